This design comes from an exercise in tuning for small area and a short achievable clock period on the open sky130 flow, not from production work. The RTL was checked by simulation tests, not by an equivalence proof against the original design. Runs are listed by start time; runs that overlapped did not see each other's results, and the first one shown may already differ from the original design. Not every run is shown, and edits may drop behaviour that the tests do not exercise. No driver is modelled on the clock port, so clocking that relies on it looks cheaper here than on a real chip. Power figures rest on the tool's default switching activity, not on a simulated workload.

$ cat design.v
`default_nettype none
package sdp_ram_pkg;
    typedef enum logic {
        INIT = 1'b0,
        RUN  = 1'b1
    } ram_state_e;
    localparam int RDW_OLD = 0;
    localparam int RDW_NEW = 1;
    function automatic logic [7:0] byte_merge(input logic [7:0] old_byte,
                                              input logic [7:0] new_byte,
                                              input logic       be);
        byte_merge = be ? new_byte : old_byte;
    endfunction
endpackage
`default_nettype wire
`default_nettype none
module sdp_ram_rd_pipe #(
    parameter int DATA_WIDTH = 32,
    parameter int LATENCY    = 1
) (
    input  wire logic                  clk,
    input  wire logic                  rst,
    input  wire logic                  i_valid,
    input  wire logic [DATA_WIDTH-1:0] i_data,
    output logic                       o_valid,
    output logic [DATA_WIDTH-1:0]      o_data
);
    logic [LATENCY-1:0]    valid_q, valid_d;
    logic [DATA_WIDTH-1:0] data_q [LATENCY];
    logic [DATA_WIDTH-1:0] data_d [LATENCY];
    always_comb begin
        valid_d[0] = i_valid;
        data_d[0]  = i_valid ? i_data : data_q[0];
        for (int s = 1; s < LATENCY; s++) begin
            valid_d[s] = valid_q[s-1];
            data_d[s]  = valid_q[s-1] ? data_q[s-1] : data_q[s];
        end
    end
    always_ff @(posedge clk) begin
        if (rst) begin
            valid_q <= '0;
            for (int s = 0; s < LATENCY; s++) data_q[s] <= '0;
        end else begin
            valid_q <= valid_d;
            for (int s = 0; s < LATENCY; s++) data_q[s] <= data_d[s];
        end
    end
    assign o_valid = valid_q[LATENCY-1];
    assign o_data  = data_q[LATENCY-1];
endmodule
`default_nettype wire
`default_nettype none
module sdp_ram_be #(
    parameter int DATA_WIDTH   = 32,
    parameter int ADDR_WIDTH   = 6,
    parameter int DEPTH        = 2**ADDR_WIDTH,
    parameter int READ_LATENCY = 2,
    parameter int RDW_MODE     = 1
) (
    input  wire logic                    clk,
    input  wire logic                    rst,
    input  wire logic                    wr_en,
    input  wire logic [ADDR_WIDTH-1:0]   wr_addr,
    input  wire logic [DATA_WIDTH-1:0]   wr_data,
    input  wire logic [DATA_WIDTH/8-1:0] wr_be,
    input  wire logic                    rd_en,
    input  wire logic [ADDR_WIDTH-1:0]   rd_addr,
    output logic      [DATA_WIDTH-1:0]   rd_data,
    output logic                         rd_valid,
    output logic                         init_busy
);
    localparam int                  c_num_bytes = DATA_WIDTH / 8;
    localparam logic [ADDR_WIDTH:0] c_depth_ext = (ADDR_WIDTH+1)'(DEPTH);
    localparam logic [ADDR_WIDTH-1:0] c_last_addr = ADDR_WIDTH'(DEPTH - 1);
    if (DATA_WIDTH % 8 != 0) begin : g_chk_dw
        $error("sdp_ram_be: DATA_WIDTH must be a multiple of 8");
    end
    if (DEPTH < 1 || DEPTH > 2**ADDR_WIDTH) begin : g_chk_depth
        $error("sdp_ram_be: DEPTH must lie in 1..2**ADDR_WIDTH");
    end
    if (READ_LATENCY != 1 && READ_LATENCY != 2) begin : g_chk_lat
        $error("sdp_ram_be: READ_LATENCY must be 1 or 2");
    end
    if (RDW_MODE != sdp_ram_pkg::RDW_OLD && RDW_MODE != sdp_ram_pkg::RDW_NEW) begin : g_chk_rdw
        $error("sdp_ram_be: RDW_MODE must be 0 or 1");
    end
    sdp_ram_pkg::ram_state_e            state_q, state_d;
    logic [ADDR_WIDTH-1:0] cnt_q, cnt_d;
    logic                  init_busy_q, init_busy_d;
    logic [DATA_WIDTH-1:0] mem [DEPTH];
    logic                   mem_we;
    logic [ADDR_WIDTH-1:0]  mem_waddr;
    logic [DATA_WIDTH-1:0]  mem_wdata;
    logic [c_num_bytes-1:0] mem_wbe;
    logic                   wr_in_range, rd_in_range, rd_accept, rdw_hit;
    logic [DATA_WIDTH-1:0]  rd_old, rd_word;
    always_comb begin
        state_d = state_q;
        cnt_d   = cnt_q;
        if (state_q == sdp_ram_pkg::INIT) begin
            cnt_d = cnt_q + ADDR_WIDTH'(1);
            if (cnt_q == c_last_addr) begin
                state_d = sdp_ram_pkg::RUN;
                cnt_d   = '0;
            end
        end
        init_busy_d = (state_d == sdp_ram_pkg::INIT);
    end
    always_ff @(posedge clk) begin
        if (rst) begin
            state_q     <= sdp_ram_pkg::INIT;
            cnt_q       <= '0;
            init_busy_q <= 1'b1;
        end else begin
            state_q     <= state_d;
            cnt_q       <= cnt_d;
            init_busy_q <= init_busy_d;
        end
    end
    assign wr_in_range = {1'b0, wr_addr} < c_depth_ext;
    assign rd_in_range = {1'b0, rd_addr} < c_depth_ext;
    always_comb begin
        if (state_q == sdp_ram_pkg::INIT) begin
            mem_we    = !rst;
            mem_waddr = cnt_q;
            mem_wdata = '0;
            mem_wbe   = '1;
        end else begin
            mem_we    = !rst && wr_en && wr_in_range;
            mem_waddr = wr_addr;
            mem_wdata = wr_data;
            mem_wbe   = wr_be;
        end
    end
    always_ff @(posedge clk) begin
        if (mem_we) begin
            for (int i = 0; i < c_num_bytes; i++) begin
                if (mem_wbe[i]) mem[mem_waddr][8*i +: 8] <= mem_wdata[8*i +: 8];
            end
        end
    end
    assign rd_accept = !rst && (state_q == sdp_ram_pkg::RUN) && rd_en;
    assign rd_old    = rd_in_range ? mem[rd_addr] : '0;
    assign rdw_hit   = (RDW_MODE == sdp_ram_pkg::RDW_NEW) && (state_q == sdp_ram_pkg::RUN) && wr_en
                       && wr_in_range && (wr_addr == rd_addr);
    for (genvar b = 0; b < c_num_bytes; b++) begin : g_rdw_merge
        assign rd_word[8*b +: 8] = rdw_hit
            ? sdp_ram_pkg::byte_merge(rd_old[8*b +: 8], wr_data[8*b +: 8], wr_be[b])
            : rd_old[8*b +: 8];
    end
    sdp_ram_rd_pipe #(
        .DATA_WIDTH (DATA_WIDTH),
        .LATENCY    (READ_LATENCY)
    ) u_rd_pipe (
        .clk     (clk),
        .rst     (rst),
        .i_valid (rd_accept),
        .i_data  (rd_word),
        .o_valid (rd_valid),
        .o_data  (rd_data)
    );
    assign init_busy = init_busy_q;
endmodule
`default_nettype wire
$ cat run.sh
#!/bin/bash
# synth_recipe.tcl (not shown) runs the flow's synth.tcl, then flattens the netlist and writes it again
# the make line also repeats each setting of config.mk as NAME=value (left out here)
make -C /OpenROAD-flow-scripts/flow DESIGN_CONFIG=/design/flow/config.mk WORK_HOME=/design/flow/orfs CLKGATE_MAP_FILE= SYNTH_SCRIPT=/design/flow/synth_recipe.tcl finish
$ cat config.mk
export PLATFORM = sky130hd
export DESIGN_NAME = sdp_ram_be
export DESIGN_NICKNAME = sdp_ram_be
export VERILOG_FILES = /design/flow/design.v
export SDC_FILE = /design/flow/constraint.sdc
export NUM_CORES = 4
export LEC_CHECK = 0
export CAP_MARGIN = 20
export CORE_MARGIN = 2
export CORE_UTILIZATION = 40
export SLEW_MARGIN = 20
$ cat constraint.sdc
create_clock -name core_clock -period 4.0 [get_ports {clk}]
set_input_delay 0.8000 -clock core_clock [delete_from_list [all_inputs] [get_ports {clk}]]
set_output_delay 0.8000 -clock core_clock [all_outputs]
set_load 0.01 [all_outputs]
==> summary.txt, run 1 <==
status=timing/DRC/antenna clean; Yosys cell types=66; fmax=308.6 MHz; DR vias=44169; Synth Flop Type=edfxtp_1; Reg2Reg Setup Slack=0.76 ns; drt first-iter violations=5221; Critical Path RT=4.48 ns; FF+latch area=62980 um2; Worst Tran Pin Value=0.9220 ns; clock skew=0.02687 ns; Worst-Skew Late Latency=0.85 ns; Fill cells=16914; Worst Hold Path EP=u_rd_pipe.data_q[1][5]$_SDFFE_PP0P_; pin count of the biggest net entering global routing=65; Vias/cell=5.842; crit path max fanout=31; Crit path arrival time=3.72 ns; RSZ-0062 raised after global routing=false; flops & latches, synth=2122; Die Ht=458.3 um; post-route ant nets=0; sequential area share after synthesis=76.30%; Post-CTS Setup Inserts=0; Final Max Tran Viols=0; worst reg2reg path endpoint=mem[46][20]$_DFFE_PP_; routed wire length=237.7 mm; gr usage total=22.48%; Setup crit start kind=flip-flop; P_leak=33.04 nW; proportion of layout cells with a drive suffix above 1=28.19%; H-tree Lvls=4; count of final setup violators=0; Max VDD drop=498.7 uV; first-pass GRT wire length=334.9 mm; Post-synth EDFFs=2048; clk buf depth=3; Syn. warnings=4; antenna violations before repair=7; dpl hpwl=158.1 mm; Num CTS Buffers=203; Hold Worst Slack=0.4351 ns; final setup TNS=0 ns; Post-Layout Cell Count=7561; Area Growth Syn to Fin=17.07%; DR WL/cell=31.43 um; max_cap viols=0; FF-to-FF Start=state_q$_SDFF_PP0_; Overflow after GRT=0; CP Capture Type=flip-flop; hold path depth=2; TritonCTS Sinks=2122; I/O Pins=86; Mapped Area=82540 um2; CTS tree=done; # rows=166; Worst Reg-to-Reg Cells=6; Power Dens Cells=471.7 nW/um2; # nets final=4746; Root Driver=clkbuf_16; final period utilization=81.00%; Pre-antenna DRT Iters=8; crit path time final=3.240 ns; Core Box Area=204800 um2; Slew HR=38.40%; drc violations=0; crit path kind=flip-flop to flip-flop; RD Place Congestion=0.8665; die area=210000 um2; vias in the first global route=43855; min-delay src=rst; multi-input logic area=18290 um2; Synthesized Nets=4162; Initial Util=40.31%; Hold Crit Class=input port to flip-flop; # hold bufs at CTS=0; Final Hold Fails=0; dpl cells=7176; Die W=458.3 um; post-CTS resize count=0; Post-synth ARST share=0%; port bufs=85; mean post-synth cell area=20.09 um2; Cells after Synth=4109; clock slew seen by the registers of the worst setup and hold paths=0.06 ns
report_power, final:
| part | total, mW | switching (mW) | internal [mW] |
|---|---|---|---|
| sequential | 24.1 | 0.0182 | 24.1 |
| clock | 19.5 | 8.35 | 11.1 |
| combinational | 2.05 | 1.24 | 0.813 |
| total | 45.6 | 9.61 | 36.0 |
state kept, by name, indices dropped and copies added, names as in the netlist:
name	flops
cnt_q	6
init_busy_q	1
mem	2048
state_q	1
u_rd_pipe.data_q	64
u_rd_pipe.valid_q	2
kinds of logic after synthesis:
family | after synthesis | share of synthesized area, %
simple gates | 682 | 3.567
flops | 2122 | 76.30
xor+xnor | 11 | 0.1167
mux | 665 | 14.96
compound gates | 390 | 3.353
fa+ha+maj | 1 | 0.01516
buf+inv | 238 | 1.684
cell usage in the layout (no fill, tap or decap), drive strengths merged, types with 34 or more instances in the layout:
cell type / n
a21oi: 57
clkdlybuf4s50: 78
nor2: 366
and2: 46
clkbuf: 254
mux2i: 193
buf: 535
mux4: 453
edfxtp: 2048
clkinv: 82
dfxtp: 74
o22ai: 54
a22oi: 111
nand2: 134
a221oi: 34
o21ai: 36
critical path, cell delays in order (launching register included):
cell and delay, ns:
dfxtp_2 0.38, buf_4 0.41, a21oi_1 0.30, nor2_1 0.40
buf_4 0.30, nand2_1 0.29, nor2_1 0.76
Yosys cell counts, types with 17 or more instances:
| library cell | instances | area, um2 |
|---|---|---|
| a211oi_1 | 19 | 142.6 |
| a21oi_1 | 57 | 285.3 |
| a221oi_1 | 34 | 297.8 |
| a22o_1 | 17 | 148.9 |
| a22oi_1 | 111 | 833.3 |
| and2_1 | 44 | 275.3 |
| buf_1 | 28 | 105.1 |
| buf_2 | 54 | 270.3 |
| buf_4 | 45 | 337.8 |
| buf_6 | 23 | 259.0 |
| clkbuf_1 | 78 | 292.8 |
| dfxtp_1 | 74 | 1481 |
| edfxtp_1 | 2048 | 61500 |
| mux2_2 | 19 | 214.0 |
| mux2i_1 | 193 | 1932 |
| mux4_2 | 452 | 10180 |
| nand2_1 | 134 | 503.0 |
| nand3_1 | 33 | 165.2 |
| nor2_1 | 366 | 1374 |
| nor2b_1 | 19 | 118.9 |
| nor3_1 | 33 | 165.2 |
| nor4_1 | 19 | 118.9 |
| o21ai_0 | 35 | 175.2 |
| o22ai_1 | 54 | 337.8 |
stage by stage:
| step | cell area, um2 | util [%] | worst slack, ns | total power [mW] |
|---|---|---|---|---|
| 6_report | 96630 | 47.18 | 0.7598 | 45.58 |
| 5_1_grt | 96610 | 47.18 | 0.6640 | 46.72 |
| 4_1_cts | 96600 | 47.17 | 0.8253 | 45.84 |
| 3_3_place_gp | 89900 | 43.90 | 0.1349 | 26.59 |
| 2_1_floorplan | 82540 | - | 1.234 | 25.68 |
| 3_5_place_dp | 89900 | 43.90 | 0.1492 | 26.59 |
worst max path at each step:
stage | endpoint | from | slack (ns) | cells after the start
after CTS | mem[46][22]$_DFFE_PP_ | state_q$_SDFF_PP0_ | 0.83 | 6
final | mem[46][20]$_DFFE_PP_ | state_q$_SDFF_PP0_ | 0.76 | 6
after floorplan | mem[0][10]$_DFFE_PP_ | state_q$_SDFF_PP0_ | 1.23 | 5
after detailed placement | mem[44][22]$_DFFE_PP_ | wr_addr[0] | 0.15 | 6
after global placement | mem[28][6]$_DFFE_PP_ | wr_addr[0] | 0.13 | 7
after global routing | mem[46][22]$_DFFE_PP_ | state_q$_SDFF_PP0_ | 0.66 | 6
area by class of cell:
cell class	instances	share of cell area (%)
diodes	9	0.02331
flip-flops and latches	2122	65.18
well taps	2688	3.481
repair buffers	613	5.436
multi-input cells	1749	18.93
clock buffers	254	5.570
inverters	4	0.01683
clock inverters	122	1.361
per-layer routing:
layer  vias up  track usage [%]  wire length (um)
met2      2139            36.34            115300
met3       385            3.909             18670
li1      18097                -                 -
met1     23546            30.27             93760
met4         2            9.205              9944
met5         -                0                10
==> run 2, diff against run 1 <==
==> design.v (replaced) <==
`default_nettype none
package sdp_ram_pkg;
    typedef enum logic {
        INIT = 1'b0,
        RUN  = 1'b1
    } ram_state_e;
    localparam int RDW_OLD = 0;
    localparam int RDW_NEW = 1;
    function automatic logic [7:0] byte_merge(input logic [7:0] old_byte,
                                              input logic [7:0] new_byte,
                                              input logic       be);
        byte_merge = be ? new_byte : old_byte;
    endfunction
endpackage
`default_nettype wire
`default_nettype none
module sdp_ram_rd_pipe #(
    parameter int DATA_WIDTH = 32
) (
    input  wire logic                  clk,
    input  wire logic                  rst,
    input  wire logic                  i_valid,
    input  wire logic                  i_hold,
    input  wire logic [DATA_WIDTH-1:0] i_data,
    output logic                       o_valid,
    output logic [DATA_WIDTH-1:0]      o_data
);
    always_ff @(posedge clk) begin
        o_valid <= i_valid && !rst;
        o_data  <= i_data | (o_data & {DATA_WIDTH{i_hold}});
    end
endmodule
`default_nettype wire
`default_nettype none
module sdp_ram_be #(
    parameter int DATA_WIDTH   = 32,
    parameter int ADDR_WIDTH   = 6,
    parameter int DEPTH        = 2**ADDR_WIDTH,
    parameter int READ_LATENCY = 2,
    parameter int RDW_MODE     = 1
) (
    input  wire logic                    clk,
    input  wire logic                    rst,
    input  wire logic                    wr_en,
    input  wire logic [ADDR_WIDTH-1:0]   wr_addr,
    input  wire logic [DATA_WIDTH-1:0]   wr_data,
    input  wire logic [DATA_WIDTH/8-1:0] wr_be,
    input  wire logic                    rd_en,
    input  wire logic [ADDR_WIDTH-1:0]   rd_addr,
    output logic      [DATA_WIDTH-1:0]   rd_data,
    output logic                         rd_valid,
    output logic                         init_busy
);
    localparam int c_num_bytes = DATA_WIDTH / 8;
    logic [5:0] cnt_q;
    logic       init_busy_q;
    always_ff @(posedge clk) begin
        if (rst) begin
            cnt_q       <= '0;
            init_busy_q <= 1'b1;
        end else if (init_busy_q) begin
            cnt_q <= cnt_q + 6'd1;
            if (&cnt_q) init_busy_q <= 1'b0;
        end
    end
    logic                   wr_accept;
    logic [DATA_WIDTH-1:0]  wdata;
    logic [7:0]             wa_lo, wa_hi;
    logic [c_num_bytes-1:0] wbe;
    assign wr_accept = wr_en && !init_busy_q;
    assign wdata     = rst ? '0 : wr_data;
    assign wbe       = rst ? '1 : (wr_accept ? wr_be : '0);
    for (genvar i = 0; i < 8; i++) begin : g_wdec
        assign wa_lo[i] = rst || (wr_addr[2:0] == 3'(i));
        assign wa_hi[i] = rst || (wr_addr[5:3] == 3'(i));
    end
    logic [7:0] ra_lo_q, ra_hi_q, ra_hi_g;
    logic       rv_q;
    always_ff @(posedge clk) begin
        for (int i = 0; i < 8; i++) begin
            ra_lo_q[i] <= (rd_addr[2:0] == 3'(i));
            ra_hi_q[i] <= (rd_addr[5:3] == 3'(i));
        end
        rv_q <= !rst && !init_busy_q && rd_en;
    end
    logic rd_hold;
    assign ra_hi_g = (rv_q && !rst) ? ra_hi_q : '0;
    assign rd_hold = !rv_q && !rst;
    logic [DATA_WIDTH-1:0] mem_q [DEPTH];
    logic [DATA_WIDTH-1:0] grp [8];
    for (genvar h = 0; h < 8; h++) begin : g_hi
        logic [DATA_WIDTH-1:0] terms [8];
        for (genvar l = 0; l < 8; l++) begin : g_lo
            for (genvar b = 0; b < c_num_bytes; b++) begin : g_byte
                always_ff @(posedge clk) begin
                    if (wa_hi[h] && wa_lo[l] && wbe[b])
                        mem_q[8*h+l][8*b +: 8] <= wdata[8*b +: 8];
                end
            end
            assign terms[l] = ra_lo_q[l] ? mem_q[8*h+l] : '0;
        end
        always_comb begin
            grp[h] = '0;
            for (int l = 0; l < 8; l++) grp[h] = grp[h] | terms[l];
        end
    end
    logic [DATA_WIDTH-1:0] rd_word;
    always_comb begin
        rd_word = '0;
        for (int h = 0; h < 8; h++) rd_word = rd_word | (ra_hi_g[h] ? grp[h] : '0);
    end
    sdp_ram_rd_pipe #(
        .DATA_WIDTH (DATA_WIDTH)
    ) u_rd_pipe (
        .clk     (clk),
        .rst     (rst),
        .i_valid (rv_q),
        .i_hold  (rd_hold),
        .i_data  (rd_word),
        .o_valid (rd_valid),
        .o_data  (rd_data)
    );
    assign init_busy = init_busy_q;
endmodule
`default_nettype wire
==> flow/run.sh (new file) <==
#!/bin/bash
# Standard ORFS layout, run in three parts so that the setup margin is only
# asked of timing repair once the clock tree exists (from CTS on). Port
# buffers are plain buffers, and sizing may change a cell's footprint.
set -eo pipefail
cd "$(dirname "$0")/.."
K="MATCH_CELL_FOOTPRINT=0"
M="SETUP_SLACK_MARGIN=${SETUP_MARGIN:-2.0}"
bash standard.sh $K "BUFFER_PORTS_ARGS=-buffer_cell sky130_fd_sc_hd__buf_2" synth floorplan place > flow_place.log 2>&1
bash standard.sh $K $M cts > flow_cts.log 2>&1
bash standard.sh $K $M finish > flow_finish.log 2>&1
==> standard.sh (new file) <==
#!/bin/bash
# synth_recipe.tcl (not shown) runs the flow's synth.tcl, then flattens the netlist and writes it again
# the make line also repeats each setting of config.mk as NAME=value (left out here)
make -C /OpenROAD-flow-scripts/flow DESIGN_CONFIG=/design/flow/config.mk WORK_HOME=/design/flow/orfs CLKGATE_MAP_FILE= SYNTH_SCRIPT=/design/flow/synth_recipe.tcl "${@:-finish}"
--- a/config.mk
+++ b/config.mk
@@ -7,5 +7,8 @@
 export LEC_CHECK = 0
 export CAP_MARGIN = 20
 export CORE_MARGIN = 2
-export CORE_UTILIZATION = 40
+export CORE_UTILIZATION = 65
+export CTS_CLUSTER_DIAMETER = 120
+export CTS_CLUSTER_SIZE = 30
 export SLEW_MARGIN = 20
+export TNS_END_PERCENT = 0
removed: run.sh
==> summary.txt, run 2 <==
status=timing/DRC/antenna clean; # rows=126 (-24%); Synthesized Nets=4269 (+2.6%); mux contribution to synthesized area=0.01304% (-15 points); crit path kind=flip-flop to flip-flop; port bufs=85 (unchanged); Setup crit start kind=flip-flop; final period utilization=56.30% (-25 points); P_leak=27.26 nW (-17%); min-delay src=rd_addr[1]; proportion of layout cells with a drive suffix above 1=20.67% (-7.5 points); Root Driver=clkbuf_16; Synth Flop Type=edfxtp_1; sequential area share after synthesis=81.58% (+5.3 points); die area=120900 um2 (-42%); top post-synthesis cells by count=2048 x edfxtp_1, 1024 x a22oi_1, 256 x a41oi_1; first-pass GRT wire length=320.8 mm (-4.2%); cell with the most instances after synthesis=edfxtp_1; share of the synthesized area in the top cell type=80.10% (+5.6 points); Die W=347.7 um (-24%); most frequent cells in the layout=2048 x edfxtp_1, 1006 x a22oi_1, 307 x buf_4; Crit path arrival time=2.69 ns (-1.03 ns); CTS tree=done; Final Max Tran Viols=0 (unchanged); H-tree Lvls=3 (-1); leading area contributor after synthesis=edfxtp_1; routed wire length=230.3 mm (-3.1%); pin count of the biggest net entering global routing=79 (+22%); Hold Crit Class=input port to flip-flop; fin area=87150 um2 (-9.8%); Reg2Reg Setup Slack=1.75 ns (+0.99 ns); RSZ-0062 raised after global routing=true; most common cell after layout, fill and taps aside=edfxtp_1; dpl hpwl=136.0 mm (-14%); crit path max fanout=64 (+110%); biggest registers after layout=mem_q (2048), u_rd_pipe.o_data (32); Area Growth Syn to Fin=13.51%; DR WL/cell=37.92 um (+21%); Overflow after GRT=0 (unchanged); Yosys cell types=32 (-52%); FF-to-FF Start=init_busy_q$_SDFF_PP1_; count of final setup violators=0 (unchanged); final setup TNS=0 ns (unchanged); simple-gate share of the synthesized area=2.958% (-0.61 points); # nets final=4514 (-4.9%); worst reg2reg path endpoint=mem_q[44][24]$_DFFE_PP_; max reg flops=2048 (unchanged); Critical Path RT=4.44 ns (-0.04 ns); Initial Util=65.29% (+25 points); Worst Reg-to-Reg Cells=6 (unchanged); crit path time final=2.252 ns (-0.9883 ns); Num CTS Buffers=80 (-61%); Die Ht=347.7 um (-24%); Reg with most FFs=mem_q; drc violations=0 (unchanged); Hold Worst Slack=0.3069 ns (-0.1283 ns); CP Capture Type=flip-flop; Compound-Gate Fraction of Synth Area=13.38% (+10 points); drt first-iter violations=7848 (+50%); Final Hold Fails=0 (unchanged); vias in the first global route=43549 (-0.70%); clock slew seen by the registers of the worst setup and hold paths=0.11 ns (+0.05 ns); max_cap viols=0 (unchanged); Post-synth ARST share=0% (unchanged); Cells after Synth=4216 (+2.6%); Slew HR=39.62% (+1.2 points); Synth area leaders=edfxtp_1 80%, a22oi_1 10%, a41oi_1 2.9%, nor3_1 1.7%, dfxtp_1 1.5%; post-route ant nets=0 (unchanged); Mapped Area=76780 um2 (-7.0%); XOR/XNOR share of the synthesized area=0.04563% (-0.071 points); Power Dens Cells=439.4 nW/um2 (-6.8%); fmax=444.1 MHz (+44%); Cell Area, Placed=81080 um2 (-9.8%); Syn. warnings=12 (+8); largest family of logic cells by synthesized area=compound AO/OA/AOI/OAI gates; Worst-Skew Late Latency=0.72 ns (-0.13 ns); Core Box Area=117600 um2 (-43%); hold path depth=2 (unchanged); Worst Hold Path EP=ra_lo_q[0]$_DFF_P_; antenna violations before repair=16 (+9); post-synthesis adder-cell area fraction=0.01630% (+0.0011 points); clock skew=0.02776 ns (+0.0008921 ns); mean post-synth cell area=18.21 um2 (-9.3%); I/O Pins=86 (unchanged); flops & latches, synth=2105 (-0.80%); Post-synth EDFFs=2048 (unchanged); # hold bufs at CTS=0 (unchanged); clk buf depth=3 (unchanged); TritonCTS Sinks=2105 (-0.80%); Pre-antenna DRT Iters=6 (-2); gr usage total=37.45% (+15 points); Max VDD drop=442.6 uV (-11%); Worst Tran Pin Value=0.9057 ns (-0.01632 ns); RD Place Congestion=0.8823 (+1.8%); Vias/cell=7.503 (+28%); DR vias=45576 (+3.2%)
-- run 2: cell types whose count changed after synthesis, moves of 33 or more --
cell / change
a221oi_1: -34
nor2_1: -322
buf_2: +157
o21ai_0: -33
a41oi_1: +255
o22ai_1: -54
mux4_2: -452
mux2i_1: -192
nand2_1: -130
nor3_1: +221
buf_4: -43
a22oi_1: +913
and2_1: -44
-- run 2: routing by layer --
| metal | up-vias | track usage [%] | wire length (um) |
|---|---|---|---|
| met2 | 3529 | 57.59 | 107900 |
| met3 | 464 | 7.636 | 29690 |
| li1 | 18383 | - | - |
| met1 | 23194 | 53.10 | 81270 |
| met4 | 6 | 16.29 | 11440 |
| met5 | - | 0 | 41 |
-- run 2: worst max-delay path by stage --
stage | startpoint | end | slack (ns) | cells after the start
5_1_grt | ra_lo_q[6]$_DFF_P_ | u_rd_pipe.o_data[8]$_DFF_P_ | 1.77 | 6
2_1_floorplan | rst | mem_q[0][0]$_DFFE_PP_ | 0.57 | 4
6_report | init_busy_q$_SDFF_PP1_ | mem_q[44][24]$_DFFE_PP_ | 1.75 | 6
3_5_place_dp | rst | u_rd_pipe.o_data[3]$_DFF_P_ | 0.36 | 8
3_3_place_gp | rst | u_rd_pipe.o_data[23]$_DFF_P_ | 0.37 | 7
4_1_cts | u_rd_pipe.o_data[14]$_DFF_P_ | rd_data[14] | 1.82 | 1
-- run 2: final cells by class --
type,count,area [um2]
inverters,6,33.78
flip-flops and latches,2105,62720
multi-input cells,1777,15390
diodes,10,25.02
well taps,1536,1922
clock buffers,146,2356
repair buffers,491,4654
clock inverters,3,47.55
fillers,6871,30450
-- run 2: report_power, final --
group	internal, mW	total [mW]	switching [mW]
clock	4.09	10.4	6.32
sequential	25.0	25.2	0.198
combinational	0.688	2.72	2.03
-- run 2: critical path, cell delays in order, from the launching register on --
cell     delay, ns
dfxtp_4       0.41
nor2b_1       0.14
buf_4         0.20
a21oi_4       0.08
buf_12        0.19
nor3_2        0.46
buf_4         0.25
-- run 2: what timing repair did --
| item | 4_1_cts | 5_1_grt |
|---|---|---|
| setup endpoints to repair | 2227 | 1999 |
| gates resized for setup | 317 | 166 |
| pin swaps | 20 | 43 |
| hold endpoints to repair | 0 | 0 |
| setup buffers | 54 | 23 |
| cloned | 4 | 8 |
-- run 2: metrics by stage --
stage / total power [mW] / util, % / setup slack [ns] / std cells
after floorplan: 26.74 / - / 0.5660 / 4216
after global placement: 27.84 / 68.81 / 0.3682 / 5816
after detailed placement: 27.95 / 68.94 / 0.3606 / 5825
after CTS: 38.10 / 72.86 / 1.821 / 6032
after global routing: 39.14 / 74.10 / 1.770 / 6070
final: 38.30 / 74.11 / 1.748 / 6074
-- run 2: cell families after synthesis --
| family | Yosys count |
|---|---|
| compound gates | 1335 |
| xor+xnor | 4 |
| fa+ha+maj | 1 |
| buf+inv | 335 |
| flops | 2105 |
| mux | 1 |
| simple gates | 435 |
==> run 3, diff against run 2 <==
==> design.v (replaced) <==
`default_nettype none
package sdp_ram_pkg;
    typedef enum logic {
        INIT = 1'b0,
        RUN  = 1'b1
    } ram_state_e;
    localparam int RDW_OLD = 0;
    localparam int RDW_NEW = 1;
    function automatic logic [7:0] byte_merge(input logic [7:0] old_byte,
                                              input logic [7:0] new_byte,
                                              input logic       be);
        byte_merge = be ? new_byte : old_byte;
    endfunction
endpackage
`default_nettype wire
`default_nettype none
module sdp_ram_rd_pipe #(
    parameter int DATA_WIDTH = 32,
    parameter int DEPTH      = 64
) (
    input  wire logic                        clk,
    input  wire logic                        rst,
    input  wire logic                        i_valid,
    input  wire logic [DEPTH-1:0]            i_sel,
    input  wire logic [DEPTH*DATA_WIDTH-1:0] i_words,
    output logic                             o_valid,
    output logic [DATA_WIDTH-1:0]            o_data
);
    localparam int c_n3 = DEPTH / 3;   
    logic                  hold;
    logic [DATA_WIDTH-1:0] data_d;
    assign hold = !i_valid;
    for (genvar i = 0; i < DATA_WIDTH; i++) begin : g_bit
        logic [21:0] l1_n;   
        logic [5:0]  l2;     
        logic [1:0]  l3_n;   
        for (genvar k = 0; k < c_n3; k++) begin : g_l1
            sdp_gate_aoi222 u_g (
                .a1 (i_sel[3*k]),   .a2 (i_words[(3*k)*DATA_WIDTH + i]),
                .b1 (i_sel[3*k+1]), .b2 (i_words[(3*k+1)*DATA_WIDTH + i]),
                .c1 (i_sel[3*k+2]), .c2 (i_words[(3*k+2)*DATA_WIDTH + i]),
                .y  (l1_n[k])
            );
        end
        sdp_gate_aoi22 u_l1_last (
            .a1 (i_sel[DEPTH-1]), .a2 (i_words[(DEPTH-1)*DATA_WIDTH + i]),
            .b1 (hold),           .b2 (o_data[i]),
            .y  (l1_n[21])
        );
        sdp_gate_nand4 u_l2_0 (.a(l1_n[0]),  .b(l1_n[1]),  .c(l1_n[2]),  .d(l1_n[3]),  .y(l2[0]));
        sdp_gate_nand4 u_l2_1 (.a(l1_n[4]),  .b(l1_n[5]),  .c(l1_n[6]),  .d(l1_n[7]),  .y(l2[1]));
        sdp_gate_nand4 u_l2_2 (.a(l1_n[8]),  .b(l1_n[9]),  .c(l1_n[10]), .d(l1_n[11]), .y(l2[2]));
        sdp_gate_nand4 u_l2_3 (.a(l1_n[12]), .b(l1_n[13]), .c(l1_n[14]), .d(l1_n[15]), .y(l2[3]));
        sdp_gate_nand3 u_l2_4 (.a(l1_n[16]), .b(l1_n[17]), .c(l1_n[18]), .y(l2[4]));
        sdp_gate_nand3 u_l2_5 (.a(l1_n[19]), .b(l1_n[20]), .c(l1_n[21]), .y(l2[5]));
        sdp_gate_nor3 u_l3_0 (.a(l2[0]), .b(l2[1]), .c(l2[2]), .y(l3_n[0]));
        sdp_gate_nor3 u_l3_1 (.a(l2[3]), .b(l2[4]), .c(l2[5]), .y(l3_n[1]));
        sdp_gate_aoi21 u_l4 (.a1(l3_n[0]), .a2(l3_n[1]), .b1(rst), .y(data_d[i]));
    end
    always_ff @(posedge clk) begin
        o_valid <= i_valid && !rst;
        o_data  <= data_d;
    end
endmodule
module sdp_gate_aoi222 (
    input  wire logic a1, a2, b1, b2, c1, c2,
    output logic      y
);
    assign y = !((a1 && a2) || (b1 && b2) || (c1 && c2));
endmodule
module sdp_gate_aoi22 (
    input  wire logic a1, a2, b1, b2,
    output logic      y
);
    assign y = !((a1 && a2) || (b1 && b2));
endmodule
module sdp_gate_aoi21 (
    input  wire logic a1, a2, b1,
    output logic      y
);
    assign y = !((a1 && a2) || b1);
endmodule
module sdp_gate_nand4 (
    input  wire logic a, b, c, d,
    output logic      y
);
    assign y = !(a && b && c && d);
endmodule
module sdp_gate_nand3 (
    input  wire logic a, b, c,
    output logic      y
);
    assign y = !(a && b && c);
endmodule
module sdp_gate_nand2 (
    input  wire logic a, b,
    output logic      y
);
    assign y = !(a && b);
endmodule
module sdp_gate_nor3 (
    input  wire logic a, b, c,
    output logic      y
);
    assign y = !(a || b || c);
endmodule
module sdp_gate_nor2 (
    input  wire logic a, b,
    output logic      y
);
    assign y = !(a || b);
endmodule
`default_nettype wire
`default_nettype none
module sdp_ram_be #(
    parameter int DATA_WIDTH   = 32,
    parameter int ADDR_WIDTH   = 6,
    parameter int DEPTH        = 2**ADDR_WIDTH,
    parameter int READ_LATENCY = 2,
    parameter int RDW_MODE     = 1
) (
    input  wire logic                    clk,
    input  wire logic                    rst,
    input  wire logic                    wr_en,
    input  wire logic [ADDR_WIDTH-1:0]   wr_addr,
    input  wire logic [DATA_WIDTH-1:0]   wr_data,
    input  wire logic [DATA_WIDTH/8-1:0] wr_be,
    input  wire logic                    rd_en,
    input  wire logic [ADDR_WIDTH-1:0]   rd_addr,
    output logic      [DATA_WIDTH-1:0]   rd_data,
    output logic                         rd_valid,
    output logic                         init_busy
);
    localparam int c_num_bytes = DATA_WIDTH / 8;
    logic [5:0] cnt_q;
    logic       init_busy_q;
    always_ff @(posedge clk) begin
        if (rst) begin
            cnt_q       <= '0;
            init_busy_q <= 1'b1;
        end else if (init_busy_q) begin
            cnt_q <= cnt_q + 6'd1;
            if (&cnt_q) init_busy_q <= 1'b0;
        end
    end
    logic                   wr_accept;
    logic [DATA_WIDTH-1:0]  wdata;
    logic [7:0]             wa_lo, wa_hi;
    logic [c_num_bytes-1:0] be_n;
    assign wr_accept = wr_en && !init_busy_q;
    assign wdata     = rst ? '0 : wr_data;
    for (genvar b = 0; b < c_num_bytes; b++) begin : g_be
        assign be_n[b] = !(rst || wr_be[b]);
    end
    for (genvar i = 0; i < 8; i++) begin : g_wdec
        assign wa_lo[i] = rst || (wr_addr[2:0] == 3'(i));
        assign wa_hi[i] = rst || (wr_accept && wr_addr[5:3] == 3'(i));
    end
    logic             rd_accept;
    logic [7:0]       ra_lo_n, ra_hi_n;
    logic [DEPTH-1:0] rsel_d, rsel_q;
    logic             rv_q;
    assign rd_accept = !rst && !init_busy_q && rd_en;
    for (genvar i = 0; i < 8; i++) begin : g_rdec
        assign ra_lo_n[i] = !(rd_addr[2:0] == 3'(i));
        assign ra_hi_n[i] = !(rd_accept && rd_addr[5:3] == 3'(i));
    end
    for (genvar w = 0; w < DEPTH; w++) begin : g_rsel
        sdp_gate_nor2 u_rsel (.a(ra_hi_n[w / 8]), .b(ra_lo_n[w % 8]), .y(rsel_d[w]));
    end
    always_ff @(posedge clk) begin
        rsel_q <= rsel_d;
        rv_q   <= rd_accept;
    end
    logic [DATA_WIDTH-1:0]       mem_q [DEPTH];
    logic [DEPTH*DATA_WIDTH-1:0] mem_flat;
    for (genvar w = 0; w < DEPTH; w++) begin : g_word
        logic wsel_n;
        sdp_gate_nand2 u_wsel (.a(wa_hi[w / 8]), .b(wa_lo[w % 8]), .y(wsel_n));
        for (genvar b = 0; b < c_num_bytes; b++) begin : g_byte
            logic we;
            sdp_gate_nor2 u_we (.a(wsel_n), .b(be_n[b]), .y(we));
            always_ff @(posedge clk) begin
                if (we) mem_q[w][8*b +: 8] <= wdata[8*b +: 8];
            end
        end
        assign mem_flat[w*DATA_WIDTH +: DATA_WIDTH] = mem_q[w];
    end
    sdp_ram_rd_pipe #(
        .DATA_WIDTH (DATA_WIDTH),
        .DEPTH      (DEPTH)
    ) u_rd_pipe (
        .clk     (clk),
        .rst     (rst),
        .i_valid (rv_q),
        .i_sel   (rsel_q),
        .i_words (mem_flat),
        .o_valid (rd_valid),
        .o_data  (rd_data)
    );
    assign init_busy = init_busy_q;
endmodule
`default_nettype wire
--- a/config.mk
+++ b/config.mk
@@ -11,4 +11,6 @@
 export CTS_CLUSTER_DIAMETER = 120
 export CTS_CLUSTER_SIZE = 30
 export SLEW_MARGIN = 20
+export SYNTH_HIERARCHICAL = 1
+export SYNTH_MINIMUM_KEEP_SIZE = 0
 export TNS_END_PERCENT = 0
==> summary.txt, run 3 <==
Crit path arrival time=2.84 ns (+0.15 ns); final period utilization=56.17% (-0.12 points); Mapped Area=74930 um2 (-2.4%); Core Box Area=114300 um2 (-2.8%); Cells after Synth=3646 (-14%); pin count of the biggest net entering global routing=65 (-18%); Fill cells=6733 (-2.0%); Synthesized Nets=3699 (-13%); proportion of layout cells with a drive suffix above 1=18.71% (-2.0 points); GRT Max-Usage Layer=met2; Num CTS Buffers=81 (+1.3%); routed wire length=199.6 mm (-13%); Max VDD drop=381.1 uV (-14%); Power Dens Cells=459.6 nW/um2 (+4.6%); biggest registers after layout=mem_q (2048), rsel_q (64), u_rd_pipe.o_data (32); dpl hpwl=132.2 mm (-2.8%); leading area contributor after synthesis=edfxtp_1; Synth area leaders=edfxtp_1 82%, a222oi_1 9.0%, dfxtp_1 2.8%, nor2_1 1.7%, nand4_1 1.1%; Cell Area, Placed=79150 um2 (-2.4%); XOR/XNOR share of the synthesized area=0.04675% (+0.0011 points); # nets final=4074 (-9.7%); mean post-synth cell area=20.55 um2 (+13%); share of the synthesized area in the top cell type=82.07% (+2.0 points); crit path max fanout=32 (-50%); drc violations=0 (unchanged); mux contribution to synthesized area=0.01336% (+0.00032 points); Initial Util=65.53% (+0.24 points); Hold Worst Slack=0.3946 ns (+0.08774 ns); P_leak=26.84 nW (-1.5%); met2 usage=56.25% (-1.3 points); clock skew=0.02168 ns (-0.006080 ns); Slew HR=22.03% (-18 points); post-synthesis adder-cell area fraction=0.01670% (+0.00040 points); vias in the first global route=39673 (-8.9%); Area Growth Syn to Fin=10.44%; fmax=445.1 MHz (+0.22%); met1 Use GR=45.82% (-7.3 points); Yosys cell types=34 (+6.3%); Synth Flop Type=edfxtp_1; port bufs=85 (unchanged); # hold bufs at CTS=0 (unchanged); fin area=82760 um2 (-5.0%); Pre-antenna DRT Iters=10 (+4); antenna violations before repair=1 (-15); multi-input logic area=12730 um2 (-17%); H-tree Lvls=3 (unchanged); most frequent cells in the layout=2048 x edfxtp_1, 672 x a222oi_1, 197 x buf_4; # rows=124 (-1.6%); Vias/cell=7.476 (-0.37%); CP Capture Type=flip-flop; Reg with most FFs=mem_q; Overflow after GRT=0 (unchanged); met3 Use GR=5.377% (-2.3 points); Die Ht=343.5 um (-1.2%); max reg flops=2048 (unchanged); crit path kind=flip-flop to flip-flop; Post-synth EDFFs=2048 (unchanged); post-route ant nets=0 (unchanged); largest family of logic cells by synthesized area=compound AO/OA/AOI/OAI gates; final setup TNS=0 ns (unchanged); Die W=343.5 um (-1.2%); RSZ-0062 raised after global routing=true; Compound-Gate Fraction of Synth Area=10.09% (-3.3 points); status=timing/DRC/antenna clean; drt first-iter violations=8500 (+8.3%); Final Hold Fails=0 (unchanged); clock slew seen by the registers of the worst setup and hold paths=0.11 ns (about the same); Hold Crit Class=input port to flip-flop; max_cap viols=0 (unchanged); DR WL/cell=35.80 um (-5.6%); Syn. warnings=9 (-3); Final Max Tran Viols=0 (unchanged); flops & latches, synth=2153 (+2.3%); most common cell after layout, fill and taps aside=edfxtp_1; cell with the most instances after synthesis=edfxtp_1; Worst-Skew Late Latency=0.71 ns (about the same); RD Place Congestion=0.9196 (+4.2%); Worst Tran Pin Value=1.168 ns (+0.2626 ns); crit path time final=2.247 ns (-0.005000 ns); Critical Path RT=4.59 ns (+0.15 ns); Post-synth ARST share=0% (unchanged); DR vias=41693 (-8.5%); setup ws final=1.753 ns (+0.005000 ns); Root Driver=clkbuf_16; sequential area share after synthesis=84.88% (+3.3 points); count of final setup violators=0 (unchanged); top post-synthesis cells by count=2048 x edfxtp_1, 672 x a222oi_1, 335 x nor2_1; Final Core Density=72.37% (-1.7 points); worst slack, placed=0.5752 ns (+0.2145 ns); FF+latch area=63620 um2 (+1.4%); Setup crit start kind=flip-flop; simple-gate share of the synthesized area=4.893% (+1.9 points); gr usage total=33.59% (-3.9 points); TritonCTS Sinks=2153 (+2.3%); first-pass GRT wire length=280.2 mm (-13%); CTS tree=done; die area=118000 um2 (-2.4%); I/O Pins=86 (unchanged); clk buf depth=3 (unchanged)
==> run 3: worst max-delay path, cell delays in order (launching register included) <==
cell and delay [ns]:
dfxtp_1 0.32, buf_4 0.25, a222oi_1 0.60, nand4_1 0.41, nor3_4 0.43, a21oi_2 0.10
==> run 3: layout make-up <==
| class | instances | area share, % |
|---|---|---|
| sequential | 2153 | 76.87 |
| multi-input combinational | 1484 | 15.38 |
| clock buffer | 123 | 2.794 |
| timing repair buffer | 297 | 2.623 |
| tap | 1512 | 2.286 |
| clock inverter | 2 | 0.02117 |
| inverter | 4 | 0.01814 |
| antenna | 2 | 0.006048 |
==> run 3: routing by layer <==
layer	wire (um)	up-vias
met5	7	-
met4	7212	2
met3	22280	353
met2	99840	2965
met1	70300	21268
li1	-	17105
==> run 3: per-module statistics from Yosys (local to each module, per instance), a selection <==
module           flip-flops and latches  area (um2)  cells  times used
sdp_gate_aoi21                        0       8.758      1          32
sdp_gate_aoi22                        0       12.51      1          32
sdp_gate_nand2                        0       3.754      1          64
sdp_gate_aoi222                       0       10.01      1         672
sdp_ram_be                         2120       63640   2235           1
sdp_gate_nor2                         0       3.754      1         320
sdp_gate_nand4                        0       6.256      1         128
sdp_gate_nor3                         0       10.01      1          64
sdp_gate_nand3                        0       5.005      1          64
==> run 3: path summary, 6_finish.rpt <==
kind	startpoint	slack, ns	cells past startpoint	endpoint
hold / removal	rd_en	0.39	2	rv_q$_DFF_P_
setup reg to reg	rsel_q[21]$_DFF_P_	1.75	5	u_rd_pipe.o_data[31]$_DFF_P_
hold reg to reg	rv_q$_DFF_P_	0.50	1	u_rd_pipe.o_valid$_DFF_P_
setup / recovery	rsel_q[21]$_DFF_P_	1.75	5	u_rd_pipe.o_data[31]$_DFF_P_
==> run 3: cell families after synthesis <==
kind of cell	after synthesis
buffers and inverters	11
DFF	2153
muxes	1
xor gates and xnor gates	4
adders and majority gates	1
and+or+nand+nor	721
AOI/OAI and AO/OA	755
==> run 3: where the power goes <==
| group | switching [mW] | total [mW] | leakage (nW) | internal (mW) |
|---|---|---|---|---|
| Combinational | 1.32 | 1.61 | 5.21 | 0.283 |
| Clock | 6.21 | 10.3 | 1.12 | 4.06 |
| Sequential | 0.311 | 26.2 | 20.5 | 25.8 |
==> run 3: what timing repair did <==
item / in CTS / in global routing
setup buffers: 3 / 0
resized for setup: 268 / 73
endpoints found under the hold margin: 0 / 0
setup endpoints to repair: 2122 / 2070
cloned: 1 / 1
pin swaps: 8 / 23
==> run 3: stage by stage <==
step                      cells  total power [mW]
after floorplan            3646             27.21
after global placement     5444             28.02
after detailed placement   5445             28.14
after CTS                  5574             38.07
after global routing       5575             38.97
final                      5577             38.03
==> run 4, diff against run 3 <==
--- a/config.mk
+++ b/config.mk
@@ -7,7 +7,7 @@
 export LEC_CHECK = 0
 export CAP_MARGIN = 20
 export CORE_MARGIN = 2
-export CORE_UTILIZATION = 65
+export CORE_UTILIZATION = 72
 export CTS_CLUSTER_DIAMETER = 120
 export CTS_CLUSTER_SIZE = 30
 export SLEW_MARGIN = 20
==> summary.txt, run 4 <==
status=timing/DRC/antenna clean; count of final setup violators=0 (unchanged); vias in the first global route=40097 (+1.1%); share of the synthesized area in the top cell type=82.07% (unchanged); Post-Layout Cell Count=5433 (-2.6%); dpl hpwl=129.9 mm (-1.7%); clock share of power=27.0% (about the same); DR WL/cell=36.48 um (+1.9%); RD Place Congestion=0.9080 (-1.3%); Fill cells=5076 (-25%); top post-synthesis cells by count=2048 x edfxtp_1, 672 x a222oi_1, 335 x nor2_1; Crit path arrival time=2.85 ns (about the same); Root Driver=clkbuf_16; drc violations=0 (unchanged); Post-synth ARST share=0% (unchanged); I/O Pins=86 (unchanged); cell with the most instances after synthesis=edfxtp_1; worst slack, placed=0.5530 ns (-0.02214 ns); DR vias=42632 (+2.3%); Synth area leaders=edfxtp_1 82%, a222oi_1 9.0%, dfxtp_1 2.8%, nor2_1 1.7%, nand4_1 1.1%; Die W=326.6 um (-4.9%); Critical Path RT=4.57 ns (-0.02 ns); crit path time final=2.279 ns (+0.03200 ns); most frequent cells in the layout=2048 x edfxtp_1, 672 x a222oi_1, 176 x buf_4; first-pass GRT wire length=281.3 mm (+0.40%); Setup crit start kind=flip-flop; P_leak=26.80 nW (-0.14%); post-route ant nets=0 (unchanged); clock slew seen by the registers of the worst setup and hold paths=0.11 ns (about the same); dpl cells=5280 (-3.0%); port bufs=85 (unchanged); Vias/cell=7.847 (+5.0%); Hold Crit Class=input port to flip-flop; Yosys cell types=34 (unchanged); Cells after Synth=3646 (unchanged); die area=106700 um2 (-9.6%); # hold bufs at CTS=0 (unchanged); final period utilization=56.97% (+0.80 points); Area Growth Syn to Fin=10.47% (about the same); Syn. warnings=9 (unchanged); internal power contribution=30.21 mW (about the same); pin count of the biggest net entering global routing=65 (unchanged); # rows=118 (-4.8%); Power Dens Cells=460.1 nW/um2 (+0.13%); CP Capture Type=flip-flop; Post-synth EDFFs=2048 (unchanged); RSZ-0062 raised after global routing=true; # nets final=4059 (-0.37%); max_cap viols=0 (unchanged); crit path max fanout=32 (unchanged); H-tree Lvls=3 (unchanged); Reg with most FFs=mem_q; Num CTS Buffers=81 (unchanged); most common cell after layout, fill and taps aside=edfxtp_1; Worst Tran Pin Value=1.290 ns (+0.1214 ns); final setup TNS=0 ns (unchanged); mean post-synth cell area=20.55 um2 (unchanged); P_sw=7.882 mW (+0.51%); Gate power share=4.3% (about the same); sequential share of power=68.7% (about the same); clock skew=0.02768 ns (+0.006007 ns); Die Ht=326.6 um (-4.9%); Core Box Area=103300 um2 (-9.6%); routed wire length=198.2 mm (-0.73%); Slew HR=13.93% (-8.1 points); Max VDD drop=438.6 uV (+15%); Synthesized Nets=3699 (unchanged); proportion of layout cells with a drive suffix above 1=19.85% (+1.1 points); Final Max Tran Viols=0 (unchanged); CTS tree=done; Final Hold Fails=0 (unchanged); clk buf depth=3 (unchanged); max reg flops=2048 (unchanged); Overflow after GRT=0 (unchanged); leading area contributor after synthesis=edfxtp_1; flops & latches, synth=2153 (unchanged); Mapped Area=74930 um2 (unchanged); TritonCTS Sinks=2153 (unchanged); gr usage total=36.97% (+3.4 points); crit path kind=flip-flop to flip-flop; fmax=438.8 MHz (-1.4%); Synth Flop Type=edfxtp_1; Reg2Reg Setup Slack=1.72 ns (-0.03 ns); Worst-Skew Late Latency=0.71 ns (about the same); setup ws final=1.721 ns (-0.03200 ns); drt first-iter violations=9945 (+17%); Final Core Density=80.09% (+7.7 points); Pre-antenna DRT Iters=14 (+4); antenna violations before repair=3 (+2); biggest registers after layout=mem_q (2048), rsel_q (64), u_rd_pipe.o_data (32); sequential area share after synthesis=84.88% (unchanged); Sw Ratio=20.69% (+0.076 points); Initial Util=72.50% (+7.0 points)
[run 4: cell counts after synthesis]
Identical to the previous run, type by type.
[run 4: per-stage QoR]
stage | cell area [um2] | total power, mW | hold WS, ns
finish | 82770 | 38.09 | 0.3817
global route | 82770 | 38.94 | 0.3830
CTS | 81900 | 37.98 | 0.3498
detailed placement | 78780 | 28.12 | 0.4782
global placement | 78780 | 28.00 | 0.4718
floorplan | 74930 | 27.21 | 0.4436
[run 4: kinds of logic after synthesis]
family	synth area share, %
xor+xnor	0.04676
compound gates	10.09
mux	0.01336
fa+ha+maj	0.01670
buf+inv	0.06010
simple gates	4.893
flops	84.88
[run 4: power groups by stage]
stage | combinational, mW | sequential [mW] | clock (mW)
finish | 1.63 | 26.2 | 10.3
global route | 1.70 | 26.2 | 11.0
CTS | 1.52 | 26.2 | 10.3
detailed placement | 1.43 | 26.7 | 0
global placement | 1.36 | 26.6 | 0
floorplan | 0.660 | 26.5 | 0
[run 4: worst max-delay path: stages (launching register included)]
cell and delay [ns]:
dfxtp_1 0.33, buf_4 0.25, a222oi_1 0.59, nand4_1 0.42, nor3_4 0.41, a21oi_2 0.10
[run 4: per-module statistics from Yosys, one instance, submodules excluded, excerpt]
module           cells inside  area (um2)
sdp_gate_nand2              1       3.754
sdp_gate_nor2               1       3.754
sdp_gate_nor3               1       10.01
sdp_gate_aoi22              1       12.51
sdp_gate_aoi222             1       10.01
sdp_gate_aoi21              1       8.758
sdp_gate_nand3              1       5.005
sdp_ram_be               2235       63640
sdp_gate_nand4              1       6.256
[run 4: timing repair]
item,in CTS,in global routing
gates cloned,2,1
gates resized for setup,259,151
pin swaps,7,25
setup buffers,1,19
endpoints found under the setup margin,2168,2115
[run 4: final cells by class]
class / count / area [um2] / share of cell area (%)
clock buffers: 125 / 2320 / 2.803
multi-input cells: 1485 / 12950 / 15.65
flip-flops and latches: 2153 / 63640 / 76.88
repair buffers: 281 / 2101 / 2.538
inverters: 4 / 15.01 / 0.01814
clock inverters: 2 / 17.52 / 0.02116
diodes: 3 / 7.507 / 0.009070
well taps: 1380 / 1727 / 2.086
[run 4: metal layers]
| metal | track usage (%) | part of all wire, % |
|---|---|---|
| met3 | 7.196 | 13 |
| met1 | 50.42 | 33 |
| met2 | 60.92 | 50 |
| met4 | 13.31 | 4.0 |
| met5 | 0 | 0.0066 |
[run 4: worst paths after layout]
path / start / end / cells after the start
worst max-delay path: rsel_q[21]$_DFF_P_ / u_rd_pipe.o_data[9]$_DFF_P_ / 5
worst min-delay path: rd_en / rv_q$_DFF_P_ / 2
worst max register to register: rsel_q[21]$_DFF_P_ / u_rd_pipe.o_data[9]$_DFF_P_ / 5
worst min register to register: rv_q$_DFF_P_ / u_rd_pipe.o_valid$_DFF_P_ / 1
==> run 5, diff against run 4 <==
--- a/design.v
+++ b/design.v
@@ -145,16 +145,22 @@
     end
     logic                   wr_accept;
     logic [DATA_WIDTH-1:0]  wdata;
-    logic [7:0]             wa_lo, wa_hi;
-    logic [c_num_bytes-1:0] be_n;
+    logic [7:0]             lo_n, wa_hi;
+    logic [c_num_bytes-1:0] be;
     assign wr_accept = wr_en && !init_busy_q;
     assign wdata     = rst ? '0 : wr_data;
     for (genvar b = 0; b < c_num_bytes; b++) begin : g_be
-        assign be_n[b] = !(rst || wr_be[b]);
+        assign be[b] = rst || wr_be[b];
     end
     for (genvar i = 0; i < 8; i++) begin : g_wdec
-        assign wa_lo[i] = rst || (wr_addr[2:0] == 3'(i));
+        assign lo_n[i]  = !(rst || (wr_addr[2:0] == 3'(i)));
         assign wa_hi[i] = rst || (wr_accept && wr_addr[5:3] == 3'(i));
+    end
+    logic [c_num_bytes-1:0] hb_n [8];
+    for (genvar h = 0; h < 8; h++) begin : g_hb
+        for (genvar b = 0; b < c_num_bytes; b++) begin : g_b
+            sdp_gate_nand2 u_hb (.a(wa_hi[h]), .b(be[b]), .y(hb_n[h][b]));
+        end
     end
     logic             rd_accept;
     logic [7:0]       ra_lo_n, ra_hi_n;
@@ -175,11 +181,9 @@
     logic [DATA_WIDTH-1:0]       mem_q [DEPTH];
     logic [DEPTH*DATA_WIDTH-1:0] mem_flat;
     for (genvar w = 0; w < DEPTH; w++) begin : g_word
-        logic wsel_n;
-        sdp_gate_nand2 u_wsel (.a(wa_hi[w / 8]), .b(wa_lo[w % 8]), .y(wsel_n));
         for (genvar b = 0; b < c_num_bytes; b++) begin : g_byte
             logic we;
-            sdp_gate_nor2 u_we (.a(wsel_n), .b(be_n[b]), .y(we));
+            sdp_gate_nor2 u_we (.a(hb_n[w / 8][b]), .b(lo_n[w % 8]), .y(we));
             always_ff @(posedge clk) begin
                 if (we) mem_q[w][8*b +: 8] <= wdata[8*b +: 8];
             end
==> summary.txt, run 5 <==
status=timing/DRC/antenna clean; mean post-synth cell area=20.71 um2 (+0.76%); Final Max Tran Viols=0 (unchanged); Reg2Reg Setup Slack=1.75 ns (+0.03 ns); Overflow after GRT=0 (unchanged); top post-synthesis cells by count=2048 x edfxtp_1, 672 x a222oi_1, 330 x nor2_1; max reg flops=2048 (unchanged); FF-to-FF Start=rsel_q[3]$_DFF_P_; Initial Util=72.37% (-0.13 points); Reg with most FFs=mem_q; Power Dens Cells=461.6 nW/um2 (+0.31%); Syn. warnings=11 (+2); routed wire length=203.1 mm (+2.5%); most common cell after layout, fill and taps aside=edfxtp_1; first-pass GRT wire length=285.9 mm (+1.6%); Vias/cell=8.077 (+2.9%); port bufs=85 (unchanged); CP Capture Type=flip-flop; total power=37.97 mW (-0.30%); Worst Hold Path EP=rv_q$_DFF_P_; Worst Tran Pin Value=1.002 ns (-0.2878 ns); clock share of power=26.7% (-0.3 points); post-route ant nets=0 (unchanged); Critical Path RT=4.57 ns (about the same); Gate power share=4.2% (about the same); DR vias=42737 (+0.25%); Synth area leaders=edfxtp_1 82%, a222oi_1 9.0%, dfxtp_1 2.8%, nor2_1 1.7%, nand4_1 1.1%; crit path time final=2.248 ns (-0.03078 ns); Post-Layout Cell Count=5291 (-2.6%); antenna violations before repair=2 (-1); Slew HR=33.20% (+19 points); most frequent cells in the layout=2048 x edfxtp_1, 672 x a222oi_1, 163 x nor2_4; Final Hold Fails=0 (unchanged); sequential share of power=69.0% (+0.3 points); RD Place Congestion=1.006 (+11%); Area Growth Syn to Fin=9.991%; dpl cells=5153 (-2.4%); count of final setup violators=0 (unchanged); vias in the first global route=39663 (-1.1%); sequential area share after synthesis=85.03% (+0.15 points); clock slew seen by the registers of the worst setup and hold paths=0.11 ns (about the same); crit path kind=flip-flop to flip-flop; dpl hpwl=126.2 mm (-2.9%); fin area=82270 um2 (-0.61%); Root Driver=clkbuf_16; final setup TNS=0 ns (unchanged); gr usage total=38.03% (+1.1 points); clk buf depth=3 (unchanged); Num CTS Buffers=81 (unchanged); hold path depth=2 (unchanged); Synthesized Nets=3665 (-0.92%); Pre-antenna DRT Iters=14 (unchanged); clock skew=0.01953 ns (-0.008150 ns); internal power contribution=30.12 mW (-0.30%); Cell Area, Placed=78180 um2 (-0.77%); DR WL/cell=38.38 um (+5.2%); final period utilization=56.20% (-0.77 points); Die Ht=326.3 um (about the same); pin count of the biggest net entering global routing=65 (unchanged); P_leak=26.04 nW (-2.8%); CTS tree=done; Hold Crit Class=input port to flip-flop; setup ws final=1.752 ns (+0.03078 ns); proportion of layout cells with a drive suffix above 1=19.91% (+0.061 points); Max VDD drop=406.1 uV (-7.4%); Cells after Synth=3612 (-0.93%); share of the synthesized area in the top cell type=82.22% (+0.15 points); H-tree Lvls=3 (unchanged); Synth Flop Type=edfxtp_1; Worst Reg-to-Reg Cells=4 (-1); P_sw=7.859 mW (-0.30%); min-delay src=rd_en; Crit path arrival time=2.82 ns (-0.03 ns); Core Box Area=103300 um2 (unchanged); RSZ-0062 raised after global routing=true; Hold Worst Slack=0.4000 ns (+0.01830 ns); max_cap viols=0 (unchanged); die area=106500 um2 (-0.18%); flops & latches, synth=2153 (unchanged); Yosys cell types=35 (+2.9%); Final Core Density=79.61% (-0.49 points); crit path from=rsel_q[3]$_DFF_P_; Post-synth ARST share=0% (unchanged); biggest registers after layout=mem_q (2048), rsel_q (64), u_rd_pipe.o_data (32); cell with the most instances after synthesis=edfxtp_1; worst reg2reg path endpoint=u_rd_pipe.o_data[15]$_DFF_P_; Die W=326.3 um (about the same); crit path max fanout=32 (unchanged); leading area contributor after synthesis=edfxtp_1; # nets final=3910 (-3.7%); Worst-Skew Late Latency=0.70 ns (about the same); TritonCTS Sinks=2153 (unchanged); I/O Pins=86 (unchanged); worst slack, placed=0.7553 ns (+0.2023 ns); Setup crit start kind=flip-flop; Sw Ratio=20.69% (about the same); fmax=444.8 MHz (+1.4%); Post-synth EDFFs=2048 (unchanged); # rows=118 (unchanged); drt first-iter violations=10536 (+5.9%); Mapped Area=74800 um2 (-0.18%); drc violations=0 (unchanged)
-- run 5: cell count changes after synthesis, moves of 3 or more --
| cell | before | now |
|---|---|---|
| a31o_1 | 6 | 3 |
| a31oi_1 | 0 | 8 |
| nand2_1 | 75 | 42 |
| nor2_1 | 335 | 330 |
| o21bai_1 | 4 | 0 |
| or2_1 | 0 | 4 |
-- run 5: worst max-delay path, cell delays in order (launching register included) --
cell and delay (ns):
dfxtp_2 0.54, a222oi_1 0.67, nand4_1 0.27, nor3_2 0.49
a21oi_2 0.12
-- run 5: per-module statistics from Yosys (local to each module, per instance), a selection --
module           area (um2)  flops+latches
sdp_gate_aoi222       10.01              0
sdp_gate_nand3        5.005              0
sdp_gate_nor3         10.01              0
sdp_gate_aoi22        12.51              0
sdp_gate_nand2        3.754              0
sdp_gate_nand4        6.256              0
-- run 5: worst max path at each step --
stage,to,slack [ns],cells past startpoint
after floorplan,mem_q[11][0]$_DFFE_PP_,0.83,4
after global placement,mem_q[16][17]$_DFFE_PP_,0.82,5
after detailed placement,mem_q[23][18]$_DFFE_PP_,0.76,5
after CTS,mem_q[19][24]$_DFFE_PP_,1.86,5
after global routing,mem_q[8][18]$_DFFE_PP_,1.83,4
final,u_rd_pipe.o_data[15]$_DFF_P_,1.75,4
-- run 5: logic make-up (layout without fill, tap and decap cells) --
family	after synthesis	in the layout	share of synthesized area, %
flops	2153	2153	85.03
compound gates	755	755	10.09
simple gates	686	686	4.736
buf+inv	12	307	0.06523
xor+xnor	4	4	0.04685
fa+ha+maj	1	1	0.01673
mux	1	1	0.01338
other cells	0	4	0
-- run 5: repair_timing --
item	in CTS	in global routing
setup endpoints to repair	2114	1702
setup buffers	1	0
hold buffers	0	0
resized for setup	397	134
hold endpoints to repair	0	0
pin swaps	5	20
-- run 5: cell type report --
| cell class | count | area (um2) |
|---|---|---|
| Clock buffer | 130 | 2296 |
| Inverter | 5 | 18.77 |
| Tap cell | 1380 | 1727 |
| Sequential cell | 2153 | 63700 |
| Clock inverter | 3 | 26.28 |
| Antenna cell | 4 | 10.01 |
| Fill cell | 5072 | 21080 |
| Multi-Input combinational cell | 1447 | 13160 |
| Timing Repair Buffer | 169 | 1326 |
-- run 5: layer usage --
metal | track usage (%) | routed length (um)
met5 | 0 | 0
met3 | 8.483 | 30600
met1 | 53.99 | 67630
met2 | 59.32 | 95180
met4 | 14.64 | 9649
-- run 5: power by group through the flow --
stage | sequential [mW] | clock (mW) | combinational (mW)
final | 26.2 | 10.1 | 1.61
after global routing | 26.3 | 10.9 | 1.69
after CTS | 26.2 | 10.2 | 1.51
after detailed placement | 26.7 | 0 | 1.38
after global placement | 26.7 | 0 | 1.31
after floorplan | 26.5 | 0 | 0.658
==> run 6, diff against run 5 <==
--- a/design.v
+++ b/design.v
@@ -33,7 +33,7 @@
     for (genvar i = 0; i < DATA_WIDTH; i++) begin : g_bit
         logic [21:0] l1_n;   
         logic [5:0]  l2;     
-        logic [1:0]  l3_n;   
+        logic [2:0]  l3_n;   
         for (genvar k = 0; k < c_n3; k++) begin : g_l1
             sdp_gate_aoi222 u_g (
                 .a1 (i_sel[3*k]),   .a2 (i_words[(3*k)*DATA_WIDTH + i]),
@@ -53,9 +53,10 @@
         sdp_gate_nand4 u_l2_3 (.a(l1_n[12]), .b(l1_n[13]), .c(l1_n[14]), .d(l1_n[15]), .y(l2[3]));
         sdp_gate_nand3 u_l2_4 (.a(l1_n[16]), .b(l1_n[17]), .c(l1_n[18]), .y(l2[4]));
         sdp_gate_nand3 u_l2_5 (.a(l1_n[19]), .b(l1_n[20]), .c(l1_n[21]), .y(l2[5]));
-        sdp_gate_nor3 u_l3_0 (.a(l2[0]), .b(l2[1]), .c(l2[2]), .y(l3_n[0]));
-        sdp_gate_nor3 u_l3_1 (.a(l2[3]), .b(l2[4]), .c(l2[5]), .y(l3_n[1]));
-        sdp_gate_aoi21 u_l4 (.a1(l3_n[0]), .a2(l3_n[1]), .b1(rst), .y(data_d[i]));
+        sdp_gate_nor2 u_l3_0 (.a(l2[0]), .b(l2[1]), .y(l3_n[0]));
+        sdp_gate_nor2 u_l3_1 (.a(l2[2]), .b(l2[3]), .y(l3_n[1]));
+        sdp_gate_nor2 u_l3_2 (.a(l2[4]), .b(l2[5]), .y(l3_n[2]));
+        sdp_gate_aoi31 u_l4 (.a1(l3_n[0]), .a2(l3_n[1]), .a3(l3_n[2]), .b1(rst), .y(data_d[i]));
     end
     always_ff @(posedge clk) begin
         o_valid <= i_valid && !rst;
@@ -73,6 +74,12 @@
     output logic      y
 );
     assign y = !((a1 && a2) || (b1 && b2));
+endmodule
+module sdp_gate_aoi31 (
+    input  wire logic a1, a2, a3, b1,
+    output logic      y
+);
+    assign y = !((a1 && a2 && a3) || b1);
 endmodule
 module sdp_gate_aoi21 (
     input  wire logic a1, a2, b1,
--- a/config.mk
+++ b/config.mk
@@ -7,7 +7,7 @@
 export LEC_CHECK = 0
 export CAP_MARGIN = 20
 export CORE_MARGIN = 2
-export CORE_UTILIZATION = 72
+export CORE_UTILIZATION = 65
 export CTS_CLUSTER_DIAMETER = 120
 export CTS_CLUSTER_SIZE = 30
 export SLEW_MARGIN = 20
==> summary.txt, run 6 <==
CP Capture Type=flip-flop; Post-synth EDFFs=2048 (unchanged); proportion of layout cells with a drive suffix above 1=18.03% (-1.9 points); Power Dens Cells=462.8 nW/um2 (+0.27%); RSZ-0062 raised after global routing=true; DR WL/cell=38.89 um (+1.3%); max_cap viols=0 (unchanged); most frequent cells in the layout=2048 x edfxtp_1, 672 x a222oi_1, 199 x nor2_1; Reg with most FFs=mem_q; sequential area share after synthesis=85.44% (+0.41 points); clock slew seen by the registers of the worst setup and hold paths=0.11 ns (about the same); clock share of power=27.1% (+0.4 points); Post-synth ARST share=0% (unchanged); Post-Layout Cell Count=5553 (+5.0%); pin count of the biggest net entering global routing=65 (unchanged); Yosys cell types=34 (-2.9%); worst slack, placed=0.3439 ns (-0.4115 ns); Root Driver=clkbuf_16; status=timing/DRC/antenna clean; crit path time final=2.295 ns (+0.04736 ns); Pre-antenna DRT Iters=17 (+3); sequential share of power=68.6% (-0.4 points); RD Place Congestion=0.9660 (-4.0%); max reg flops=2048 (unchanged); # rows=124 (+5.1%); H-tree Lvls=3 (unchanged); dpl hpwl=138.2 mm (+9.5%); Vias/cell=7.743 (-4.1%); Cells after Synth=3644 (+0.89%); Hold Worst Slack=0.4311 ns (+0.03107 ns); Die W=342.4 um (+4.9%); Synth Flop Type=edfxtp_1; # hold bufs at CTS=0 (unchanged); crit path to=u_rd_pipe.o_data[27]$_DFF_P_; DR vias=42996 (+0.61%); I/O Pins=86 (unchanged); crit path kind=flip-flop to flip-flop; crit path max fanout=32 (unchanged); hold path depth=2 (unchanged); Num CTS Buffers=81 (unchanged); max incr delay on CP=0.64 ns (-0.03 ns); Mapped Area=74440 um2 (-0.48%); worst reg2reg path endpoint=u_rd_pipe.o_data[27]$_DFF_P_; port bufs=85 (unchanged); most common cell after layout, fill and taps aside=edfxtp_1; antenna violations before repair=6 (+4); TritonCTS Sinks=2153 (unchanged); vias in the first global route=39716 (+0.13%); Sw Ratio=20.82% (+0.13 points); P_leak=26.43 nW (+1.5%); P_sw=7.951 mW (+1.2%); dpl cells=5410 (+5.0%); Slowest-stage cell, CP=a222oi_1; CTS tree=done; Area Growth Syn to Fin=10.84%; routed wire length=216.0 mm (+6.4%); Initial Util=65.28% (-7.1 points); cell with the most instances after synthesis=edfxtp_1; Synth area leaders=edfxtp_1 83%, a222oi_1 9.0%, dfxtp_1 2.8%, nor2_1 2.1%, nand4_1 1.1%; Reg2Reg Setup Slack=1.70 ns (-0.05 ns); clock skew=0.03320 ns (+0.01367 ns); Syn. warnings=11 (unchanged); Worst-Skew Late Latency=0.72 ns (+0.02 ns); Slew HR=24.41% (-8.8 points); FF-to-FF Start=rsel_q[45]$_DFF_P_; drt first-iter violations=10572 (+0.34%); Hold Crit Class=input port to flip-flop; setup ws final=1.705 ns (-0.04736 ns); Gate power share=4.3% (about the same); internal power contribution=30.24 mW (+0.41%); drc violations=0 (unchanged); share of the synthesized area in the top cell type=82.62% (+0.40 points); Critical Path RT=4.56 ns (about the same); mean post-synth cell area=20.43 um2 (-1.4%); Worst Reg-to-Reg Cells=4 (unchanged); Synthesized Nets=3697 (+0.87%); fmax=435.6 MHz (-2.1%); Die Ht=342.4 um (+4.9%); Overflow after GRT=0 (unchanged); Setup crit start kind=flip-flop; top post-synthesis cells by count=2048 x edfxtp_1, 672 x a222oi_1, 426 x nor2_1; final period utilization=57.39% (+1.2 points); final setup TNS=0 ns (unchanged); flops & latches, synth=2153 (unchanged); die area=117200 um2 (+10%); crit path from=rsel_q[45]$_DFF_P_; post-route ant nets=0 (unchanged); Crit path arrival time=2.85 ns (+0.03 ns); Cell Chain, Critical Path=a222oi_1, nand4_1, nor2_1, a31oi_1; # nets final=4038 (+3.3%); count of final setup violators=0 (unchanged); Final Max Tran Viols=0 (unchanged); biggest registers after layout=mem_q (2048), rsel_q (64), u_rd_pipe.o_data (32); Final Hold Fails=0 (unchanged); clk buf depth=3 (unchanged); Max VDD drop=421.6 uV (+3.8%); first-pass GRT wire length=297.9 mm (+4.2%); Cell Area, Placed=78590 um2 (+0.53%); Worst Tran Pin Value=1.132 ns (+0.1303 ns); fin area=82510 um2 (+0.29%); Core Box Area=114000 um2 (+10%); gr usage total=36.71% (-1.3 points); Fill cells=6711 (+32%); leading area contributor after synthesis=edfxtp_1
## run 6: changes by cell type after synthesis, sizes merged
cell	delta
nor2	+96
a31oi	+32
a21oi	-32
nor3	-64
## run 6: repair_timing
| action | CTS | global route |
|---|---|---|
| endpoints found under the setup margin | 3279 | 2464 |
| resized for setup | 425 | 40 |
| endpoints found under the hold margin | 0 | 0 |
| setup buffers | 4 | 0 |
| pin swaps | 9 | 17 |
## run 6: layer usage
layer  part of all wire (%)  track usage [%]  routed length (um)  vias to the layer above
li1                       -                -                   -                    17020
met1                     34            51.57               73210                    21454
met2                     46            56.10               99610                     3972
met3                     14            7.806               30680                      548
met4                    5.8            17.32               12440                        2
met5                 0.0060                0                  13                        -
## run 6: Yosys stat by module (local to each module, per instance), excerpt
| module | cells | flip-flops and latches | times used | area (um2) |
|---|---|---|---|---|
| sdp_ram_be | 2233 | 2120 | 1 | 63630 |
| sdp_gate_aoi22 | 1 | 0 | 32 | 12.51 |
| sdp_gate_aoi222 | 1 | 0 | 672 | 10.01 |
| sdp_gate_aoi31 | 1 | 0 | 32 | 6.256 |
| sdp_gate_nand4 | 1 | 0 | 128 | 6.256 |
| sdp_gate_nand3 | 1 | 0 | 64 | 5.005 |
| sdp_gate_nand2 | 1 | 0 | 32 | 3.754 |
| sdp_gate_nor2 | 1 | 0 | 416 | 3.754 |
## run 6: power by group through the flow
stage | clock, mW | sequential (mW) | combinational (mW)
floorplan | 0 | 26.5 | 0.659
global placement | 0 | 26.7 | 1.39
detailed placement | 0 | 26.7 | 1.46
CTS | 10.4 | 26.2 | 1.62
global route | 11.1 | 26.3 | 1.73
finish | 10.3 | 26.2 | 1.65
## run 6: critical path, delay by kind of cell (launching register included)
kind | cells | cell delay [ns]
AO/OA/AOI/OAI | 2 | 0.81
AND/OR/NAND/NOR | 2 | 0.69
flip-flops | 1 | 0.62
## run 6: area by class of cell
type / count / area (um2) / share of cell area (%)
Tap cell: 1512 / 1892 / 2.293
Clock inverter: 2 / 17.52 / 0.02123
Clock buffer: 134 / 2354 / 2.852
Multi-Input combinational cell: 1479 / 12570 / 15.23
Timing Repair Buffer: 265 / 2006 / 2.431
Inverter: 5 / 18.77 / 0.02275
Sequential cell: 2153 / 63650 / 77.14
Antenna cell: 3 / 7.507 / 0.009098
## run 6: cells by family after synthesis
logic type / synth area share, %
simple gates: 4.382
xor+xnor: 0.04707
flops: 85.44
buf+inv: 0.06554
fa+ha+maj: 0.01681
compound gates: 10.03
mux: 0.01345
## run 6: per-stage QoR
step / total power [mW] / util (%)
2_1_floorplan: 27.20 / -
3_3_place_gp: 28.07 / 68.92
3_5_place_dp: 28.16 / 68.92
4_1_cts: 38.20 / 72.21
5_1_grt: 39.10 / 72.35
6_report: 38.19 / 72.36
## run 6: how the worst min path moves through the flow
| stage | startpoint | endpoint | slack, ns |
|---|---|---|---|
| finish | wr_data[15] | mem_q[8][15]$_DFFE_PP_ | 0.43 |
| global route | rd_en | rv_q$_DFF_P_ | 0.40 |
| CTS | wr_data[15] | mem_q[8][15]$_DFFE_PP_ | 0.38 |
| detailed placement | cnt_q[5]$_SDFFE_PP0P_ | cnt_q[5]$_SDFFE_PP0P_ | 0.51 |
| global placement | cnt_q[5]$_SDFFE_PP0P_ | cnt_q[5]$_SDFFE_PP0P_ | 0.48 |
| floorplan | rv_q$_DFF_P_ | u_rd_pipe.o_valid$_DFF_P_ | 0.44 |
==> run 7, diff against run 6 <==
--- a/design.v
+++ b/design.v
@@ -26,37 +26,32 @@
     output logic                             o_valid,
     output logic [DATA_WIDTH-1:0]            o_data
 );
-    localparam int c_n3 = DEPTH / 3;   
     logic                  hold;
     logic [DATA_WIDTH-1:0] data_d;
     assign hold = !i_valid;
     for (genvar i = 0; i < DATA_WIDTH; i++) begin : g_bit
-        logic [21:0] l1_n;   
-        logic [5:0]  l2;     
-        logic [2:0]  l3_n;   
-        for (genvar k = 0; k < c_n3; k++) begin : g_l1
-            sdp_gate_aoi222 u_g (
-                .a1 (i_sel[3*k]),   .a2 (i_words[(3*k)*DATA_WIDTH + i]),
-                .b1 (i_sel[3*k+1]), .b2 (i_words[(3*k+1)*DATA_WIDTH + i]),
-                .c1 (i_sel[3*k+2]), .c2 (i_words[(3*k+2)*DATA_WIDTH + i]),
+        logic [31:0] l1_n;   
+        logic [7:0]  l2;     
+        logic [3:0]  l3_n;   
+        logic        ht;     
+        for (genvar k = 0; k < DEPTH / 2; k++) begin : g_l1
+            sdp_gate_aoi22 u_g (
+                .a1 (i_sel[2*k]),   .a2 (i_words[(2*k)*DATA_WIDTH + i]),
+                .b1 (i_sel[2*k+1]), .b2 (i_words[(2*k+1)*DATA_WIDTH + i]),
                 .y  (l1_n[k])
             );
         end
-        sdp_gate_aoi22 u_l1_last (
-            .a1 (i_sel[DEPTH-1]), .a2 (i_words[(DEPTH-1)*DATA_WIDTH + i]),
-            .b1 (hold),           .b2 (o_data[i]),
-            .y  (l1_n[21])
-        );
-        sdp_gate_nand4 u_l2_0 (.a(l1_n[0]),  .b(l1_n[1]),  .c(l1_n[2]),  .d(l1_n[3]),  .y(l2[0]));
-        sdp_gate_nand4 u_l2_1 (.a(l1_n[4]),  .b(l1_n[5]),  .c(l1_n[6]),  .d(l1_n[7]),  .y(l2[1]));
-        sdp_gate_nand4 u_l2_2 (.a(l1_n[8]),  .b(l1_n[9]),  .c(l1_n[10]), .d(l1_n[11]), .y(l2[2]));
-        sdp_gate_nand4 u_l2_3 (.a(l1_n[12]), .b(l1_n[13]), .c(l1_n[14]), .d(l1_n[15]), .y(l2[3]));
-        sdp_gate_nand3 u_l2_4 (.a(l1_n[16]), .b(l1_n[17]), .c(l1_n[18]), .y(l2[4]));
-        sdp_gate_nand3 u_l2_5 (.a(l1_n[19]), .b(l1_n[20]), .c(l1_n[21]), .y(l2[5]));
-        sdp_gate_nor2 u_l3_0 (.a(l2[0]), .b(l2[1]), .y(l3_n[0]));
+        for (genvar j = 0; j < 8; j++) begin : g_l2
+            sdp_gate_nand4 u_g (.a(l1_n[4*j]), .b(l1_n[4*j+1]), .c(l1_n[4*j+2]), .d(l1_n[4*j+3]),
+                                .y(l2[j]));
+        end
+        sdp_gate_and2 u_ht (.a(o_data[i]), .b(hold), .y(ht));
+        sdp_gate_nor3 u_l3_0 (.a(l2[0]), .b(l2[1]), .c(ht), .y(l3_n[0]));
         sdp_gate_nor2 u_l3_1 (.a(l2[2]), .b(l2[3]), .y(l3_n[1]));
         sdp_gate_nor2 u_l3_2 (.a(l2[4]), .b(l2[5]), .y(l3_n[2]));
-        sdp_gate_aoi31 u_l4 (.a1(l3_n[0]), .a2(l3_n[1]), .a3(l3_n[2]), .b1(rst), .y(data_d[i]));
+        sdp_gate_nor2 u_l3_3 (.a(l2[6]), .b(l2[7]), .y(l3_n[3]));
+        sdp_gate_aoi41 u_l4 (.a1(l3_n[0]), .a2(l3_n[1]), .a3(l3_n[2]), .a4(l3_n[3]), .b1(rst),
+                             .y(data_d[i]));
     end
     always_ff @(posedge clk) begin
         o_valid <= i_valid && !rst;
@@ -75,11 +70,17 @@
 );
     assign y = !((a1 && a2) || (b1 && b2));
 endmodule
-module sdp_gate_aoi31 (
-    input  wire logic a1, a2, a3, b1,
-    output logic      y
-);
-    assign y = !((a1 && a2 && a3) || b1);
+module sdp_gate_aoi41 (
+    input  wire logic a1, a2, a3, a4, b1,
+    output logic      y
+);
+    assign y = !((a1 && a2 && a3 && a4) || b1);
+endmodule
+module sdp_gate_and2 (
+    input  wire logic a, b,
+    output logic      y
+);
+    assign y = a && b;
 endmodule
 module sdp_gate_aoi21 (
     input  wire logic a1, a2, b1,
==> flow/run.sh (replaced) <==
#!/bin/bash
# Standard ORFS layout, run in three parts so that the setup margin is only
# asked of timing repair once the clock tree exists (from CTS on). Port
# buffers are plain buffers, and sizing may change a cell's footprint. At the
# end of floorplan, flow/post_floorplan.tcl puts every combinational cell at
# its smallest size, so that only the cells timing needs are sized up later.
# Each part's output goes to its own log file here.
set -eo pipefail
cd "$(dirname "$0")/.."
K="MATCH_CELL_FOOTPRINT=0"
M="SETUP_SLACK_MARGIN=${SETUP_MARGIN:-2.0}"
bash standard.sh $K "BUFFER_PORTS_ARGS=-buffer_cell sky130_fd_sc_hd__buf_2" "POST_FLOORPLAN_TCL=$PWD/flow/post_floorplan.tcl" synth floorplan place > flow_place.log 2>&1
bash standard.sh $K $M cts > flow_cts.log 2>&1
bash standard.sh $K $M finish > flow_finish.log 2>&1
==> flow/post_floorplan.tcl (new file) <==
# Hook run by ORFS at the end of floorplan (POST_FLOORPLAN_TCL): put every
# combinational cell at the smallest drive strength of its family. Synthesis
# sizes cells for a guessed load; the timing repair of the later steps sizes
# up the cells the placed design needs.
set n 0
foreach inst [get_cells *] {
  set cur [get_property $inst ref_name]
  if {![regexp {^(.*_)([0-9]+)$} $cur -> fam sz]} { continue }
  if {[string match "*df*" $cur] || [string match "*clk*" $cur] || [string match "*tap*" $cur] || [string match "*lpflow*" $cur]} { continue }
  set best $cur; set ba [get_property [get_lib_cells */$cur] area]
  foreach lc [get_lib_cells */${fam}*] {
    set c [get_name $lc]
    if {![regexp {^(.*_)([0-9]+)$} $c -> f2 s2] || $f2 ne $fam} { continue }
    set a [get_property $lc area]
    if {$a < $ba} { set ba $a; set best $c }
  }
  if {$best ne $cur} { replace_cell $inst $best; incr n }
}
puts "post_floorplan: $n cells set to their smallest size"
==> summary.txt, run 7 <==
hold path depth=1 (-1); CP Capture Type=flip-flop; flops & latches, synth=2153 (unchanged); Reg with most FFs=mem_q; H-tree Lvls=3 (unchanged); antenna violations before repair=12 (+6); cell with the most instances after synthesis=edfxtp_1; Num CTS Buffers=81 (unchanged); family with the most delay on the worst path=simple AND/OR/NAND/NOR gates; FF+latch area=63690 um2 (about the same); vias in the first global route=40064 (+0.88%); Synth Flop Type=edfxtp_1; final setup TNS=0 ns (unchanged); I/O Pins=86 (unchanged); Worst-Skew Late Latency=0.71 ns (about the same); Final Max Tran Viols=0 (unchanged); crit path kind=flip-flop to flip-flop; Die W=358.0 um (+4.5%); Power Dens Cells=450.2 nW/um2 (-2.7%); leading area contributor after synthesis=edfxtp_1; multi-input logic area=14600 um2 (+16%); TritonCTS Sinks=2153 (unchanged); Synthesized Nets=4145 (+12%); die area=128100 um2 (+9.3%); worst reg2reg path endpoint=u_rd_pipe.o_data[29]$_DFF_P_; Crit path arrival time=2.78 ns (-0.07 ns); Die Ht=358.0 um (+4.5%); pin count of the biggest net entering global routing=65 (unchanged); Initial Util=65.70% (+0.43 points); Worst Hold Path EP=u_rd_pipe.o_valid$_DFF_P_; Syn. warnings=11 (unchanged); routed wire length=214.7 mm (-0.60%); fmax=448.6 MHz (+3.0%); Cell Chain, Critical Path=buf_4, a22oi_1, nand4_1, nor3_1, a41oi_1; gr usage total=33.54% (-3.2 points); Core Box Area=124000 um2 (+8.7%); Area Growth Syn to Fin=4.123%; clock slew seen by the registers of the worst setup and hold paths=0.11 ns (about the same); Vias/cell=7.010 (-9.5%); # rows=129 (+4.0%); WP buf/inv=1 (+1); Worst Tran Pin Value=1.039 ns (-0.09290 ns); Critical Path RT=4.55 ns (about the same); crit path max fanout=17 (-47%); Post-synth ARST share=0% (unchanged); Post-synth EDFFs=2048 (unchanged); most frequent cells in the layout=2048 x edfxtp_1, 1022 x a22oi_1, 258 x nand4_1; Worst Reg-to-Reg Cells=5 (+1); RSZ-0062 raised after global routing=true; Final Hold Fails=0 (unchanged); Root Driver=clkbuf_16; mean post-synth cell area=19.90 um2 (-2.6%); Cells after Synth=4092 (+12%); count of final setup violators=0 (unchanged); biggest registers after layout=mem_q (2048), rsel_q (64), u_rd_pipe.o_data (32); Hold Crit Class=flip-flop to flip-flop; CTS tree=done; proportion of layout cells with a drive suffix above 1=17.13% (-0.90 points); stages on the worst setup path=5 (+1); first-pass GRT wire length=298.5 mm (+0.21%); Yosys cell types=35 (+2.9%); Max VDD drop=383.5 uV (-9.0%); DR vias=42956 (-0.093%); RD Place Congestion=0.9228 (-4.5%); clock skew=0.01917 ns (-0.01403 ns); # hold bufs at CTS=0 (unchanged); max reg flops=2048 (unchanged); Fill cells=8185 (+22%); crit path time final=2.229 ns (-0.06643 ns); max incr delay on CP=0.56 ns (-0.08 ns); Mapped Area=81440 um2 (+9.4%); max_cap viols=0 (unchanged); Reg2Reg Setup Slack=1.77 ns (+0.07 ns); Synth area leaders=edfxtp_1 76%, a22oi_2 16%, dfxtp_1 2.6%, nand4_1 2.0%, nor2_1 2.0%; Slowest-stage cell, CP=nor3_1; drc violations=0 (unchanged); P_leak=26.64 nW (+0.80%); min-delay src=rv_q$_DFF_P_; share of the synthesized area in the top cell type=75.51% (-7.1 points); most common cell after layout, fill and taps aside=edfxtp_1; post-route ant nets=0 (unchanged); FF-to-FF Start=rsel_q[0]$_DFF_P_; DR WL/cell=35.03 um (-9.9%); Overflow after GRT=0 (unchanged); port bufs=85 (unchanged); Pre-antenna DRT Iters=6 (-11); Setup crit start kind=flip-flop; final period utilization=55.73% (-1.7 points); dpl hpwl=139.6 mm (+1.0%); clk buf depth=3 (unchanged); sequential area share after synthesis=78.09% (-7.4 points); # nets final=4486 (+11%); Slew HR=30.71% (+6.3 points); crit path from=rsel_q[0]$_DFF_P_; top post-synthesis cells by count=2048 x edfxtp_1, 1024 x a22oi_2, 426 x nor2_1; status=timing/DRC/antenna clean; drt first-iter violations=7069 (-33%); Hold Worst Slack=0.4698 ns (+0.03871 ns)
-- run 7: worst max-delay path by stage --
stage | endpoint
CTS | init_busy
finish | u_rd_pipe.o_data[29]$_DFF_P_
global route | mem_q[7][9]$_DFFE_PP_
detailed placement | mem_q[60][13]$_DFFE_PP_
floorplan | mem_q[11][0]$_DFFE_PP_
global placement | mem_q[62][13]$_DFFE_PP_
-- run 7: stage by stage --
| stage | instance area, um2 | util, % | setup WS (ns) | power, mW | cells |
|---|---|---|---|---|---|
| final | 84800 | 68.41 | 1.771 | 38.18 | 6128 |
| after global routing | 84790 | 68.40 | 1.780 | 39.18 | 6121 |
| after CTS | 84110 | 67.85 | 1.843 | 38.19 | 6118 |
| after detailed placement | 80120 | 64.64 | 0.5692 | 28.09 | 5969 |
| after global placement | 80100 | 64.61 | 0.6270 | 28.03 | 5968 |
| after floorplan | 81440 | - | 0.8285 | 27.41 | 4092 |
-- run 7: report_power, final --
part | switching, mW | total, mW | internal (mW)
registers | 0.272 | 26.1 | 25.8
logic | 1.40 | 1.71 | 0.311
clock network | 6.33 | 10.4 | 4.02
total | 8.01 | 38.2 | 30.2
-- run 7: cell families (layout without fill, tap and decap cells) --
family	Yosys count	in the layout	synth area share [%]
adders and majority gates	1	1	0.01536
buffers and inverters	12	403	0.05991
and+or+nand+nor	846	846	5.234
muxes	1	1	0.01229
AOI/OAI and AO/OA	1075	1075	16.54
DFF	2153	2153	78.09
other	0	8	0
xor gates and xnor gates	4	4	0.04302
-- run 7: what timing repair did --
action	CTS	global route
pin swaps	8	6
endpoints found under the setup margin	2146	2195
setup buffers	16	2
resized for setup	470	140
-- run 7: metal layers --
metal / global-route usage [%] / vias to the layer above / wire [um]
met5: 0 / - / 106
met4: 9.423 / 14 / 6041
met3: 7.349 / 336 / 23560
met2: 52.02 / 2533 / 100600
met1: 48.88 / 22140 / 84340
li1: - / 17933 / -
-- run 7: cell type report --
| cell class | instances | share of cell area, % |
|---|---|---|
| Clock inverter | 3 | 0.03098 |
| Timing Repair Buffer | 265 | 2.474 |
| Antenna cell | 8 | 0.02361 |
| Multi-Input combinational cell | 1927 | 17.22 |
| Inverter | 5 | 0.02213 |
| Tap cell | 1637 | 2.415 |
| Clock buffer | 130 | 2.707 |
| Sequential cell | 2153 | 75.11 |
-- run 7: worst reg2reg max path: cells and delay by family (launching register included) --
family                 cells  cell delay [ns]
and+or+nand+nor            2             0.73
AOI/OAI and AO/OA          2             0.56
DFF                        1             0.49
buffers and inverters      1             0.30
-- run 7: modules after synthesis, one instance, submodules excluded, excerpt --
module | times used | cells inside
sdp_gate_and2 | 32 | 1
sdp_gate_aoi22 | 1024 | 1
sdp_gate_aoi41 | 32 | 1
sdp_gate_nand2 | 32 | 1
sdp_gate_nand4 | 256 | 1
sdp_gate_nor2 | 416 | 1
sdp_gate_nor3 | 32 | 1
sdp_ram_be | 1 | 2233
==> run 8, diff against run 7 <==
--- a/design.v
+++ b/design.v
@@ -141,21 +141,25 @@
 );
     localparam int c_num_bytes = DATA_WIDTH / 8;
     logic [5:0] cnt_q;
-    logic       init_busy_q;
+    logic       init_busy_q, wr_ok_q;
     always_ff @(posedge clk) begin
         if (rst) begin
             cnt_q       <= '0;
             init_busy_q <= 1'b1;
+            wr_ok_q     <= 1'b0;
         end else if (init_busy_q) begin
             cnt_q <= cnt_q + 6'd1;
-            if (&cnt_q) init_busy_q <= 1'b0;
+            if (&cnt_q) begin
+                init_busy_q <= 1'b0;
+                wr_ok_q     <= 1'b1;
+            end
         end
     end
     logic                   wr_accept;
     logic [DATA_WIDTH-1:0]  wdata;
     logic [7:0]             lo_n, wa_hi;
     logic [c_num_bytes-1:0] be;
-    assign wr_accept = wr_en && !init_busy_q;
+    assign wr_accept = wr_en && wr_ok_q;
     assign wdata     = rst ? '0 : wr_data;
     for (genvar b = 0; b < c_num_bytes; b++) begin : g_be
         assign be[b] = rst || wr_be[b];
==> summary.txt, run 8 <==
Syn. warnings=11 (unchanged); clk buf depth=3 (unchanged); post-route ant nets=0 (unchanged); P_leak=26.51 nW (-0.48%); gr usage total=33.47% (-0.077 points); Cell Area, Placed=80110 um2 (about the same); Root Driver=clkbuf_16; H-tree Lvls=3 (unchanged); clock skew=0.02880 ns (+0.009634 ns); min-delay src=cnt_q[5]$_SDFFE_PP0P_; Worst Tran Pin Value=1.099 ns (+0.05999 ns); Synthesized Nets=4148 (+0.072%); Core Box Area=124100 um2 (+0.13%); fin area=84350 um2 (-0.53%); CTS tree=done; biggest registers after layout=mem_q (2048), rsel_q (64), u_rd_pipe.o_data (32); routed wire length=214.6 mm (about the same); final setup TNS=0 ns (unchanged); cell with the most instances after synthesis=edfxtp_1; Initial Util=65.64% (about the same); DR WL/cell=34.96 um (-0.21%); mean post-synth cell area=19.90 um2 (about the same); RD Place Congestion=0.9525 (+3.2%); Synth Flop Type=edfxtp_1; RSZ-0062 raised after global routing=true; # rows=129 (unchanged); # hold bufs at CTS=0 (unchanged); Max VDD drop=503.8 uV (+31%); Power Dens Cells=453.1 nW/um2 (+0.64%); die area=128200 um2 (about the same); Crit path arrival time=2.86 ns (+0.08 ns); setup ws final=1.625 ns (-0.1460 ns); max reg flops=2048 (unchanged); Fill cells=8154 (-0.38%); status=timing/DRC/antenna clean; first-pass GRT wire length=298.9 mm (+0.11%); DR vias=42938 (-0.042%); Die W=358.0 um (about the same); clock slew seen by the registers of the worst setup and hold paths=0.11 ns (about the same); Worst-Skew Late Latency=0.72 ns (about the same); crit path max fanout=32 (+15); pin count of the biggest net entering global routing=65 (unchanged); Overflow after GRT=0 (unchanged); Hold Crit Class=flip-flop to flip-flop; Critical Path RT=4.48 ns (-0.07 ns); CP Capture Type=flip-flop; TritonCTS Sinks=2154 (+0.046%); Slew HR=26.71% (-4.0 points); dpl hpwl=136.7 mm (-2.1%); crit path kind=flip-flop to flip-flop; Die Ht=358.0 um (about the same); antenna violations before repair=15 (+3); Yosys cell types=33 (-5.7%); Vias/cell=6.993 (-0.24%); Pre-antenna DRT Iters=6 (unchanged); Setup crit start kind=flip-flop; worst reg2reg path endpoint=u_rd_pipe.o_data[30]$_DFF_P_; Mapped Area=81470 um2 (about the same); hold path depth=2 (+1); share of the synthesized area in the top cell type=75.48% (about the same); max_cap viols=0 (unchanged); Final Max Tran Viols=0 (unchanged); Reg with most FFs=mem_q; total power=38.22 mW (+0.11%); final period utilization=59.38% (+3.6 points); crit path time final=2.375 ns (+0.1460 ns); Post-Layout Cell Count=6140 (+0.20%); most common cell after layout, fill and taps aside=edfxtp_1; Worst Reg-to-Reg Cells=5 (unchanged); I/O Pins=86 (unchanged); Num CTS Buffers=81 (unchanged); Post-synth ARST share=0% (unchanged); count of final setup violators=0 (unchanged); Post-synth EDFFs=2048 (unchanged); dpl cells=5973 (+0.067%); Worst Hold Path EP=cnt_q[5]$_SDFFE_PP0P_; drc violations=0 (unchanged); leading area contributor after synthesis=edfxtp_1; Area Growth Syn to Fin=3.531%; port bufs=85 (unchanged); top post-synthesis cells by count=2048 x edfxtp_1, 1024 x a22oi_2, 424 x nor2_1; sequential area share after synthesis=78.09% (about the same); FF-to-FF Start=rsel_q[4]$_DFF_P_; vias in the first global route=39976 (-0.22%); fmax=421.1 MHz (-6.1%); most frequent cells in the layout=2048 x edfxtp_1, 1023 x a22oi_1, 258 x nand4_1; Reg2Reg Setup Slack=1.63 ns (-0.15 ns); Synth area leaders=edfxtp_1 75%, a22oi_2 16%, dfxtp_1 2.6%, nand4_1 2.0%, nor2_1 2.0%; # nets final=4491 (+0.11%); drt first-iter violations=6394 (-9.5%); Final Hold Fails=0 (unchanged); proportion of layout cells with a drive suffix above 1=15.14% (-2.0 points); Cells after Synth=4095 (+0.073%); worst slack, placed=0.5581 ns (-0.01109 ns); flops & latches, synth=2154 (+0.046%)
run 8: kinds of logic after synthesis:
kind of cell	Yosys count	share of synthesized area (%)
AOI/OAI and AO/OA	1076	16.53
xor gates and xnor gates	4	0.04301
adders and majority gates	1	0.01535
buffers and inverters	12	0.06450
DFF	2154	78.09
muxes	1	0.01229
and+or+nand+nor	847	5.246
run 8: final cells by class:
cell class                      count  area [um2]  area share, %
Timing Repair inverter              1       7.507       0.008900
Clock buffer                      140        2333          2.766
Clock inverter                      3       26.28        0.03115
Tap cell                         1637        2048          2.428
Antenna cell                        5       12.51        0.01483
Inverter                            5       22.52        0.02670
Sequential cell                  2154       63630          75.44
Multi-Input combinational cell   1930       14300          16.95
Timing Repair Buffer              265        1969          2.335
run 8: where the power goes:
| group | internal [mW] | switching, mW | total [mW] |
|---|---|---|---|
| sequential | 25.9 | 0.297 | 26.2 |
| clock | 4.05 | 6.33 | 10.4 |
| combinational | 0.295 | 1.38 | 1.67 |
run 8: what timing repair did:
| item | in CTS | in global routing |
|---|---|---|
| gates cloned | 1 | 1 |
| pin swaps | 3 | 6 |
| endpoints found under the setup margin | 2046 | 2371 |
| setup buffers | 11 | 6 |
| resized for setup | 397 | 78 |
run 8: stage by stage:
stage	hold slack, ns	utilization (%)
global placement	0.4699	64.54
floorplan	0.4436	-
detailed placement	0.4772	64.54
CTS	0.4810	67.63
finish	0.4875	67.96
global route	0.4979	67.95
run 8: how the worst max path moves through the flow:
stage,from,to,slack [ns],cells past startpoint
6_report,rsel_q[4]$_DFF_P_,u_rd_pipe.o_data[30]$_DFF_P_,1.63,5
5_1_grt,wr_addr[0],mem_q[34][28]$_DFFE_PP_,1.68,6
3_5_place_dp,wr_addr[3],mem_q[60][26]$_DFFE_PP_,0.56,5
4_1_cts,wr_ok_q$_SDFFE_PP0P_,mem_q[0][13]$_DFFE_PP_,1.76,5
2_1_floorplan,rst,mem_q[0][0]$_DFFE_PP_,0.89,2
3_3_place_gp,wr_addr[3],mem_q[58][25]$_DFFE_PP_,0.59,5
run 8: modules after synthesis (local to each module, per instance), excerpt:
| module | flip-flops and latches | cells | copies in the design |
|---|---|---|---|
| sdp_gate_nand4 | 0 | 1 | 256 |
| sdp_gate_nor2 | 0 | 1 | 416 |
| sdp_gate_aoi22 | 0 | 1 | 1024 |
| sdp_gate_aoi41 | 0 | 1 | 32 |
| sdp_gate_nor3 | 0 | 1 | 32 |
| sdp_ram_be | 2121 | 2236 | 1 |
run 8: worst max-delay path, cell delays in order (launching register included):
cell and delay [ns]:
dfxtp_1 0.31, buf_4 0.24, a22oi_1 0.39, nand4_1 0.17
nor3_1 0.63, a41oi_1 0.41
run 8: routing by layer:
layer  vias up  part of all wire [%]  GRT usage [%]
li1      17978                     -              -
met1     21984                    40          50.55
met2      2629                    46          51.10
met3       329                    11          6.427
met4        18                   2.7          8.502
met5         -                 0.057              0
==> run 9, diff against run 8 <==
==> design.v: back to that of run 5 <==
==> flow/run.sh (replaced) <==
#!/bin/bash
# Standard ORFS layout, run in three parts so that the setup margin is only
# asked of timing repair once the clock tree exists (from CTS on). Port
# buffers are plain buffers, and sizing may change a cell's footprint. At the
# end of CTS, flow/post_cts.tcl runs one more setup repair pass. Each part's
# output goes to its own log file here.
set -eo pipefail
cd "$(dirname "$0")/.."
K="MATCH_CELL_FOOTPRINT=0"
M="SETUP_SLACK_MARGIN=${SETUP_MARGIN:-2.0}"
bash standard.sh $K "BUFFER_PORTS_ARGS=-buffer_cell sky130_fd_sc_hd__buf_2" synth floorplan place > flow_place.log 2>&1
bash standard.sh $K $M "POST_CTS_TCL=$PWD/flow/post_cts.tcl" cts > flow_cts.log 2>&1
bash standard.sh $K $M finish > flow_finish.log 2>&1
==> flow/post_cts.tcl (new file) <==
# Hook run by ORFS at the end of CTS (POST_CTS_TCL): one more setup repair
# pass, which picks up after the one CTS ran, then legalize the placement.
estimate_parasitics -placement
repair_timing -setup -setup_margin 2.1 -repair_tns 0 -max_passes 10000 -verbose
detailed_placement
check_placement -verbose
estimate_parasitics -placement
report_worst_slack
--- a/config.mk
+++ b/config.mk
@@ -7,7 +7,7 @@
 export LEC_CHECK = 0
 export CAP_MARGIN = 20
 export CORE_MARGIN = 2
-export CORE_UTILIZATION = 65
+export CORE_UTILIZATION = 72
 export CTS_CLUSTER_DIAMETER = 120
 export CTS_CLUSTER_SIZE = 30
 export SLEW_MARGIN = 20
removed: flow/post_floorplan.tcl
==> summary.txt, run 9 <==
status=timing/DRC/antenna clean; Slew HR=32.34% (+5.6 points); routed wire length=203.3 mm (-5.3%); met2 usage=59.62% (+8.5 points); gr usage total=38.15% (+4.7 points); top post-synthesis cells by count=2048 x edfxtp_1, 672 x a222oi_1, 330 x nor2_1; Max VDD drop=406.5 uV (-19%); hold path depth=2 (unchanged); FF-to-FF Start=rsel_q[13]$_DFF_P_; Hold Worst Slack=0.3875 ns (-0.09997 ns); Post-synth ARST share=0% (unchanged); Die W=326.3 um (-8.9%); Worst Hold Path EP=rv_q$_DFF_P_; worst slack, placed=0.7553 ns (+0.1972 ns); die area=106500 um2 (-17%); Hold Crit Class=input port to flip-flop; RD Place Congestion=1.006 (+5.7%); Final Max Tran Viols=0 (unchanged); # rows=118 (-8.5%); Critical Path RT=4.57 ns (+0.09 ns); Power Dens Cells=460.2 nW/um2 (+1.6%); final period utilization=55.53% (-3.8 points); Yosys cell types=35 (+6.1%); DR vias=42745 (-0.45%); internal power contribution=30.10 mW (-0.36%); Setup crit start kind=flip-flop; Vias/cell=8.064 (+15%); Syn. warnings=11 (unchanged); WP buf/inv=0 (-1); I/O Pins=86 (unchanged); Fill cells=5061 (-38%); CTS tree=done; TritonCTS Sinks=2153 (-0.046%); fmax=450.2 MHz (+6.9%); Slowest-stage cell, CP=dfxtp_2; clock share of power=26.7% (-0.5 points); share of the synthesized area in the top cell type=82.22% (+6.7 points); met1 Use GR=54.40% (+3.8 points); final setup TNS=0 ns (unchanged); crit path max fanout=32 (unchanged); GRT Max-Usage Layer=met2; Area Growth Syn to Fin=10.23%; most frequent cells in the layout=2048 x edfxtp_1, 672 x a222oi_1, 141 x nor2_4; Initial Util=72.37% (+6.7 points); dpl cells=5153 (-14%); drt first-iter violations=10677 (+67%); clock slew seen by the registers of the worst setup and hold paths=0.11 ns (about the same); P_sw=7.842 mW (-2.1%); Pre-antenna DRT Iters=13 (+7); Final Core Density=79.77% (+12 points); Cell Chain, Critical Path=a222oi_1, nand4_1, nor3_4, a21oi_2; Overflow after GRT=0 (unchanged); pin count of the biggest net entering global routing=65 (unchanged); mean post-synth cell area=20.71 um2 (+4.1%); Worst Reg-to-Reg Cells=4 (-1); port bufs=85 (unchanged); # nets final=3921 (-13%); min-delay src=rd_en; most common cell after layout, fill and taps aside=edfxtp_1; max reg flops=2048 (unchanged); CP Capture Type=flip-flop; worst reg2reg path endpoint=u_rd_pipe.o_data[24]$_DFF_P_; cell with the most instances after synthesis=edfxtp_1; Final Hold Fails=0 (unchanged); Post-Layout Cell Count=5301 (-14%); proportion of layout cells with a drive suffix above 1=20.60% (+5.5 points); Synth Flop Type=edfxtp_1; max incr delay on CP=0.55 ns (-0.08 ns); Gate power share=4.2% (-0.2 points); Synthesized Nets=3665 (-12%); post-route ant nets=0 (unchanged); sequential share of power=69.1% (+0.7 points); Synth area leaders=edfxtp_1 82%, a222oi_1 9.0%, dfxtp_1 2.8%, nor2_1 1.7%, nand4_1 1.1%; Cells after Synth=3612 (-12%); Reg2Reg Setup Slack=1.78 ns (+0.15 ns); crit path time final=2.221 ns (-0.1536 ns); crit path from=rsel_q[13]$_DFF_P_; Sw Ratio=20.67% (-0.29 points); leading area contributor after synthesis=edfxtp_1; RSZ-0062 raised after global routing=true; DR WL/cell=38.36 um (+9.7%); setup ws final=1.779 ns (+0.1536 ns); Mapped Area=74800 um2 (-8.2%); met3 Use GR=8.289% (+1.9 points); Die Ht=326.3 um (-8.9%); drc violations=0 (unchanged); Worst-Skew Late Latency=0.71 ns (about the same); clock skew=0.02453 ns (-0.004274 ns); family with the most delay on the worst path=simple AND/OR/NAND/NOR gates; Reg with most FFs=mem_q; crit path kind=flip-flop to flip-flop; Crit path arrival time=2.79 ns (-0.07 ns); sequential area share after synthesis=85.03% (+6.9 points); count of final setup violators=0 (unchanged); vias in the first global route=39685 (-0.73%); Core Box Area=103300 um2 (-17%); flops & latches, synth=2153 (-0.046%); max_cap viols=0 (unchanged); antenna violations before repair=3 (-12); Worst Tran Pin Value=1.013 ns (-0.08654 ns); Post-synth EDFFs=2048 (unchanged); dpl hpwl=126.2 mm (-7.7%); first-pass GRT wire length=286.8 mm (-4.0%); P_leak=26.15 nW (-1.4%); biggest registers after layout=mem_q (2048), rsel_q (64), u_rd_pipe.o_data (32)
run 9: cell count changes in the layout (fill, tap and decap cells not counted), moves of 60 or more:
cell	before	now
nand3_1	4	68
buf_4	163	69
nand4_1	258	129
dfxtp_1	98	38
a22oi_1	1023	0
nor2_1	188	74
a222oi_1	0	672
run 9: per-stage QoR:
step / instance area [um2] / power, mW
after floorplan: 74800 / 27.20
after global placement: 78150 / 28.02
after detailed placement: 78180 / 28.11
after global routing: 82450 / 38.82
final: 82450 / 37.94
run 9: how the worst max path moves through the flow:
stage,to,slack [ns],cells past startpoint
floorplan,mem_q[11][0]$_DFFE_PP_,0.83,4
global placement,mem_q[16][17]$_DFFE_PP_,0.82,5
detailed placement,mem_q[23][18]$_DFFE_PP_,0.76,5
global route,mem_q[10][10]$_DFFE_PP_,1.83,4
finish,u_rd_pipe.o_data[24]$_DFF_P_,1.78,4
run 9: routing by layer:
metal  up-vias  routed length [um]
met4         0               10230
met5         -                   0
met3       618               30310
met1     21078               67890
li1      16792                   -
met2      4257               94910
run 9: final cells by class:
type                    instances  area (um2)  share of cell area (%)
multi-input cells            1447       13110                   15.90
inverters                       5       18.77                 0.02276
well taps                    1380        1727                   2.094
clock inverters                 3       26.28                 0.03187
clock buffers                 130        2296                   2.785
flip-flops and latches       2153       63770                   77.35
diodes                          3       7.507                0.009106
repair buffers                180        1491                   1.809
run 9: kinds of logic after synthesis:
family	count (synthesis)	share of synthesized area [%]
AND/OR/NAND/NOR	686	4.736
adder cells (fa/ha/maj)	1	0.01673
XOR/XNOR	4	0.04685
AO/OA/AOI/OAI	755	10.09
multiplexers	1	0.01338
flip-flops	2153	85.03
buffers and inverters	12	0.06523
run 9: power by group through the flow:
stage / registers [mW] / logic, mW / clock network [mW]
floorplan: 26.5 / 0.658 / 0
global placement: 26.7 / 1.31 / 0
detailed placement: 26.7 / 1.38 / 0
global route: 26.3 / 1.67 / 10.9
finish: 26.2 / 1.60 / 10.1
run 9: modules after synthesis, one instance, submodules excluded, a selection:
module	cells inside	flops+latches	area, um2
sdp_gate_aoi222	1	0	10.01
sdp_ram_be	2233	2120	63630
sdp_gate_nand3	1	0	5.005
sdp_gate_aoi22	1	0	12.51
sdp_gate_nor3	1	0	10.01
sdp_gate_nand2	1	0	3.754
sdp_gate_aoi21	1	0	8.758
sdp_gate_nand4	1	0	6.256
sdp_gate_nor2	1	0	3.754
==> run 10, diff against run 9 <==
--- a/design.v
+++ b/design.v
@@ -143,18 +143,20 @@
             if (&cnt_q) init_busy_q <= 1'b0;
         end
     end
+    logic                   clr_q;
     logic                   wr_accept;
     logic [DATA_WIDTH-1:0]  wdata;
     logic [7:0]             lo_n, wa_hi;
     logic [c_num_bytes-1:0] be;
+    always_ff @(posedge clk) clr_q <= rst;
     assign wr_accept = wr_en && !init_busy_q;
-    assign wdata     = rst ? '0 : wr_data;
+    assign wdata     = clr_q ? '0 : wr_data;
     for (genvar b = 0; b < c_num_bytes; b++) begin : g_be
-        assign be[b] = rst || wr_be[b];
+        assign be[b] = clr_q || wr_be[b];
     end
     for (genvar i = 0; i < 8; i++) begin : g_wdec
-        assign lo_n[i]  = !(rst || (wr_addr[2:0] == 3'(i)));
-        assign wa_hi[i] = rst || (wr_accept && wr_addr[5:3] == 3'(i));
+        assign lo_n[i]  = !(clr_q || (wr_addr[2:0] == 3'(i)));
+        assign wa_hi[i] = clr_q || (wr_accept && wr_addr[5:3] == 3'(i));
     end
     logic [c_num_bytes-1:0] hb_n [8];
     for (genvar h = 0; h < 8; h++) begin : g_hb
==> summary.txt, run 10 <==
family with the most delay on the worst path=simple AND/OR/NAND/NOR gates; max reg flops=2048 (unchanged); port bufs=85 (unchanged); Final Core Density=80.00% (+0.22 points); Slew HR=26.58% (-5.8 points); Cell Chain, Critical Path=buf_4, a222oi_1, nand4_1, nor3_2, a21oi_2; Initial Util=72.39% (about the same); DR WL/cell=38.53 um (+0.45%); RD Place Congestion=0.9931 (-1.3%); post-route ant nets=0 (unchanged); mean post-synth cell area=20.71 um2 (about the same); stages on the worst setup path=5 (+1); Worst Tran Pin Value=1.101 ns (+0.08853 ns); clock skew=0.02788 ns (+0.003351 ns); Slowest-stage cell, CP=nor3_2; Final Max Tran Viols=0 (unchanged); Yosys cell types=35 (unchanged); crit path time final=2.269 ns (+0.04717 ns); CP Capture Type=flip-flop; Syn. warnings=11 (unchanged); Worst-Skew Late Latency=0.71 ns (about the same); I/O Pins=86 (unchanged); Die W=326.3 um (about the same); FF-to-FF Start=rsel_q[23]$_DFF_P_; DR vias=43022 (+0.65%); crit path max fanout=32 (unchanged); clock slew seen by the registers of the worst setup and hold paths=0.11 ns (about the same); die area=106500 um2 (about the same); antenna violations before repair=4 (+1); most common cell after layout, fill and taps aside=edfxtp_1; vias in the first global route=39791 (+0.27%); final period utilization=56.71% (+1.2 points); Mapped Area=74810 um2 (about the same); setup ws final=1.731 ns (-0.04717 ns); Die Ht=326.3 um (about the same); Hold Crit Class=input port to flip-flop; CTS tree=done; routed wire length=204.7 mm (+0.69%); share of the synthesized area in the top cell type=82.20% (about the same); count of final setup violators=0 (unchanged); Max VDD drop=464.9 uV (+14%); biggest registers after layout=mem_q (2048), rsel_q (64), u_rd_pipe.o_data (32); Overflow after GRT=0 (unchanged); TritonCTS Sinks=2154 (+0.046%); sequential area share after synthesis=85.04% (about the same); proportion of layout cells with a drive suffix above 1=20.26% (-0.33 points); first-pass GRT wire length=288.3 mm (+0.53%); Reg2Reg Setup Slack=1.73 ns (-0.05 ns); cell with the most instances after synthesis=edfxtp_1; Synth area leaders=edfxtp_1 82%, a222oi_1 9.0%, dfxtp_1 2.8%, nor2_1 1.7%, nand4_1 1.1%; # rows=118 (unchanged); max_cap viols=0 (unchanged); pin count of the biggest net entering global routing=65 (unchanged); Critical Path RT=4.56 ns (about the same); crit path from=rsel_q[23]$_DFF_P_; total power=38.17 mW (+0.62%); Power Dens Cells=461.7 nW/um2 (+0.34%); Final Hold Fails=0 (unchanged); drt first-iter violations=11402 (+6.8%); status=timing/DRC/antenna clean; P_leak=26.13 nW (about the same); # nets final=3937 (+0.41%); Area Growth Syn to Fin=10.51%; Reg with most FFs=mem_q; max incr delay on CP=0.54 ns (about the same); Synth Flop Type=edfxtp_1; Crit path arrival time=2.83 ns (+0.04 ns); Pre-antenna DRT Iters=14 (+1); worst reg2reg path endpoint=u_rd_pipe.o_data[23]$_DFF_P_; final setup TNS=0 ns (unchanged); Setup crit start kind=flip-flop; worst slack, placed=0.8267 ns (+0.07141 ns); top post-synthesis cells by count=2048 x edfxtp_1, 672 x a222oi_1, 330 x nor2_1; fmax=440.8 MHz (-2.1%); Post-synth ARST share=0% (unchanged); Cells after Synth=3613 (+0.028%); Synthesized Nets=3666 (+0.027%); flops & latches, synth=2154 (+0.046%); Post-synth EDFFs=2048 (unchanged); gr usage total=38.29% (+0.14 points); RSZ-0062 raised after global routing=true; Worst Reg-to-Reg Cells=5 (+1); drc violations=0 (unchanged); WP buf/inv=1 (+1); leading area contributor after synthesis=edfxtp_1; Cell Area, Placed=78130 um2 (about the same); most frequent cells in the layout=2048 x edfxtp_1, 672 x a222oi_1, 204 x nor2_4; Core Box Area=103300 um2 (unchanged); crit path to=u_rd_pipe.o_data[23]$_DFF_P_; crit path kind=flip-flop to flip-flop; Vias/cell=8.096 (+0.40%); fin area=82680 um2 (+0.28%); dpl hpwl=127.0 mm (+0.63%)
[run 10: stage by stage]
step | hold WS [ns] | cells
2_1_floorplan | 0.4436 | 3613
3_3_place_gp | 0.4615 | 5161
3_5_place_dp | 0.4756 | 5161
5_1_grt | 0.2926 | 5310
6_report | 0.2985 | 5314
[run 10: power breakdown]
part | total, mW | internal, mW | switching [mW]
Clock | 10.2 | 3.99 | 6.22
Sequential | 26.3 | 25.9 | 0.384
Combinational | 1.69 | 0.272 | 1.41
Total | 38.2 | 30.2 | 8.02
[run 10: logic make-up (layout without fill, tap and decap cells)]
group                    count (synthesis)  count (layout)  share of synthesized area (%)
adder cells (fa/ha/maj)                  1               1                        0.01672
multiplexers                             1               1                        0.01338
AO/OA/AOI/OAI                          755             755                          10.08
other                                    0               6                              0
AND/OR/NAND/NOR                        686             696                          4.735
XOR/XNOR                                 4               4                        0.04684
buffers and inverters                   12             317                        0.06188
flip-flops                            2154            2154                          85.04
[run 10: final cells by class]
type / instances / area (um2)
diodes: 6 / 15.01
well taps: 1380 / 1727
multi-input cells: 1457 / 13540
inverters: 5 / 18.77
repair buffers: 185 / 1396
clock buffers: 124 / 2273
flip-flops and latches: 2154 / 63680
clock inverters: 3 / 26.28
fillers: 5111 / 20670
[run 10: layer usage]
layer | track usage, % | vias to the layer above | wire (um)
met5 | 0 | - | 34
li1 | - | 16838 | -
met3 | 9.236 | 599 | 31520
met4 | 12.97 | 4 | 8938
met1 | 55.15 | 21214 | 69090
met2 | 59.24 | 4367 | 95170
[run 10: modules after synthesis, one instance, submodules excluded, a selection]
| module | flops+latches | copies in the design |
|---|---|---|
| sdp_gate_nor3 | 0 | 64 |
| sdp_gate_nand3 | 0 | 64 |
| sdp_gate_nand4 | 0 | 128 |
| sdp_gate_aoi22 | 0 | 32 |
| sdp_gate_aoi21 | 0 | 32 |
| sdp_gate_nand2 | 0 | 32 |
| sdp_gate_aoi222 | 0 | 672 |
[run 10: worst min path at each step]
| stage | cells past startpoint | slack (ns) | start | endpoint |
|---|---|---|---|---|
| after floorplan | 1 | 0.44 | rv_q$_DFF_P_ | u_rd_pipe.o_valid$_DFF_P_ |
| after global routing | 2 | 0.29 | rst | rv_q$_DFF_P_ |
| after global placement | 2 | 0.46 | cnt_q[5]$_SDFFE_PP0P_ | cnt_q[5]$_SDFFE_PP0P_ |
| final | 2 | 0.30 | rst | rv_q$_DFF_P_ |
| after detailed placement | 1 | 0.48 | rv_q$_DFF_P_ | u_rd_pipe.o_valid$_DFF_P_ |

[afterwards: timing with drivers on the ports]
No port has a modelled driver above. Below, the same layouts with a new extraction and two added sets of constraints.
Step 1, drivers: a clkbuf_16 drives clk and a buf_2 each remaining input, both assumed.
Step 2, shift: input delay + t, output delay - t, t = (earliest + latest rising clock arrival at the registers) / 2. This alone moves slack from input paths to output paths.
Slacks: ideal / step 1 / step 2; pairs: ideal / step 1.
run | t (ns) | slack for setup (ns) | worst slew at a driven data input, ns
run 1 | 0.919 | 0.760 / 0.760 / 0.058 | 0.14
run 2 | 0.784 | 1.748 / 1.748 / 1.019 | 0.20
run 3 | 0.766 | 1.753 / 1.753 / 1.045 | 0.16
run 4 | 0.782 | 1.721 / 1.721 / 1.037 | 0.10
run 5 | 0.764 | 1.752 / 1.752 / 1.011 | 0.08
run 6 | 0.779 | 1.705 / 1.705 / 1.053 | 0.10
run 7 | 0.780 | 1.771 / 1.771 / 1.069 | 0.14
run 8 | 0.788 | 1.625 / 1.625 / 0.920 | 0.17
run 9 | 0.766 | 1.779 / 1.779 / 1.093 | 0.08
run 10 | 0.776 | 1.731 / 1.731 / 1.104 | 0.33
After both steps setup and hold are still met in every run listed. For run 5, which loses most, drivers alone change the setup slack by 0.000 ns; drivers and shift together by -0.741 ns.
